What follows belongs to an exercise in optimizing a design on an open flow for small area and a short achievable clock period; a production flow would make more cautious choices.
Only simulation tests tie the RTL to the original design; equivalence was not proved.
Runs are listed by start time; runs that overlapped did not see each other's results, and the first one shown may already differ from the original design.
The series may have gaps, and a smaller design here may also do less where the tests do not look.
Power is estimated from default activity; no workload was simulated.

## design/flow/config.mk

```make
export PLATFORM = sky130hd
export DESIGN_NAME = bawsss_dmem_ctrl
export DESIGN_NICKNAME = bawsss_dmem_ctrl
export VERILOG_FILES = /design/flow/design.v
export SDC_FILE = /design/flow/constraint.sdc
export NUM_CORES = 4
export LEC_CHECK = 0
export CAP_MARGIN = 20
export CORE_MARGIN = 2
export CORE_UTILIZATION = 40
export SETUP_SLACK_MARGIN = 0.2
export SLEW_MARGIN = 40
export SYNTH_MEMORY_MAX_BITS = 8192
```

## design/flow/constraint.sdc

```tcl
create_clock -name core_clock -period 8.0 [get_ports {clk}]
set_input_delay 1.6000 -clock core_clock [delete_from_list [all_inputs] [get_ports {clk}]]
set_output_delay 1.6000 -clock core_clock [all_outputs]
set_load 0.01 [all_outputs]
```

## design/flow/design.v

```verilog
package bawsss_pkg;
  localparam int WORD_W          = 16;
  localparam int WAIT_STATES_DEF = 2;
  localparam int DEPTH_LOG2_DEF  = 8;
  typedef enum logic [1:0] {
    IDLE = 2'd0,
    WAIT = 2'd1,
    RESP = 2'd2
  } state_t;
endpackage
module bawsss_sram
#(
  parameter int DEPTH_LOG2 = bawsss_pkg::DEPTH_LOG2_DEF
) (
  input  logic                  clk,
  input  logic                  we,
  input  logic [DEPTH_LOG2-1:0] addr,
  input  logic [bawsss_pkg::WORD_W-1:0]     wdata,
  output logic [bawsss_pkg::WORD_W-1:0]     rdata
);
  logic [bawsss_pkg::WORD_W-1:0] mem [0:(1<<DEPTH_LOG2)-1];
  always_ff @(posedge clk) begin
    if (we) begin
      mem[addr] <= wdata;
    end
  end
  assign rdata = mem[addr];
endmodule
module bawsss_dmem_ctrl
#(
  parameter int WAIT_STATES = bawsss_pkg::WAIT_STATES_DEF,
  parameter int DEPTH_LOG2  = bawsss_pkg::DEPTH_LOG2_DEF
) (
  input  logic              clk,
  input  logic              reset,
  input  logic              req,
  input  logic              we,
  input  logic [bawsss_pkg::WORD_W-1:0] addr,
  input  logic [bawsss_pkg::WORD_W-1:0] wdata,
  output logic [bawsss_pkg::WORD_W-1:0] rdata,
  output logic              ready,
  output logic              err
);
  localparam logic [3:0] WAIT_LOAD = 4'(WAIT_STATES);
  bawsss_pkg::state_t                state;
  bawsss_pkg::state_t                state_next;
  logic [3:0]            cnt;
  logic [3:0]            cnt_next;
  logic                  accept;
  logic                  l_we;
  logic [bawsss_pkg::WORD_W-1:0]     l_addr;
  logic [bawsss_pkg::WORD_W-1:0]     l_wdata;
  logic                  misaligned;
  logic                  out_of_range;
  logic                  fault;
  logic                  in_resp;
  logic                  mem_we;
  logic [DEPTH_LOG2-1:0] index;
  logic [bawsss_pkg::WORD_W-1:0]     mem_rdata;
  always_ff @(posedge clk) begin
    if (!reset) begin
      state <= bawsss_pkg::IDLE;
      cnt   <= '0;
    end else begin
      state <= state_next;
      cnt   <= cnt_next;
    end
  end
  always_ff @(posedge clk) begin
    if (!reset) begin
      l_we    <= 1'b0;
      l_addr  <= '0;
      l_wdata <= '0;
    end else if (accept) begin
      l_we    <= we;
      l_addr  <= addr;
      l_wdata <= wdata;
    end
  end
  always_comb begin
    state_next = state;
    cnt_next   = cnt;
    accept     = 1'b0;
    case (state)
      bawsss_pkg::IDLE: begin
        if (req) begin
          accept     = 1'b1;
          cnt_next   = WAIT_LOAD;
          state_next = (WAIT_LOAD == 4'd0) ? bawsss_pkg::RESP : bawsss_pkg::WAIT;
        end
      end
      bawsss_pkg::WAIT: begin
        cnt_next = cnt - 4'd1;
        if (cnt == 4'd1) begin
          state_next = bawsss_pkg::RESP;
        end
      end
      bawsss_pkg::RESP: begin
        state_next = bawsss_pkg::IDLE;
      end
      default: begin
        state_next = bawsss_pkg::IDLE;
      end
    endcase
  end
  assign index        = l_addr[DEPTH_LOG2:1];
  assign misaligned   = l_addr[0];
  assign out_of_range = (l_addr >> (DEPTH_LOG2 + 1)) != '0;
  assign fault        = misaligned | out_of_range;
  always_comb begin
    in_resp = (state == bawsss_pkg::RESP) && reset;
    ready   = in_resp;
    err     = in_resp && fault;
    mem_we  = in_resp && l_we && !fault;
    rdata   = '0;
    if (in_resp && !fault && !l_we) begin
      rdata = mem_rdata;
    end
  end
  bawsss_sram #(
    .DEPTH_LOG2(DEPTH_LOG2)
  ) u_sram (
    .clk   (clk),
    .we    (mem_we),
    .addr  (index),
    .wdata (l_wdata),
    .rdata (mem_rdata)
  );
endmodule
```

## design/flow/run.sh

```bash
#!/bin/bash
# synth_recipe.tcl (not shown) runs the flow's synth.tcl, then flattens the netlist and writes it again
# the make line also repeats each setting of config.mk as NAME=value (left out here)
make -C /OpenROAD-flow-scripts/flow DESIGN_CONFIG=/design/flow/config.mk WORK_HOME=/design/flow/orfs CLKGATE_MAP_FILE= SYNTH_SCRIPT=/design/flow/synth_recipe.tcl finish
```

==> flow_summary.json, run 1 <==
{
  "power_frac_comb_pct": 5.5,
  "post-route-period-util_pct": 96.5,
  "start_util_pct": 40.2,
  "io_pins": 54,
  "grt_pass1_vias": 80300,
  "netSwitchingFraction_pct": 22.1,
  "gp_congestion": 0.916,
  "powerDensity_nw_per_um2": 250,
  "core-area_um2": 399000,
  "cts_buffer_depth": 4,
  "crit_chain": "clkdlybuf4s50_1 -> and3b_1 -> and3_1 -> and3b_1 -> o221ai_1 -> a21oi_1 -> nand4_1 -> o22ai_1 -> clkdlybuf4s50_1",
  "first_pass_iters": 8,
  "clk_latency_ns": 1.02,
  "synth_area_um2": 160000,
  "rows": 232,
  "yosysUniqueCellTypes": 77,
  "design.die.area_um2": 406000,
  "power.share.sequential_pct": 52.3,
  "die_w_um": 637,
  "synth-seq-cells": 4143,
  "post-route-min-period_ns": 7.72,
  "drt_iter0_drc": 11100,
  "drive_gt1_share_pct": 25.0,
  "syn_area_per_cell_um2": 21.1,
  "clock-sinks": 4143,
  "setup_viol": 0,
  "hold_violations": 0,
  "grt_max_degree": 193,
  "nets": 8092,
  "worstPathArrival_ns": 6.12,
  "route.detailed.drc": 0,
  "cp_num_buf_inv": 2,
  "skew_ns": 0.0723,
  "status": "timing/DRC/antenna clean",
  "max_cap_viol_count": 0,
  "ant_nets": 0,
  "hold_path_startpoint": "l_addr[13]$_SDFFE_PN0P_",
  "area_growth_pct": 14.4,
  "cpMaxStageDelayCell": "o22ai_1",
  "antenna_found_initial": 30,
  "ys_async_sr_fraction_pct": 0,
  "synth_top_area_share_pct": 76.7,
  "grt.total_usage_pct": 22.7,
  "synth_commonest_cells": "4096 x edfxtp_1, 771 x mux4_2, 546 x mux2i_1",
  "synthesis.instances": 7586,
  "post-cts-setup-buffers": 0,
  "drt-total-wl_um": 471000,
  "synthTopCellsByArea": "edfxtp_1 77%, mux4_2 11%, mux2i_1 3.4%",
  "leakagePower_nw": 58.2,
  "min_path_type": "reg2reg",
  "grt-ovfl-total": 0,
  "seq_area_frac_synth_pct": 77.3,
  "io_buffers": 53,
  "max_slew_margin_pct": 34.5,
  "cts_tree": "built",
  "cts_repair_resize_count": 0,
  "setup.worst_path.end_class": "primary output",
  "grt_pass1_wl_um": 649000,
  "cts_root_buffer": "clkbuf_16",
  "via_per_inst": 6.04,
  "cp-startpoint": "reset",
  "synth-edff-count": 4096,
  "post_drt_wl_per_cell_um": 34.5,
  "vias": 82600,
  "cp-start-kind": "primary input",
  "internal-power_w": 0.0357,
  "die_h_um": 637,
  "cp_top_family": "simple AND/OR/NAND/NOR gates",
  "fmaxAchievable_mhz": 130,
  "p_sw_w": 0.0101,
  "yosys.area.top_type": "edfxtp_1",
  "clkTransAtPathRegs_ns": 0.05,
  "slowest_delay_ns": 0.86,
  "fin_tns_setup_ns": 0,
  "ys.flop_type": "edfxtp_1",
  "r2r-start": "l_addr[0]$_SDFFE_PN0P_",
  "drv_slew": 0,
  "numCtsBuffers": 420,
  "path_max_fanout": 7,
  "path_class": "in2out",
  "synthesis.nets": 7624,
  "design_area_um2": 183000,
  "dp_hpwl_um": 288000,
  "cts_htree_levels": 5,
  "placed_cell_area_um2": 170000,
  "ir_drop_mv": 0.206,
  "required_ns": 6.40,
  "cts_hold_buf": 0,
  "synth_most_common_cell": "edfxtp_1",
  "ys_warn_count": 2,
  "rsz0062_at_grt": "no",
  "worst-slew-pin-transition_ns": 0.976,
  "p_clk_share_pct": 42.1
}
cells in the final DEF (no fill, tap or decap), types with 54 or more instances in the layout:
cell	count
nand3_1	54
clkinv_1	100
clkbuf_16	424
nor2_2	86
clkbuf_1	101
nor2_1	181
o221ai_1	197
nor2_4	104
clkinv_2	70
o22ai_1	129
mux2i_1	538
mux4_2	771
a21oi_1	144
nand2_1	210
buf_4	381
edfxtp_1	4096
o21ai_0	70
a22oi_1	72
registers in the layout, summed over array words and instances (netlist names), named ones only:
signal      flops
cnt             4
state           2
u_sram.mem   4096
l_addr         16
l_wdata        16
l_we            1
routing by layer:
layer  up-vias  routed length, um  share of wire, %  global-route usage [%]
li1      32900                  -                 -                       -
met1     44200             182000                39                    30.8
met2      4572             218000                46                    35.2
met3       863              48600                10                    5.67
met4         4              22700               4.8                    9.55
met5         -                 22            0.0047                       0
power by group through the flow:
| stage | clock network, W | registers [W] | logic (W) |
|---|---|---|---|
| global route | 0.0204 | 0.0240 | 0.00262 |
| detailed placement | 0 | 0.0245 | 0.00247 |
| CTS | 0.0195 | 0.0240 | 0.00248 |
| finish | 0.0193 | 0.0240 | 0.00254 |
| global placement | 0 | 0.0245 | 0.00237 |
| floorplan | 0 | 0.0246 | 0.00128 |
stage by stage:
step | hold slack, ns | worst slack, ns | instances | utilization, % | power (W)
after floorplan | 0.436 | 3.14 | 7586 | - | 0.0259
after global placement | 0.445 | 0.468 | 12900 | 42.2 | 0.0269
after detailed placement | 0.456 | 0.625 | 12900 | 42.5 | 0.0269
after CTS | 0.464 | 0.272 | 13700 | 45.9 | 0.0460
after global routing | 0.483 | 0.367 | 13700 | 45.9 | 0.0470
final | 0.461 | 0.282 | 13700 | 45.9 | 0.0459
path summary, 6_finish.rpt:
kind / slack (ns) / to / depth (start not counted)
max: 0.28 / rdata[10] / 9
min: 0.46 / l_addr[13]$_SDFFE_PN0P_ / 2
max reg2reg: 3.46 / u_sram.mem[100][4]$_DFFE_PP_ / 8
min reg2reg: 0.46 / l_addr[13]$_SDFFE_PN0P_ / 2
worst min-delay path, delay by kind of cell (launching register included):
| kind | cells | cell delay [ns] |
|---|---|---|
| DFF | 1 | 0.30 |
| and+or+nand+nor | 1 | 0.05 |
| AOI/OAI and AO/OA | 1 | 0.05 |
kinds of logic (layout without fill, tap and decap cells):
group / after synthesis / count (layout) / share of synthesized area (%)
fa+ha+maj: 2 / 2 / 0.0156
simple gates: 783 / 783 / 2.08
mux: 1369 / 1369 / 14.9
compound gates: 831 / 831 / 3.69
flops: 4143 / 4143 / 77.3
other cells: 0 / 7 / 0
buf+inv: 458 / 1278 / 2.00
cell type report:
| cell class | instances | area (um2) |
|---|---|---|
| antenna | 7 | 17.5 |
| clock buffer | 530 | 11100 |
| clock inverter | 244 | 2420 |
| fill | 32800 | 216000 |
| inverter | 7 | 36.3 |
| multi-input combinational | 2985 | 34600 |
| sequential | 4143 | 124000 |
| tap | 5265 | 6590 |
| timing repair buffer | 497 | 4650 |
==> run 2: changes to the inputs <==
==> design/flow/design.v (replaced) <==
package bawsss_pkg;
  localparam int WORD_W          = 16;
  localparam int WAIT_STATES_DEF = 2;
  localparam int DEPTH_LOG2_DEF  = 8;
  typedef enum logic [1:0] {
    IDLE = 2'd0,
    WAIT = 2'd1,
    RESP = 2'd2
  } state_t;
endpackage
module bawsss_sram
#(
  parameter int DEPTH_LOG2 = bawsss_pkg::DEPTH_LOG2_DEF
) (
  input  logic                  clk,
  input  logic                  we,
  input  logic [DEPTH_LOG2-1:0] addr,
  input  logic [bawsss_pkg::WORD_W-1:0]     wdata,
  output logic [bawsss_pkg::WORD_W-1:0]     rdata
);
  localparam int W     = bawsss_pkg::WORD_W;
  localparam int DEPTH = 1 << DEPTH_LOG2;
  localparam int CB    = DEPTH_LOG2 / 2;            
  localparam int RB    = DEPTH_LOG2 - CB;           
  logic [W-1:0]       mem [0:DEPTH-1];
  logic [(1<<RB)-1:0] row;
  logic [(1<<CB)-1:0] col;
  logic [DEPTH-1:0]   sel;
  always_comb begin
    row = '0;
    col = '0;
    row[addr[DEPTH_LOG2-1:CB]] = 1'b1;
    col[addr[CB-1:0]]          = 1'b1;
  end
  for (genvar i = 0; i < DEPTH; i++) begin : g_word
    assign sel[i] = row[i >> CB] & col[i & ((1 << CB) - 1)];
    always_ff @(posedge clk) begin
      if (we && sel[i]) begin
        mem[i] <= wdata;
      end
    end
  end
  always_comb begin
    rdata = '0;
    for (int i = 0; i < DEPTH; i++) begin
      rdata = rdata | (mem[i] & {W{sel[i]}});
    end
  end
endmodule
module bawsss_dmem_ctrl
#(
  parameter int WAIT_STATES = bawsss_pkg::WAIT_STATES_DEF,
  parameter int DEPTH_LOG2  = bawsss_pkg::DEPTH_LOG2_DEF
) (
  input  logic              clk,
  input  logic              reset,
  input  logic              req,
  input  logic              we,
  input  logic [bawsss_pkg::WORD_W-1:0] addr,
  input  logic [bawsss_pkg::WORD_W-1:0] wdata,
  output logic [bawsss_pkg::WORD_W-1:0] rdata,
  output logic              ready,
  output logic              err
);
  localparam int W = bawsss_pkg::WORD_W;
  logic                  st_w1;      
  logic                  st_w2;      
  logic                  st_rsp;     
  logic                  idle;
  logic                  accept;
  logic                  l_we;
  logic                  l_fault;
  logic [DEPTH_LOG2-1:0] l_index;
  logic [W-1:0]          l_wdata;
  logic                  wr_pend;    
  logic [W-1:0]          rd_q;       
  logic [W-1:0]          mem_rdata;
  assign idle   = ~(st_w1 | st_w2 | st_rsp);
  assign accept = idle & req;
  always_ff @(posedge clk) begin
    st_w1  <= reset & accept;
    st_w2  <= reset & st_w1;
    st_rsp <= reset & st_w2;
  end
  always_ff @(posedge clk) begin
    if (accept) begin
      l_we    <= we;
      l_fault <= addr[0] | (addr[W-1:DEPTH_LOG2+1] != '0);
      l_index <= addr[DEPTH_LOG2:1];
      l_wdata <= wdata;
    end
  end
  always_ff @(posedge clk) begin
    wr_pend <= st_rsp & reset & l_we & ~l_fault;
    rd_q    <= (st_w2 & reset & ~l_we & ~l_fault) ? mem_rdata : '0;
  end
  assign ready = st_rsp & reset;
  assign err   = st_rsp & reset & l_fault;
  assign rdata = rd_q & {W{reset}};
  bawsss_sram #(
    .DEPTH_LOG2(DEPTH_LOG2)
  ) u_sram (
    .clk   (clk),
    .we    (wr_pend),
    .addr  (l_index),
    .wdata (l_wdata),
    .rdata (mem_rdata)
  );
endmodule
==> run 2 against run 1 <==
Total power increased by 3.3%. Clock power up 7%. Register-to-register slack lost 2.5 ns. First-iteration DRC count increased to 2.8 times the previous value. Still clean on timing, DRC and antenna. Non-clock buffer count up 613. Cell area grew 1.4%. Worst hold slack gained 0.021 ns. Via count is 42% higher. Combinational power is 6% higher. Core utilization is 2.7 points higher.
==> flow_summary.json, run 2 <==
{
  "top_register": "u_sram.mem",
  "cp_num_buf_inv": 8,
  "cts_tree": "built",
  "place_inst": 14300,
  "worstPathArrival_ns": 7.89,
  "synth-adder-area-share_pct": 0.0651,
  "synth-edff-count": 4122,
  "nets": 9729,
  "required_ns": 8.84,
  "synthTopCellsByArea": "edfxtp_1 81%, a22oi_1 4.7%, a22o_1 1.8%",
  "cpMaxStageDelayCell": "nand4_1",
  "fillCellCount": 32000,
  "crit_chain": "inv_1 -> ha_1 -> buf_4 -> and3b_1 -> buf_4 -> a32oi_4 -> buf_8 -> buf_6 -> buf_4 -> a211oi_4 -> buf_4 -> a22o_1 -> a221oi_1 -> nand4_1 -> nor4_2 -> buf_4 -> a41oi_1",
  "drt_iter0_drc": 31500,
  "antenna_found_initial": 201,
  "seq_area_frac_synth_pct": 80.8,
  "drive_gt1_share_pct": 22.7,
  "grtUsageMet3_pct": 23.8,
  "yosysUniqueCellTypes": 85,
  "path_max_fanout": 14,
  "ant_nets": 0,
  "gp_congestion": 1.08,
  "grt_pass1_wl_um": 1220000,
  "synth_commonest_cells": "4122 x edfxtp_1, 965 x a22oi_1, 433 x clkbuf_1",
  "cp_common_cell": "buf_4",
  "post_drt_wl_per_cell_um": 65.7,
  "post-route-period-util_pct": 88.1,
  "mostFrequentLayoutCells": "4122 x edfxtp_1, 945 x a22oi_1, 871 x buf_4, 438 x clkbuf_16, 322 x a22o_1",
  "path_class": "reg2reg",
  "synth_simple_gate_area_share_pct": 4.90,
  "globalRouteMet2Util_pct": 66.7,
  "ir_drop_mv": 0.199,
  "io_pins": 54,
  "route.detailed.drc": 0,
  "cts_htree_levels": 5,
  "leakagePower_nw": 57.9,
  "post-cts-setup-buffers": 0,
  "max_cap_viol_count": 0,
  "syn_area_per_cell_um2": 17.8,
  "yosys.area.top_type": "edfxtp_1",
  "max_slew_margin_pct": 26.8,
  "synth_most_common_cell": "edfxtp_1",
  "min_path_type": "reg2reg",
  "final_common_cell": "edfxtp_1",
  "largest_reg_flops": 4096,
  "ys_warn_count": 3,
  "synthMuxAreaShare_pct": 0.0277,
  "dp_hpwl_um": 686000,
  "via_per_inst": 7.70,
  "grt_max_degree": 140,
  "ys.flop_type": "edfxtp_1",
  "start_util_pct": 40.2,
  "grt.total_usage_pct": 50.4,
  "first_pass_iters": 10,
  "design.die.area_um2": 389000,
  "skew_ns": 0.0639,
  "setup_slack_ns": 0.954,
  "synth_compound_area_share_pct": 12.8,
  "drv_slew": 0,
  "clock-sinks": 4142,
  "grt-busiest-layer": "met2",
  "synthesis.nets": 8698,
  "powerDensity_nw_per_um2": 255,
  "cp_top_family": "simple AND/OR/NAND/NOR gates",
  "setup.worst_path.end_class": "flop",
  "post-route-min-period_ns": 7.05,
  "worst_hold_slack_ns": 0.482,
  "status": "timing/DRC/antenna clean",
  "numCtsBuffers": 435,
  "clkTransAtPathRegs_ns": 0.06,
  "slowest_delay_ns": 1.02,
  "synth_top_area_share_pct": 80.6,
  "worst-slew-pin-transition_ns": 1.10,
  "vias": 118000,
  "reg_top3": "u_sram.mem: 4096 flops, l_wdata: 16 flops, rd_q: 16 flops",
  "synth-seq-cells": 4142,
  "die_h_um": 624,
  "ys_async_sr_fraction_pct": 0,
  "cts_repair_resize_count": 0,
  "fmaxAchievable_mhz": 142,
  "synthesis.instances": 8654,
  "rsz0062_at_grt": "no",
  "met1_usage_pct": 61.8,
  "io_buffers": 53,
  "hold_violations": 0,
  "setup_viol": 0,
  "cts_root_buffer": "clkbuf_16",
  "grt_pass1_vias": 101000,
  "synth_area_um2": 154000,
  "cp-start-kind": "flop",
  "core-area_um2": 382000,
  "cts_hold_buf": 0,
  "grt-ovfl-total": 0,
  "die_w_um": 624,
  "area_growth_pct": 21.1,
  "cts_buffer_depth": 4,
  "synth_comb_area_leader": "compound AO/OA/AOI/OAI gates",
  "dp_slack_ns": 1.53,
  "synth_xor_area_share_pct": 0.0228,
  "drt-total-wl_um": 1000000,
  "rows": 227,
  "final-instance-count-excl-fill": 15300,
  "clk_latency_ns": 1.06
}
run 2: cells by family after synthesis:
family                   count (synthesis)
buffers and inverters                  529
flip-flops                            4142
XOR/XNOR                                 4
multiplexers                             4
AND/OR/NAND/NOR                       1438
adder cells (fa/ha/maj)                  8
AO/OA/AOI/OAI                         2529
run 2: final timing paths:
check,end,depth (start not counted),slack (ns),start
worst max-delay path,rd_q[7]$_SDFF_PN0_,17,0.95,l_index[0]$_DFFE_PP_
worst max register to register,rd_q[7]$_SDFF_PN0_,17,0.95,l_index[0]$_DFFE_PP_
worst min-delay path,wr_pend$_DFF_P_,1,0.48,l_we$_DFFE_PP_
worst min register to register,wr_pend$_DFF_P_,1,0.48,l_we$_DFFE_PP_
run 2: final cells by class:
class / count / area, um2 / area share, %
well taps: 5038 / 6300 / 3.39
repair buffers: 1110 / 10100 / 5.41
diodes: 182 / 455 / 0.245
clock buffers: 517 / 11300 / 6.07
clock inverters: 283 / 2860 / 1.54
flip-flops and latches: 4142 / 124000 / 66.8
multi-input cells: 3983 / 30800 / 16.6
inverters: 13 / 50.0 / 0.0269
run 2: through the flow:
stage          util (%)  setup TNS [ns]  area (um2)  power (W)
6_report           48.7               0      186000     0.0474
2_1_floorplan         -               0      154000     0.0252
4_1_cts            48.4               0      185000     0.0469
3_5_place_dp       44.7               0      171000     0.0269
3_3_place_gp       44.0           -1.64      168000     0.0268
5_1_grt            48.6               0      186000     0.0478
run 2: power breakdown:
group / leakage [nW] / total [W] / internal (W) / switching, W
sequential: 37.2 / 0.0240 / 0.0239 / 0.0000209
combinational: 13.8 / 0.00268 / 0.000464 / 0.00222
clock: 6.88 / 0.0207 / 0.0115 / 0.00921
run 2: layer usage:
metal  vias to the layer above  part of all wire (%)
met5                         -                 0.060
li1                      39000                     -
met1                     60700                    33
met4                        64                    10
met2                     14400                    39
met3                      3339                    17
==> run 3: changes to the inputs <==
==> design/flow/design.v (replaced) <==
package bawsss_pkg;
  localparam int WORD_W          = 16;
  localparam int WAIT_STATES_DEF = 2;
  localparam int DEPTH_LOG2_DEF  = 8;
  typedef enum logic [1:0] {
    IDLE = 2'd0,
    WAIT = 2'd1,
    RESP = 2'd2
  } state_t;
endpackage
module bawsss_sram
#(
  parameter int N = 3
) (
  input  logic [N-1:0] d,
  input  logic [N-1:0] s,
  output logic         yn
);
  assign yn = ~|(d & s);
endmodule
module bawsss_dmem_ctrl
#(
  parameter int WAIT_STATES = bawsss_pkg::WAIT_STATES_DEF,
  parameter int DEPTH_LOG2  = bawsss_pkg::DEPTH_LOG2_DEF
) (
  input  logic              clk,
  input  logic              reset,
  input  logic              req,
  input  logic              we,
  input  logic [bawsss_pkg::WORD_W-1:0] addr,
  input  logic [bawsss_pkg::WORD_W-1:0] wdata,
  output logic [bawsss_pkg::WORD_W-1:0] rdata,
  output logic              ready,
  output logic              err
);
  localparam int W     = bawsss_pkg::WORD_W;
  localparam int DEPTH = 1 << DEPTH_LOG2;
  localparam int CB    = DEPTH_LOG2 / 2;            
  localparam int RB    = DEPTH_LOG2 - CB;           
  localparam int SN    = 3;                         
  localparam int NS    = (DEPTH + SN - 1) / SN;     
  logic                  st_w1;      
  logic                  st_w2;      
  logic                  st_rsp;     
  logic                  idle;
  logic                  accept;
  logic                  l_we;
  logic                  l_fault;
  logic [DEPTH_LOG2-1:0] l_index;
  logic [W-1:0]          l_wdata;
  logic                  wr_pend;    
  logic [W-1:0]          rd_q;       
  logic [W-1:0]          mem_rdata;
  assign idle   = ~(st_w1 | st_w2 | st_rsp);
  assign accept = idle & req;
  always_ff @(posedge clk) begin
    st_w1  <= reset & accept;
    st_w2  <= reset & st_w1;
    st_rsp <= reset & st_w2;
  end
  always_ff @(posedge clk) begin
    if (accept) begin
      l_we    <= we;
      l_fault <= addr[0] | (addr[W-1:DEPTH_LOG2+1] != '0);
      l_index <= addr[DEPTH_LOG2:1];
      l_wdata <= wdata;
    end
  end
  always_ff @(posedge clk) begin
    wr_pend <= st_rsp & reset & l_we & ~l_fault;
    rd_q    <= (st_w2 & ~l_we & ~l_fault) ? mem_rdata : '0;
  end
  assign ready = st_rsp & reset;
  assign err   = st_rsp & reset & l_fault;
  assign rdata = rd_q & {W{st_rsp & reset}};
  logic [W-1:0]       mem [0:DEPTH-1];
  logic [(1<<RB)-1:0] row;
  logic [(1<<CB)-1:0] col;
  logic [DEPTH-1:0]   sel;
  always_comb begin
    row = '0;
    col = '0;
    row[l_index[DEPTH_LOG2-1:CB]] = 1'b1;
    col[l_index[CB-1:0]]          = 1'b1;
  end
  for (genvar i = 0; i < DEPTH; i++) begin : g_word
    assign sel[i] = row[i >> CB] & col[i & ((1 << CB) - 1)];
    always_ff @(posedge clk) begin
      if (wr_pend && sel[i]) begin
        mem[i] <= l_wdata;
      end
    end
  end
  for (genvar b = 0; b < W; b++) begin : g_bit
    logic [NS-1:0] part_n;
    for (genvar g = 0; g < NS; g++) begin : g_slice
      localparam int N = (DEPTH - g*SN < SN) ? DEPTH - g*SN : SN;
      logic [N-1:0] d;
      for (genvar k = 0; k < N; k++) begin : g_d
        assign d[k] = mem[g*SN + k][b];
      end
      bawsss_sram #(.N(N)) u_rd (
        .d (d),
        .s (sel[g*SN +: N]),
        .yn (part_n[g])
      );
    end
    assign mem_rdata[b] = ~&part_n;
  end
endmodule
==> design/flow/flow/run.sh (new file) <==
#!/bin/bash
# Own layout flow: the standard ORFS flow, with the port buffers made of
# plain buffers (buf_4) instead of the delay cell buffer_ports picks by default.
set -euo pipefail
export BUFFER_PORTS_ARGS="-buffer_cell sky130_fd_sc_hd__buf_4"
bash standard.sh finish > standard_flow.log 2>&1
==> design/flow/standard.sh (new file) <==
#!/bin/bash
# synth_recipe.tcl (not shown) runs the flow's synth.tcl, then flattens the netlist and writes it again
# the make line also repeats each setting of config.mk as NAME=value (left out here)
make -C /OpenROAD-flow-scripts/flow DESIGN_CONFIG=/design/flow/config.mk WORK_HOME=/design/flow/orfs CLKGATE_MAP_FILE= SYNTH_SCRIPT=/design/flow/synth_recipe.tcl "${@:-finish}"
--- a/design/flow/config.mk
+++ b/design/flow/config.mk
@@ -7,7 +7,10 @@
 export LEC_CHECK = 0
 export CAP_MARGIN = 20
 export CORE_MARGIN = 2
-export CORE_UTILIZATION = 40
+export CORE_UTILIZATION = 55
+export PLACE_DENSITY = 0.65
 export SETUP_SLACK_MARGIN = 0.2
 export SLEW_MARGIN = 40
+export SYNTH_HIERARCHICAL = 1
 export SYNTH_MEMORY_MAX_BITS = 8192
+export SYNTH_MINIMUM_KEEP_SIZE = 0
removed: design/flow/run.sh
==> run 3 against run 2 <==
Still clean. Fmax grew 28%. Critical endpoint is now rd_q[0]$_SDFF_PN0_. First-iteration DRC count down 43%. Synthesized cell count is 22% lower.
==> flow_summary.json, run 3 <==
{
  "status": "timing/DRC/antenna clean",
  "die_w_um": 516,
  "finalPower_w": 0.0435,
  "ys_warn_count": 8,
  "post-cts-setup-buffers": 0,
  "grt_max_degree": 165,
  "cts_repair_resize_count": 0,
  "synth_top_area_share_pct": 85.9,
  "io_buffers": 53,
  "via_per_inst": 7.11,
  "core-area_um2": 260000,
  "grt-ovfl-total": 0,
  "post-route-min-period_ns": 5.49,
  "setup_viol": 0,
  "leakagePower_nw": 51.9,
  "worst-slew-pin-transition_ns": 1.01,
  "powerDensity_nw_per_um2": 261,
  "min_path_cells": 1,
  "die_h_um": 516,
  "synth_most_common_cell": "edfxtp_1",
  "skew_ns": 0.0611,
  "cts_tree": "built",
  "area_growth_pct": 15.8,
  "path_class": "reg2reg",
  "cp-start-kind": "flop",
  "required_ns": 8.79,
  "reg_top3": "mem: 4096 flops, l_wdata: 16 flops, rd_q: 16 flops",
  "numCtsBuffers": 399,
  "nets": 7679,
  "ys.flop_type": "edfxtp_1",
  "syn_area_per_cell_um2": 21.4,
  "max_cap_viol_count": 0,
  "path_max_fanout": 14,
  "clock-sinks": 4142,
  "synthesis.instances": 6728,
  "route.detailed.drc": 0,
  "worst-r2r-cell-count": 12,
  "hold_violations": 0,
  "final_common_cell": "edfxtp_1",
  "io_pins": 54,
  "ir_drop_mv": 0.198,
  "dp_hpwl_um": 249000,
  "antenna_found_initial": 28,
  "drt-total-wl_um": 412000,
  "synth-edff-count": 4122,
  "synth-seq-cells": 4142,
  "start_util_pct": 55.4,
  "ys_async_sr_fraction_pct": 0,
  "post_drt_wl_per_cell_um": 35.9,
  "vias": 81800,
  "cts_buffer_depth": 4,
  "grt_pass1_wl_um": 575000,
  "setup.worst_path.end_class": "flop",
  "grt.total_usage_pct": 30.4,
  "cts_htree_levels": 5,
  "worstPathArrival_ns": 6.28,
  "largest_reg_flops": 4096,
  "fmaxAchievable_mhz": 182,
  "synth_area_um2": 144000,
  "drv_slew": 0,
  "dp_slack_ns": 2.64,
  "top_register": "mem",
  "utilization_pct": 64.2,
  "gp_congestion": 0.916,
  "drive_gt1_share_pct": 17.2,
  "mostFrequentLayoutCells": "4122 x edfxtp_1, 1360 x a222oi_1, 544 x buf_4, 420 x nor2_1, 403 x clkbuf_16",
  "synthTopCellsByArea": "edfxtp_1 86%, a222oi_1 9.5%, nand4_1 1.5%",
  "first_pass_iters": 15,
  "setup_slack_ns": 2.51,
  "post-route-period-util_pct": 68.6,
  "grt_pass1_vias": 77200,
  "clk_latency_ns": 0.98,
  "place_inst": 10700,
  "rows": 187,
  "final-instance-count-excl-fill": 11500,
  "design.die.area_um2": 266000,
  "synth_commonest_cells": "4122 x edfxtp_1, 1360 x a222oi_1, 534 x nor2_1",
  "max_slew_margin_pct": 32.3,
  "synthesis.nets": 6772,
  "yosys.area.top_type": "edfxtp_1",
  "cts_root_buffer": "clkbuf_16",
  "ant_nets": 0,
  "min_path_type": "reg2reg",
  "cts_hold_buf": 0,
  "fin_tns_setup_ns": 0,
  "rsz0062_at_grt": "no",
  "yosysUniqueCellTypes": 46,
  "drt_iter0_drc": 18000,
  "seq_area_frac_synth_pct": 86.2,
  "clkTransAtPathRegs_ns": 0.06
}
[run 3: cell types whose count changed after synthesis, sizes merged, moves of 91 or more]
cell	change
o21ai	-105
nand2	-236
a221oi	-245
nand3	-141
a21oi	-204
and3	-94
nor3	-91
a22o	-322
clkbuf	-400
nor2	+242
and2	-130
a222oi	+1236
nand4	+184
a22oi	-965
[run 3: critical path, stage by stage (launching register included)]
cell	delay, ns
edfxtp_1	0.46
o21ai_0	0.50
a211oi_2	0.31
o21ai_4	0.77
buf_4	0.54
nor2_1	0.21
buf_4	0.24
a222oi_1	0.39
nand4_1	0.32
nor4_2	0.72
buf_4	0.28
and4_1	0.44
a31oi_1	0.13
[run 3: final timing paths]
check	start	end	slack, ns
setup / recovery	l_index[0]$_DFFE_PN_	rd_q[0]$_SDFF_PN0_	2.51
hold / removal	st_w1$_DFF_P_	st_w2$_DFF_P_	0.49
setup reg to reg	l_index[0]$_DFFE_PN_	rd_q[0]$_SDFF_PN0_	2.51
hold reg to reg	st_w1$_DFF_P_	st_w2$_DFF_P_	0.49
[run 3: cell families after synthesis]
kind of cell | count (synthesis) | share of synthesized area (%)
and+or+nand+nor | 1067 | 3.65
xor gates and xnor gates | 1 | 0.00608
AOI/OAI and AO/OA | 1410 | 9.75
buffers and inverters | 100 | 0.308
adders and majority gates | 8 | 0.0695
DFF | 4142 | 86.2
[run 3: through the flow]
stage / instance area (um2) / hold slack (ns)
finish: 167000 / 0.493
floorplan: 144000 / 0.431
detailed placement: 154000 / 0.489
global placement: 153000 / 0.464
global route: 167000 / 0.519
CTS: 166000 / 0.493
[run 3: per-layer routing]
metal,vias up,share of wire [%],GRT usage [%]
li1,33100,-,-
met1,42000,36,41.8
met2,5947,48,48.1
met3,777,12,5.49
met4,14,5.0,13.8
met5,-,0.031,0
[run 3: final cells by class]
class,count,area [um2]
Sequential cell,4142,124000
Fill cell,17200,93100
Multi-Input combinational cell,2486,20300
Clock buffer,488,10500
Timing Repair Buffer,598,5040
Tap cell,3496,4370
Clock inverter,240,2340
Antenna cell,35,87.6
Inverter,8,30.0
[run 3: power breakdown]
group | leakage [nW] | switching, W | internal, W | total (W)
registers | 37.2 | 0.0000116 | 0.0239 | 0.0240
logic | 8.42 | 0.000900 | 0.000190 | 0.00109
clock network | 6.25 | 0.00800 | 0.0104 | 0.0184
==> run 4: changes to the inputs <==
--- a/design/flow/design.v
+++ b/design/flow/design.v
@@ -18,6 +18,24 @@
 );
   assign yn = ~|(d & s);
 endmodule
+module bawsss_rsp_gate (
+  input  logic a,
+  input  logic b,
+  input  logic v,
+  input  logic r,
+  output logic y
+);
+  assign y = (a | b) & v & r;
+endmodule
+module bawsss_and
+#(
+  parameter int N = 2
+) (
+  input  logic [N-1:0] a,
+  output logic         y
+);
+  assign y = &a;
+endmodule
 module bawsss_dmem_ctrl
 #(
   parameter int WAIT_STATES = bawsss_pkg::WAIT_STATES_DEF,
@@ -37,6 +55,8 @@
   localparam int DEPTH = 1 << DEPTH_LOG2;
   localparam int CB    = DEPTH_LOG2 / 2;            
   localparam int RB    = DEPTH_LOG2 - CB;           
+  localparam int NR    = 1 << RB;
+  localparam int NC    = 1 << CB;
   localparam int SN    = 3;                         
   localparam int NS    = (DEPTH + SN - 1) / SN;     
   logic                  st_w1;      
@@ -44,15 +64,30 @@
   logic                  st_rsp;     
   logic                  idle;
   logic                  accept;
+  logic                  fault;
+  logic [NR-1:0]         row;        
+  logic [NC-1:0]         col;        
   logic                  l_we;
   logic                  l_fault;
-  logic [DEPTH_LOG2-1:0] l_index;
+  logic                  l_load;     
+  logic [NR-1:0]         l_row;
+  logic [NC-1:0]         l_col;
   logic [W-1:0]          l_wdata;
   logic                  wr_pend;    
-  logic [W-1:0]          rd_q;       
-  logic [W-1:0]          mem_rdata;
+  logic [W-1:0]          rd_qa;      
+  logic [W-1:0]          rd_qb;      
+  logic                  rd_v;       
+  logic [W-1:0]          mem_rdata_a;
+  logic [W-1:0]          mem_rdata_b;
   assign idle   = ~(st_w1 | st_w2 | st_rsp);
   assign accept = idle & req;
+  assign fault  = addr[0] | (addr[W-1:DEPTH_LOG2+1] != '0);
+  always_comb begin
+    row = '0;
+    col = '0;
+    row[addr[DEPTH_LOG2:CB+1]] = 1'b1;
+    col[addr[CB:1]]            = 1'b1;
+  end
   always_ff @(posedge clk) begin
     st_w1  <= reset & accept;
     st_w2  <= reset & st_w1;
@@ -61,32 +96,40 @@
   always_ff @(posedge clk) begin
     if (accept) begin
       l_we    <= we;
-      l_fault <= addr[0] | (addr[W-1:DEPTH_LOG2+1] != '0);
-      l_index <= addr[DEPTH_LOG2:1];
+      l_fault <= fault;
+      l_load  <= ~we & ~fault;
+      l_row   <= row;
+      l_col   <= col;
       l_wdata <= wdata;
     end
   end
   always_ff @(posedge clk) begin
     wr_pend <= st_rsp & reset & l_we & ~l_fault;
-    rd_q    <= (st_w2 & ~l_we & ~l_fault) ? mem_rdata : '0;
+    rd_v    <= st_w2 & reset & l_load;
+    rd_qa   <= mem_rdata_a;
+    rd_qb   <= mem_rdata_b;
   end
-  assign ready = st_rsp & reset;
-  assign err   = st_rsp & reset & l_fault;
-  assign rdata = rd_q & {W{st_rsp & reset}};
-  logic [W-1:0]       mem [0:DEPTH-1];
-  logic [(1<<RB)-1:0] row;
-  logic [(1<<CB)-1:0] col;
-  logic [DEPTH-1:0]   sel;
-  always_comb begin
-    row = '0;
-    col = '0;
-    row[l_index[DEPTH_LOG2-1:CB]] = 1'b1;
-    col[l_index[CB-1:0]]          = 1'b1;
+  bawsss_and #(.N(2)) u_ready (.a({st_rsp, reset}),          .y(ready));
+  bawsss_and #(.N(3)) u_err   (.a({st_rsp, l_fault, reset}), .y(err));
+  for (genvar b = 0; b < W; b++) begin : g_rdata
+    bawsss_rsp_gate u_rd_gate (
+      .a (rd_qa[b]),
+      .b (rd_qb[b]),
+      .v (rd_v),
+      .r (reset),
+      .y (rdata[b])
+    );
   end
+  logic [W-1:0]     mem [0:DEPTH-1];
+  logic [NR-1:0]    wrow;
+  logic [DEPTH-1:0] sel;
+  logic [DEPTH-1:0] wsel;
+  assign wrow = l_row & {NR{wr_pend}};
   for (genvar i = 0; i < DEPTH; i++) begin : g_word
-    assign sel[i] = row[i >> CB] & col[i & ((1 << CB) - 1)];
+    assign sel[i]  = l_row[i / NC] & l_col[i % NC];
+    assign wsel[i] = wrow[i / NC]  & l_col[i % NC];
     always_ff @(posedge clk) begin
-      if (wr_pend && sel[i]) begin
+      if (wsel[i]) begin
         mem[i] <= l_wdata;
       end
     end
@@ -100,11 +143,12 @@
         assign d[k] = mem[g*SN + k][b];
       end
       bawsss_sram #(.N(N)) u_rd (
-        .d (d),
-        .s (sel[g*SN +: N]),
+        .d  (d),
+        .s  (sel[g*SN +: N]),
         .yn (part_n[g])
       );
     end
-    assign mem_rdata[b] = ~&part_n;
+    assign mem_rdata_a[b] = ~&part_n[NS/2-1:0];
+    assign mem_rdata_b[b] = ~&part_n[NS-1:NS/2];
   end
 endmodule
==> design/flow/config.mk (replaced) <==
export PLATFORM = sky130hd
export DESIGN_NAME = bawsss_dmem_ctrl
export DESIGN_NICKNAME = bawsss_dmem_ctrl
export VERILOG_FILES = /design/flow/design.v
export SDC_FILE = /design/flow/constraint.sdc
export NUM_CORES = 4
export LEC_CHECK = 0
export CAP_MARGIN = 20
export CELL_PAD_IN_SITES_DETAIL_PLACEMENT = 1
export CELL_PAD_IN_SITES_GLOBAL_PLACEMENT = 1
export CORE_MARGIN = 2
export CORE_UTILIZATION = 45
export PLACE_DENSITY = 0.6
export SETUP_SLACK_MARGIN = 4.3
export SLEW_MARGIN = 20
export SYNTH_HIERARCHICAL = 1
export SYNTH_MEMORY_MAX_BITS = 8192
export SYNTH_MINIMUM_KEEP_SIZE = 0
==> run 4 against run 3 <==
Clock skew is 0.0070 ns lower. Cell area fell by 0.13%. Register-to-register slack gained 1.7 ns. Largest cell class unchanged. Critical endpoint is now rd_qa[3]$_DFF_P_. Flip-flop and latch count increased by 42. Final cell count is 4.1% higher. Via count decreased by 2.8%.
==> flow_summary.json, run 4 <==
{
  "leakagePower_nw": 51.5,
  "clkTransAtPathRegs_ns": 0.06,
  "setup_slack_ns": 4.25,
  "synth-edff-count": 4147,
  "max_slew_margin_pct": 21.5,
  "cp-start-kind": "flop",
  "numCtsBuffers": 422,
  "power.share.sequential_pct": 53.1,
  "grt_pass1_vias": 80000,
  "hold_path_startpoint": "l_load$_DFFE_PP_",
  "ys.flop_type": "edfxtp_1",
  "ant_nets": 0,
  "first_pass_iters": 17,
  "rsz0062_at_grt": "yes",
  "gp_congestion": 0.850,
  "route.detailed.drc": 0,
  "grt-ovfl-total": 0,
  "drive_gt1_share_pct": 10.8,
  "synthesis.instances": 6794,
  "drv_slew": 0,
  "yosys.area.top_type": "edfxtp_1",
  "cpMaxStageDelayCell": "nor4_2",
  "nets": 7325,
  "hold_end": "rd_v$_DFF_P_",
  "antenna_found_initial": 38,
  "dp_hpwl_um": 256000,
  "post-route-min-period_ns": 3.75,
  "core-area_um2": 324000,
  "cts_htree_levels": 5,
  "min_path_cells": 1,
  "netSwitchingFraction_pct": 21.9,
  "post-route-period-util_pct": 46.9,
  "io_buffers": 53,
  "synthTopCellsByArea": "edfxtp_1 85%, a222oi_1 9.3%, nand4_1 1.4%",
  "p_sw_w": 0.00999,
  "grt_max_degree": 193,
  "drt_iter0_drc": 15200,
  "p_clk_share_pct": 42.0,
  "grt_pass1_wl_um": 616000,
  "synth_most_common_cell": "edfxtp_1",
  "via_per_inst": 6.64,
  "synth-seq-cells": 4184,
  "max_cap_viol_count": 0,
  "synth_area_um2": 146000,
  "cts_hold_buf": 0,
  "worst-r2r-cell-count": 5,
  "grt.total_usage_pct": 26.0,
  "vias": 79500,
  "fmaxAchievable_mhz": 267,
  "cts_root_buffer": "clkbuf_16",
  "setup.worst_path.end_class": "flop",
  "cts_tree": "built",
  "die_w_um": 574,
  "area_growth_pct": 13.8,
  "rows": 209,
  "syn_area_per_cell_um2": 21.5,
  "setup_viol": 0,
  "status": "timing/DRC/antenna clean",
  "mostFrequentLayoutCells": "4147 x edfxtp_1, 1360 x a222oi_1, 430 x clkbuf_16, 320 x nand4_1",
  "skew_ns": 0.0542,
  "clock-sinks": 4184,
  "path_max_fanout": 18,
  "cp_top_family": "simple AND/OR/NAND/NOR gates",
  "start_util_pct": 45.2,
  "top_register": "mem",
  "internal-power_w": 0.0356,
  "hold_violations": 0,
  "clk_latency_ns": 0.97,
  "dp_slack_ns": 3.87,
  "synth_top_area_share_pct": 85.1,
  "yosysUniqueCellTypes": 40,
  "ys_async_sr_fraction_pct": 0,
  "post_drt_wl_per_cell_um": 36.4,
  "powerDensity_nw_per_um2": 274,
  "ys_warn_count": 8,
  "worstPathArrival_ns": 4.56,
  "design.die.area_um2": 330000,
  "cts_buffer_depth": 4,
  "path_class": "reg2reg",
  "r2r-end": "rd_qa[3]$_DFF_P_",
  "synth_commonest_cells": "4147 x edfxtp_1, 1360 x a222oi_1, 320 x nand4_1",
  "io_pins": 54,
  "ff2ff_setup_slack_ns": 4.25,
  "fin_tns_setup_ns": 0,
  "power_frac_comb_pct": 4.8,
  "largest_reg_flops": 4096,
  "r2r-start": "l_row[7]$_DFFE_PP_",
  "drt-total-wl_um": 436000,
  "synthesis.nets": 6838,
  "die_h_um": 574,
  "seq_area_frac_synth_pct": 85.6,
  "min_path_type": "reg2reg",
  "worst-slew-pin-transition_ns": 1.18,
  "required_ns": 8.81,
  "slowest_delay_ns": 0.82,
  "final_common_cell": "edfxtp_1",
  "cp_num_buf_inv": 0,
  "ir_drop_mv": 0.197,
  "path_depth": 5,
  "crit_chain": "and2_1 -> a222oi_1 -> nand4_1 -> nor4_2 -> nand3_1"
}
## run 4: cell count changes in the layout (fill, tap and decap cells not counted), sizes merged, moves of 30 or more
cell	before	now
nor2	534	4
buf	598	191
and2	4	260
and3	21	259
nand3	9	66
clkbuf	488	544
nor3	1	37
nand2	52	22
## run 4: cell families after synthesis
group,synth area share [%]
adders and majority gates,0.0684
and+or+nand+nor,4.43
AOI/OAI and AO/OA,9.54
buffers and inverters,0.345
DFF,85.6
xor gates and xnor gates,0.0120
## run 4: cell type report
type	instances	area, um2
multi-input cells	2478	20900
inverters	4	15.0
fillers	28200	157000
diodes	16	40.0
flip-flops and latches	4184	125000
repair buffers	191	1700
well taps	4325	5410
clock buffers	544	11400
clock inverters	227	1930
## run 4: per-module statistics from Yosys, one instance, submodules excluded, a selection
module,times used,cell area (um2),cells inside,flip-flops and latches
bawsss_rsp_gate,16,10.0,1,0
bawsss_dmem_ctrl,1,132000,5400,4184
## run 4: how the worst max path moves through the flow
stage	slack (ns)	startpoint	to
floorplan	3.95	l_wdata[0]$_DFFE_PP_	mem[0][0]$_DFFE_PP_
global placement	3.18	l_row[7]$_DFFE_PP_	rd_qa[6]$_DFF_P_
detailed placement	3.87	l_row[7]$_DFFE_PP_	rd_qa[8]$_DFF_P_
CTS	4.26	l_row[7]$_DFFE_PP_	rd_qa[0]$_DFF_P_
global route	4.28	l_row[7]$_DFFE_PP_	rd_qa[0]$_DFF_P_
finish	4.25	l_row[7]$_DFFE_PP_	rd_qa[3]$_DFF_P_
## run 4: repair_timing
action | CTS | global route
gates resized for setup | 26 | 10
gates cloned | 1 | 0
setup endpoints to repair | 34 | 10
pin swaps | 5 | 3
setup buffers | 3 | 0
## run 4: worst reg2reg max path: stages, from the launching register on
cell and delay [ns]:
edfxtp_1 0.79, and2_1 0.63, a222oi_1 0.72, nand4_1 0.46, nor4_2 0.83, nand3_1 0.17
## run 4: stage by stage
step / util (%) / hold slack (ns) / instances / total power [W] / area, um2
floorplan: - / 0.458 / 6794 / 0.0257 / 146000
global placement: 47.2 / 0.486 / 11200 / 0.0268 / 153000
detailed placement: 47.2 / 0.491 / 11200 / 0.0269 / 153000
CTS: 51.4 / 0.495 / 12000 / 0.0459 / 166000
global route: 51.4 / 0.529 / 12000 / 0.0467 / 167000
finish: 51.4 / 0.489 / 12000 / 0.0456 / 167000
## run 4: routing by layer
metal / track usage [%] / vias to the layer above / part of all wire, %
li1: - / 32600 / -
met1: 36.5 / 42200 / 39
met2: 41.8 / 4112 / 48
met3: 3.84 / 554 / 8.9
met4: 8.58 / 8 / 3.4
met5: 0 / - / 0.012
## run 4: power groups by stage
stage               Sequential (W)  Combinational [W]  Clock, W
finish                      0.0242            0.00220    0.0192
global route                0.0242            0.00230    0.0202
CTS                         0.0242            0.00219    0.0195
detailed placement          0.0247            0.00217         0
global placement            0.0247            0.00212         0
floorplan                   0.0249           0.000789         0
==> run 5: changes to the inputs <==
--- a/design/flow/config.mk
+++ b/design/flow/config.mk
@@ -10,6 +10,9 @@
 export CELL_PAD_IN_SITES_GLOBAL_PLACEMENT = 1
 export CORE_MARGIN = 2
 export CORE_UTILIZATION = 45
+export CTS_BUF_LIST = sky130_fd_sc_hd__clkbuf_8
+export CTS_CLUSTER_DIAMETER = 45
+export CTS_CLUSTER_SIZE = 12
 export PLACE_DENSITY = 0.6
 export SETUP_SLACK_MARGIN = 4.3
 export SLEW_MARGIN = 20
==> run 5 against run 4 <==
Largest power group unchanged. Highest routed layer unchanged. Area after synthesis unchanged. Non-clock buffer count increased by 3. Clock power fell by about 20%. Die area stayed put.
==> flow_summary.json, run 5 <==
{
  "status": "timing/DRC/antenna clean",
  "slowest_delay_ns": 0.67,
  "clock-sinks": 4184,
  "powerDensity_nw_per_um2": 255,
  "ys_async_sr_fraction_pct": 0,
  "first_pass_iters": 14,
  "hold_violations": 0,
  "synth_top_area_share_pct": 85.1,
  "p_clk_share_pct": 36.7,
  "setup_viol": 0,
  "drt_iter0_drc": 15400,
  "syn_area_per_cell_um2": 21.5,
  "setup.worst_path.end_class": "flop",
  "min_path_type": "reg2reg",
  "cp_common_cell": "buf_4",
  "place_inst": 11200,
  "synthesis.nets": 6838,
  "cp_num_buf_inv": 2,
  "antenna_found_initial": 35,
  "core-area_um2": 324000,
  "route.detailed.drc": 0,
  "synthTopCellsByArea": "edfxtp_1 85%, a222oi_1 9.3%, nand4_1 1.4%",
  "skew_ns": 0.0735,
  "ff2ff_setup_slack_ns": 4.27,
  "finalPower_w": 0.0417,
  "grt-ovfl-total": 0,
  "fin_tns_setup_ns": 0,
  "synth-edff-count": 4147,
  "die_w_um": 574,
  "cpMaxStageDelayCell": "nor4_2",
  "path_max_fanout": 23,
  "p_sw_w": 0.00959,
  "design.die.area_um2": 330000,
  "ant_nets": 0,
  "cts_tree": "built",
  "dp_slack_ns": 3.87,
  "final-instance-count-excl-fill": 12100,
  "post-route-min-period_ns": 3.73,
  "required_ns": 9.04,
  "grt_pass1_wl_um": 613000,
  "clkTransAtPathRegs_ns": 0.09,
  "ir_drop_mv": 0.154,
  "synth_most_common_cell": "edfxtp_1",
  "seq_area_frac_synth_pct": 85.6,
  "start_util_pct": 45.2,
  "rsz0062_at_grt": "no",
  "synth_commonest_cells": "4147 x edfxtp_1, 1360 x a222oi_1, 320 x nand4_1",
  "cts_htree_levels": 5,
  "grtUsageMet3_pct": 4.04,
  "grt_pass1_vias": 80100,
  "grt_max_degree": 193,
  "worst-slew-pin-transition_ns": 1.24,
  "numCtsBuffers": 477,
  "nets": 7383,
  "die_h_um": 574,
  "yosysUniqueCellTypes": 40,
  "via_per_inst": 6.60,
  "grt.total_usage_pct": 25.8,
  "largest_reg_flops": 4096,
  "rows": 209,
  "drv_slew": 0,
  "crit_chain": "buf_4 -> and2_2 -> a222oi_1 -> nand4_1 -> nor4_2 -> buf_4 -> nand3_1",
  "post-route-period-util_pct": 46.6,
  "globalRouteMet2Util_pct": 41.6,
  "cts_hold_buf": 0,
  "ys_warn_count": 8,
  "final_common_cell": "edfxtp_1",
  "cts_root_buffer": "clkbuf_8",
  "drt-total-wl_um": 433000,
  "synth-seq-cells": 4184,
  "synth_area_um2": 146000,
  "top_register": "mem",
  "fmaxAchievable_mhz": 268,
  "power.share.sequential_pct": 58.0,
  "yosys.area.top_type": "edfxtp_1",
  "netSwitchingFraction_pct": 23.0,
  "cp_top_family": "simple AND/OR/NAND/NOR gates",
  "ys.flop_type": "edfxtp_1",
  "placed_cell_area_um2": 153000,
  "gp_congestion": 0.850,
  "max_cap_viol_count": 0,
  "met1_usage_pct": 36.3,
  "io_buffers": 53,
  "vias": 79500,
  "dp_hpwl_um": 256000,
  "clk_latency_ns": 1.17,
  "cts_buffer_depth": 4,
  "setup_slack_ns": 4.27,
  "leakagePower_nw": 50.2,
  "grt-busiest-layer": "met2",
  "power_frac_comb_pct": 5.3,
  "cp-start-kind": "flop",
  "design_area_um2": 163000,
  "mostFrequentLayoutCells": "4147 x edfxtp_1, 1360 x a222oi_1, 497 x clkbuf_8, 320 x nand4_1",
  "area_growth_pct": 11.7,
  "io_pins": 54,
  "worstPathArrival_ns": 4.77,
  "synthesis.instances": 6794,
  "drive_gt1_share_pct": 12.7,
  "internal-power_w": 0.0321,
  "path_class": "reg2reg",
  "max_slew_margin_pct": 17.0,
  "fillCellCount": 28500,
  "post_drt_wl_per_cell_um": 36.0
}
==> run 5: cell counts after synthesis <==
No cell type changed its count.
==> run 5: kinds of logic after synthesis <==
kind of cell               Yosys count  synth area share [%]
AOI/OAI and AO/OA                 1404                  9.54
xor gates and xnor gates             2                0.0120
adders and majority gates            8                0.0684
buffers and inverters              132                 0.345
DFF                               4184                  85.6
and+or+nand+nor                   1064                  4.43
==> run 5: final timing paths <==
check | from | endpoint | cells after the start
worst max-delay path | l_col[0]$_DFFE_PP_ | rd_qa[13]$_DFF_P_ | 7
worst min-delay path | l_load$_DFFE_PP_ | rd_v$_DFF_P_ | 1
worst max register to register | l_col[0]$_DFFE_PP_ | rd_qa[13]$_DFF_P_ | 7
worst min register to register | l_load$_DFFE_PP_ | rd_v$_DFF_P_ | 1
==> run 5: per-stage QoR <==
step           utilization (%)  hold slack [ns]
2_1_floorplan                -            0.458
3_3_place_gp              47.2            0.486
3_5_place_dp              47.2            0.491
4_1_cts                   50.4            0.507
5_1_grt                   50.4            0.541
6_report                  50.4            0.510
==> run 5: per-module statistics from Yosys (local to each module, per instance), a selection <==
module	flops+latches	cells	cell area [um2]
bawsss_dmem_ctrl	4184	5400	132000
bawsss_rsp_gate	0	1	10.0
==> run 5: final cells by class <==
cell class,instances,area [um2],share of cell area (%)
clock inverters,349,3130,1.91
diodes,19,47.5,0.0291
flip-flops and latches,4184,125000,76.7
well taps,4325,5410,3.31
clock buffers,497,6840,4.19
inverters,4,15.0,0.00919
multi-input cells,2478,20800,12.8
repair buffers,194,1760,1.08
==> run 5: power groups by stage <==
stage,combinational [W],clock (W),sequential [W]
detailed placement,0.00217,0,0.0247
global route,0.00229,0.0164,0.0242
finish,0.00220,0.0153,0.0242
CTS,0.00219,0.0156,0.0242
global placement,0.00212,0,0.0247
floorplan,0.000789,0,0.0249
==> run 5: metal layers <==
metal  share of wire, %  wire, um  vias to the layer above
met4                3.1     13500                        6
li1                   -         -                    32700
met5             0.0083        36                        -
met3                8.7     37800                      545
met2                 48    209000                     4091
met1                 40    173000                    42200
==> run 5: what timing repair did <==
| item | 4_1_cts | 5_1_grt |
|---|---|---|
| gates cloned | 2 | 0 |
| pin swaps | 5 | 5 |
| resized for setup | 66 | 12 |
| setup endpoints to repair | 35 | 12 |
| setup buffers | 4 | 2 |
==> run 6: changes to the inputs <==
--- a/design/flow/config.mk
+++ b/design/flow/config.mk
@@ -9,12 +9,12 @@
 export CELL_PAD_IN_SITES_DETAIL_PLACEMENT = 1
 export CELL_PAD_IN_SITES_GLOBAL_PLACEMENT = 1
 export CORE_MARGIN = 2
-export CORE_UTILIZATION = 45
+export CORE_UTILIZATION = 50
 export CTS_BUF_LIST = sky130_fd_sc_hd__clkbuf_8
 export CTS_CLUSTER_DIAMETER = 45
 export CTS_CLUSTER_SIZE = 12
-export PLACE_DENSITY = 0.6
-export SETUP_SLACK_MARGIN = 4.3
+export PLACE_DENSITY = 0.62
+export SETUP_SLACK_MARGIN = 4.5
 export SLEW_MARGIN = 20
 export SYNTH_HIERARCHICAL = 1
 export SYNTH_MEMORY_MAX_BITS = 8192
==> run 6 against run 5 <==
Critical path depth is 4 lower. Total power rose by 1.7%. Critical path type is now in2out. Critical endpoint is now rdata[4]. Still clean on timing, DRC and antenna. Flip-flop and latch count did not move. Worst setup slack better by 0.055 ns. Die area shrank 9.9%. Cell area is 0.11% higher. Largest cell class unchanged. Clock power is 5% higher. First-iteration DRC count is 6.6% higher. Clock-buffer cell count is 7 lower. Non-clock buffer count grew 7. Final cell count shrank 3.4%.
==> flow_summary.json, run 6 <==
{
  "status": "timing/DRC/antenna clean",
  "max_slew_margin_pct": 21.8,
  "min_path_cells": 1,
  "drt_iter0_drc": 16400,
  "clkTransAtPathRegs_ns": 0.08,
  "ant_nets": 0,
  "post-route-period-util_pct": 46.0,
  "setup_viol": 0,
  "ys_async_sr_fraction_pct": 0,
  "start_util_pct": 50.3,
  "synth-edff-count": 4147,
  "synth_top_area_share_pct": 85.1,
  "place_inst": 10800,
  "nets": 7392,
  "grt_max_degree": 186,
  "final-instance-count-excl-fill": 11600,
  "rsz0062_at_grt": "yes",
  "cts_root_buffer": "clkbuf_8",
  "top_register": "mem",
  "clock-sinks": 4184,
  "required_ns": 6.40,
  "synth_xor_area_share_pct": 0.0120,
  "syn_area_per_cell_um2": 21.5,
  "cts_hold_buf": 0,
  "area_growth_pct": 11.8,
  "setup.worst_path.end_class": "primary output",
  "post-route-min-period_ns": 3.68,
  "cp-start-kind": "primary input",
  "synth-adder-area-share_pct": 0.0684,
  "ys.flop_type": "edfxtp_1",
  "drive_gt1_share_pct": 12.9,
  "design_area_um2": 164000,
  "drt-total-wl_um": 434000,
  "cp-startpoint": "reset",
  "path_max_fanout": 6,
  "synthMuxAreaShare_pct": 0,
  "skew_ns": 0.0640,
  "first_pass_iters": 15,
  "fin_tns_setup_ns": 0,
  "synth_compound_area_share_pct": 9.54,
  "die_w_um": 545,
  "grt_pass1_vias": 79100,
  "io_buffers": 53,
  "yosysUniqueCellTypes": 40,
  "setup_slack_ns": 4.32,
  "antenna_found_initial": 28,
  "finalPower_w": 0.0424,
  "path_class": "in2out",
  "mostFrequentLayoutCells": "4147 x edfxtp_1, 1360 x a222oi_1, 490 x clkbuf_8, 320 x nand4_1, 256 x and3_1",
  "synth_most_common_cell": "edfxtp_1",
  "min_path_type": "reg2reg",
  "dp_hpwl_um": 253000,
  "worst-slew-pin-transition_ns": 1.17,
  "hold_path_startpoint": "l_load$_DFFE_PP_",
  "cts_tree": "built",
  "hold_violations": 0,
  "leakagePower_nw": 50.6,
  "ys_warn_count": 8,
  "vias": 79900,
  "synth_commonest_cells": "4147 x edfxtp_1, 1360 x a222oi_1, 320 x nand4_1",
  "largest_reg_flops": 4096,
  "core-area_um2": 291000,
  "synthesis.nets": 6838,
  "design.die.area_um2": 297000,
  "worstPathArrival_ns": 2.08,
  "max_cap_viol_count": 0,
  "worst-r2r-cell-count": 7,
  "synth_area_um2": 146000,
  "grt-ovfl-total": 0,
  "ir_drop_mv": 0.256,
  "drv_slew": 0,
  "io_pins": 54,
  "grt.total_usage_pct": 28.8,
  "numCtsBuffers": 479,
  "synth-seq-cells": 4184,
  "synthesis.instances": 6794,
  "placed_cell_area_um2": 152000,
  "die_h_um": 545,
  "synth_comb_area_leader": "compound AO/OA/AOI/OAI gates",
  "via_per_inst": 6.86,
  "seq_area_frac_synth_pct": 85.6,
  "post_drt_wl_per_cell_um": 37.3,
  "fmaxAchievable_mhz": 272,
  "cts_htree_levels": 5,
  "synthTopCellsByArea": "edfxtp_1 85%, a222oi_1 9.3%, nand4_1 1.4%",
  "cts_buffer_depth": 4,
  "final_common_cell": "edfxtp_1",
  "dp_slack_ns": 4.06,
  "clk_latency_ns": 1.17,
  "grt_pass1_wl_um": 610000,
  "rows": 198,
  "synth_simple_gate_area_share_pct": 4.43,
  "powerDensity_nw_per_um2": 259,
  "route.detailed.drc": 0,
  "yosys.area.top_type": "edfxtp_1",
  "gp_congestion": 0.853,
  "r2r-start": "l_col[5]$_DFFE_PP_"
}
## run 6: cell counts after synthesis
Identical to the previous run, type by type.
## run 6: layer usage
layer | global-route usage (%) | share of wire (%) | vias up
li1 | - | - | 32700
met1 | 40.9 | 39 | 42100
met2 | 46.5 | 49 | 4501
met3 | 4.02 | 8.8 | 583
met4 | 9.02 | 3.3 | 12
met5 | 0 | 0.017 | -
## run 6: worst max-delay path: stages
cell and delay (ns):
clkbuf_16 0.17, o211a_1 0.18, buf_4 0.12
## run 6: where the power goes
group,internal (W),switching (W),leakage (nW)
clock network,0.00807,0.00795,5.49
logic,0.000479,0.00175,7.48
registers,0.0242,0.0000192,37.6
## run 6: final cells by class
class	count	area [um2]
inverter	4	15.0
fill	24700	128000
multi-input combinational	2478	20900
timing repair buffer	201	1850
clock buffer	490	6740
sequential	4184	125000
clock inverter	364	3780
antenna	19	47.5
tap	3900	4880
## run 6: Yosys stat by module (local to each module, per instance), excerpt
module | cells | flops+latches | times used | cell area (um2)
bawsss_rsp_gate | 1 | 0 | 16 | 10.0
bawsss_dmem_ctrl | 5400 | 4184 | 1 | 132000
## run 6: cell families (layout without fill, tap and decap cells)
group	count (synthesis)	in the layout
flops	4184	4184
simple gates	1064	1064
compound gates	1404	1404
buf+inv	132	1059
other cells	0	19
xor+xnor	2	2
fa+ha+maj	8	8
## run 6: through the flow
step	hold WS (ns)	utilization, %
2_1_floorplan	0.458	-
3_3_place_gp	0.468	52.3
3_5_place_dp	0.472	52.4
4_1_cts	0.490	56.1
5_1_grt	0.505	56.2
6_report	0.494	56.2
## run 6: worst paths after layout
kind | end | slack [ns]
max reg2reg | rd_qa[14]$_DFF_P_ | 4.48
min reg2reg | rd_v$_DFF_P_ | 0.49
min | rd_v$_DFF_P_ | 0.49
max | rdata[4] | 4.32
## run 6: timing repair
action | in CTS | in global routing
endpoints found under the hold margin | 0 | 0
setup buffers | 4 | 1
resized for setup | 62 | 20
pin swaps | 13 | 14
gates cloned | 0 | 2
endpoints found under the setup margin | 41 | 37
==> run 7: changes to the inputs <==
--- a/design/flow/config.mk
+++ b/design/flow/config.mk
@@ -9,12 +9,12 @@
 export CELL_PAD_IN_SITES_DETAIL_PLACEMENT = 1
 export CELL_PAD_IN_SITES_GLOBAL_PLACEMENT = 1
 export CORE_MARGIN = 2
-export CORE_UTILIZATION = 50
+export CORE_UTILIZATION = 45
 export CTS_BUF_LIST = sky130_fd_sc_hd__clkbuf_8
 export CTS_CLUSTER_DIAMETER = 45
-export CTS_CLUSTER_SIZE = 12
-export PLACE_DENSITY = 0.62
-export SETUP_SLACK_MARGIN = 4.5
+export CTS_CLUSTER_SIZE = 15
+export PLACE_DENSITY = 0.6
+export SETUP_SLACK_MARGIN = 4.3
 export SLEW_MARGIN = 20
 export SYNTH_HIERARCHICAL = 1
 export SYNTH_MEMORY_MAX_BITS = 8192
==> run 7 against run 6 <==
First-iteration DRC count down 5.8%. Flip-flop and latch count unchanged. Critical endpoint is now rd_qa[8]$_DFF_P_. Combinational power about the same. Sequential power about the same. Clock power up 3%.
==> flow_summary.json, run 7 <==
{
  "status": "timing/DRC/antenna clean",
  "rows": 209,
  "leakagePower_nw": 50.4,
  "max_slew_margin_pct": 18.7,
  "cts_hold_buf": 0,
  "setup.worst_path.end_class": "flop",
  "cts_root_buffer": "clkbuf_8",
  "max_cap_viol_count": 0,
  "fillCellCount": 28400,
  "drt-total-wl_um": 434000,
  "core-area_um2": 324000,
  "post-route-period-util_pct": 46.7,
  "hold_violations": 0,
  "ys.flop_type": "edfxtp_1",
  "io_pins": 54,
  "drt_iter0_drc": 15500,
  "skew_ns": 0.0728,
  "synth_most_common_cell": "edfxtp_1",
  "place_inst": 11200,
  "clock-sinks": 4184,
  "ys_async_sr_fraction_pct": 0,
  "rsz0062_at_grt": "yes",
  "io_buffers": 53,
  "nets": 7375,
  "grt_pass1_wl_um": 614000,
  "area_growth_pct": 12.3,
  "cp-start-kind": "flop",
  "placed_cell_area_um2": 153000,
  "clkTransAtPathRegs_ns": 0.09,
  "synth-edff-count": 4147,
  "path_max_fanout": 22,
  "synth_top_area_share_pct": 85.1,
  "fmaxAchievable_mhz": 268,
  "grt_max_degree": 193,
  "synthTopCellsByArea": "edfxtp_1 85%, a222oi_1 9.3%, nand4_1 1.4%",
  "die_w_um": 574,
  "dp_hpwl_um": 256000,
  "setup_slack_ns": 4.27,
  "seq_area_frac_synth_pct": 85.6,
  "vias": 79700,
  "largest_reg_flops": 4096,
  "clk_latency_ns": 1.14,
  "design_area_um2": 164000,
  "synthesis.instances": 6794,
  "start_util_pct": 45.2,
  "cts_htree_levels": 5,
  "synth_area_um2": 146000,
  "post-route-min-period_ns": 3.73,
  "yosysUniqueCellTypes": 40,
  "yosys.area.top_type": "edfxtp_1",
  "min_path_cells": 1,
  "cts_buffer_depth": 4,
  "gp_congestion": 0.850,
  "ant_nets": 0,
  "route.detailed.drc": 0,
  "syn_area_per_cell_um2": 21.5,
  "ir_drop_mv": 0.138,
  "worst-r2r-cell-count": 6,
  "final_common_cell": "edfxtp_1",
  "via_per_inst": 6.59,
  "ff_latch_area_um2": 125000,
  "dp_slack_ns": 3.87,
  "antenna_found_initial": 39,
  "multi_input_comb_area_um2": 20900,
  "grt.total_usage_pct": 25.9,
  "mostFrequentLayoutCells": "4147 x edfxtp_1, 1360 x a222oi_1, 477 x clkbuf_8, 320 x nand4_1, 259 x and2_1",
  "synth_commonest_cells": "4147 x edfxtp_1, 1360 x a222oi_1, 320 x nand4_1",
  "fin_tns_setup_ns": 0,
  "drv_slew": 0,
  "first_pass_iters": 13,
  "die_h_um": 574,
  "post_drt_wl_per_cell_um": 35.9,
  "grt-ovfl-total": 0,
  "numCtsBuffers": 471,
  "worstPathArrival_ns": 4.72,
  "powerDensity_nw_per_um2": 260,
  "required_ns": 8.98,
  "min_path_type": "reg2reg",
  "final-instance-count-excl-fill": 12100,
  "worst-slew-pin-transition_ns": 1.22,
  "setup_viol": 0,
  "synthesis.nets": 6838,
  "path_class": "reg2reg",
  "design.die.area_um2": 330000,
  "grt_pass1_vias": 80100,
  "cts_tree": "built",
  "synth-seq-cells": 4184,
  "top_register": "mem",
  "drive_gt1_share_pct": 14.0,
  "ys_warn_count": 8
}
-- run 7: changes by cell type in the layout (fill, tap and decap cells not counted), moves of 10 or more --
cell and delta:
inv_6 +51, clkinv_1 -37, and2_1 +11, clkinvlp_4 +45
clkbuf_8 -13, clkinv_4 +29, inv_1 -30, inv_8 +14
and2_2 -10, clkinv_2 -13
-- run 7: area by class of cell --
| class | instances | share of cell area (%) |
|---|---|---|
| diodes | 20 | 0.0304 |
| clock buffers | 477 | 3.99 |
| clock inverters | 415 | 2.69 |
| inverters | 4 | 0.00913 |
| multi-input cells | 2478 | 12.7 |
| flip-flops and latches | 4184 | 76.2 |
| well taps | 4325 | 3.29 |
| repair buffers | 192 | 1.07 |
-- run 7: metrics by stage --
| step | util, % | total power (W) | hold WS [ns] |
|---|---|---|---|
| final | 50.7 | 0.0428 | 0.480 |
| after global routing | 50.7 | 0.0440 | 0.543 |
| after CTS | 50.7 | 0.0431 | 0.512 |
| after detailed placement | 47.2 | 0.0269 | 0.491 |
| after global placement | 47.2 | 0.0268 | 0.486 |
| after floorplan | - | 0.0257 | 0.458 |
-- run 7: layer usage --
| layer | track usage, % | vias up | wire length [um] |
|---|---|---|---|
| met5 | 0 | - | 60 |
| met4 | 8.43 | 10 | 14600 |
| met2 | 41.5 | 4140 | 208000 |
| met1 | 36.5 | 42300 | 173000 |
| li1 | - | 32800 | - |
| met3 | 3.91 | 576 | 38100 |
-- run 7: Yosys stat by module, one instance, submodules excluded, a selection --
module | copies in the design | flops+latches | area (um2)
bawsss_rsp_gate | 16 | 0 | 10.0
bawsss_dmem_ctrl | 1 | 4184 | 132000
-- run 7: critical path, cell delays in order, from the launching register on --
cell and delay (ns):
edfxtp_1 0.69, buf_4 0.41, and2_1 0.47, a222oi_1 0.57, nand4_1 0.44, nor3_2 0.76, nand3_1 0.16
-- run 7: worst paths after layout --
kind	to	slack [ns]	startpoint
worst max-delay path	rd_qa[8]$_DFF_P_	4.27	l_col[10]$_DFFE_PP_
worst min-delay path	rd_v$_DFF_P_	0.48	l_load$_DFFE_PP_
worst max register to register	rd_qa[8]$_DFF_P_	4.27	l_col[10]$_DFFE_PP_
worst min register to register	rd_v$_DFF_P_	0.48	l_load$_DFFE_PP_
-- run 7: report_power, final --
group | internal [W] | total (W) | switching [W]
clock network | 0.00796 | 0.0164 | 0.00846
logic | 0.000469 | 0.00220 | 0.00173
registers | 0.0242 | 0.0242 | 0.0000269
-- run 7: repair_timing --
action | CTS | global route
setup endpoints to repair | 34 | 17
setup buffers | 4 | 0
gates resized for setup | 64 | 10
pin swaps | 4 | 2
gates cloned | 1 | 1
-- run 7: logic make-up after synthesis --
group / synth area share, %
AOI/OAI and AO/OA: 9.54
xor gates and xnor gates: 0.0120
adders and majority gates: 0.0684
buffers and inverters: 0.345
DFF: 85.6
and+or+nand+nor: 4.43

-- port drivers added, routing unchanged --
In the flow no input, the clock included, has a driving cell. The finished layouts below were timed again as built, in two steps.
Step 1 (the two cells are an assumption about what drives the block):
set clk [get_ports {clk}]
set_driving_cell -lib_cell sky130_fd_sc_hd__clkbuf_16 $clk
set_driving_cell -lib_cell sky130_fd_sc_hd__buf_2 [delete_from_list [all_inputs] $clk]
Step 2 moves the port delays by t, midway between the first and last clock arrival at a register: inputs arrive t later, outputs are due t later. That takes back most of the time a late clock gives input paths.
Three values: no drivers, after step 1, after step 2; two values: the first two.
run | t (ns) | setup WS [ns] | worst setup path at the end | worst register clock-pin slew, ns
run 1 | 1.070 | 0.282 / 0.251 / 0.257 | input to output | 0.07 / 0.07
run 2 | 1.154 | 0.954 / 0.954 / 0.954 | register to register | 0.07 / 0.07
run 3 | 1.034 | 2.513 / 2.513 / 2.513 | register to register | 0.07 / 0.07
run 4 | 1.044 | 4.250 / 4.156 / 4.156 | input to output | 0.07 / 0.07
run 5 | 1.232 | 4.269 / 4.138 / 4.138 | input to output | 0.10 / 0.10
run 6 | 1.236 | 4.324 / 3.987 / 3.987 | input to output | 0.09 / 0.09
run 7 | 1.205 | 4.265 / 4.183 / 4.183 | input to output | 0.10 / 0.10
After both steps setup and hold are still met in every run listed. The setup slack of run 6, which loses most, moves by -0.337 ns with the drivers and by -0.337 ns with both steps.
